What follows belongs to an exercise in optimizing a design on an open flow for small area and a short achievable clock period; a production flow would make more cautious choices. In this exercise RTL edits were held to simulation tests only and were not proved equivalent to the original. Runs are listed by start time; runs that overlapped did not see each other's results, and the first one shown may already differ from the original design. Not every run is shown, and edits may drop behaviour that the tests do not exercise. No activity file was given, so power comes from the tool's default toggle rates.

==> design/flow/design.v <==
module echo_path_emulator #(
  parameter int DATA_WIDTH    = 16,
  parameter int MAX_DELAY     = 256,
  parameter int DEFAULT_DELAY = 16,
  parameter int DEFAULT_GAIN  = 16384
) (
  input  logic                          clk,
  input  logic                          rst,
  input  logic                          sample_valid,
  input  logic signed [DATA_WIDTH-1:0]  near_signal,
  input  logic signed [DATA_WIDTH-1:0]  far_signal,
  input  logic                          cfg_valid,
  input  logic [$clog2(MAX_DELAY)-1:0]  cfg_delay,
  input  logic signed [15:0]            cfg_gain,
  output logic                          cfg_ready,
  output logic signed [DATA_WIDTH-1:0]  input_signal,
  output logic signed [DATA_WIDTH-1:0]  echo_signal,
  output logic                          out_valid
);
  localparam int AW = $clog2(MAX_DELAY);
  localparam int NS = MAX_DELAY - 2;       
  logic                  run;              
  logic [AW-1:0]         flush_cnt;
  logic [15:0]           dhi, dlo;          
  logic [15:0]           gain;
  logic                  accept;
  logic [16*NS-1:0]      sr;
  assign accept = sample_valid & run;
  always_ff @(posedge clk) begin
    if (!run || sample_valid)
      sr <= {sr[16*NS-17:0], (run ? far_signal : 16'h0000)};
  end
  always_ff @(posedge clk) begin
    if (rst) begin
      run       <= 1'b0;
      flush_cnt <= '0;
      dhi       <= 16'(1) << (DEFAULT_DELAY / 16);
      dlo       <= 16'(1) << (DEFAULT_DELAY % 16);
      gain      <= 16'(DEFAULT_GAIN);
    end else if (!run) begin
      flush_cnt <= flush_cnt + 1'b1;
      if (&flush_cnt) run <= 1'b1;
    end else if (cfg_valid) begin
      dhi       <= 16'(1) << cfg_delay[7:4];
      dlo       <= 16'(1) << cfg_delay[3:0];
      gain      <= cfg_gain;
      run       <= 1'b0;
    end
  end
  assign cfg_ready = run;
  logic [MAX_DELAY-1:0]  tap_sel;
  always_comb begin
    for (int k = 0; k < MAX_DELAY; k++)
      tap_sel[k] = dhi[k / 16] & dlo[k % 16];
  end
  logic [15:0]           tap_sr, tap_d, tap_q;
  logic                  tapmin_d, tapmin_q;
  logic [15:0][84:0]     tap_n;
  for (genvar b = 0; b < 16; b++) begin : g_tap_bit
    for (genvar g = 0; g < 84; g++) begin : g_tap_grp
      epe_ao222 u_ao (
        .a0(sr[16*(3*g)+b]), .a1(sr[16*(3*g+1)+b]), .a2(sr[16*(3*g+2)+b]),
        .s0(tap_sel[3*g+2]), .s1(tap_sel[3*g+3]), .s2(tap_sel[3*g+4]),
        .y(tap_n[b][g])
      );
    end
    epe_ao22 u_ao_last (
      .a0(sr[16*252+b]), .a1(sr[16*253+b]),
      .s0(tap_sel[254]), .s1(tap_sel[255]),
      .y(tap_n[b][84])
    );
    assign tap_sr[b] = ~&tap_n[b];
  end
  assign tap_d    = ({16{tap_sel[1]}} & far_signal) | tap_sr;
  assign tapmin_d = (tap_d == 16'h8000);
  always_ff @(posedge clk) begin
    if (!run) begin
      tap_q    <= '0;
      tapmin_q <= 1'b0;
    end else if (sample_valid) begin
      tap_q    <= tap_d;
      tapmin_q <= tapmin_d;
    end
  end
  logic [15:0] x;
  assign x = tap_sel[0] ? far_signal : tap_q;
  logic gmin, xmin, flag;
  assign gmin = (gain == 16'h8000);
  assign xmin = tap_sel[0] ? (far_signal == 16'h8000) : tapmin_q;
  assign flag = gmin & xmin;
  logic [7:0] bone, btwo, bneg;
  always_comb begin
    for (int i = 0; i < 8; i++) begin
      logic g2, g1, g0;
      g2 = gain[2*i+1];
      g1 = gain[2*i];
      g0 = (i == 0) ? 1'b0 : gain[2*i-1];
      bone[i] = g1 ^ g0;
      btwo[i] = (g2 & ~g1 & ~g0) | (~g2 & g1 & g0);
      bneg[i] = g2 & ~(g1 & g0);
    end
  end
  logic [16:0] xe, xe7;
  assign xe  = {x[15], x};
  assign xe7 = {x[15], x[15:1], x[0] | flag};
  logic [16:0] pp0, pp1, pp2, pp3, pp4, pp5, pp6, pp7;
  assign pp0 = ((xe  & {17{bone[0]}}) | ({xe[15:0],  1'b0} & {17{btwo[0]}})) ^ {17{bneg[0]}};
  assign pp1 = ((xe  & {17{bone[1]}}) | ({xe[15:0],  1'b0} & {17{btwo[1]}})) ^ {17{bneg[1]}};
  assign pp2 = ((xe  & {17{bone[2]}}) | ({xe[15:0],  1'b0} & {17{btwo[2]}})) ^ {17{bneg[2]}};
  assign pp3 = ((xe  & {17{bone[3]}}) | ({xe[15:0],  1'b0} & {17{btwo[3]}})) ^ {17{bneg[3]}};
  assign pp4 = ((xe  & {17{bone[4]}}) | ({xe[15:0],  1'b0} & {17{btwo[4]}})) ^ {17{bneg[4]}};
  assign pp5 = ((xe  & {17{bone[5]}}) | ({xe[15:0],  1'b0} & {17{btwo[5]}})) ^ {17{bneg[5]}};
  assign pp6 = ((xe  & {17{bone[6]}}) | ({xe[15:0],  1'b0} & {17{btwo[6]}})) ^ {17{bneg[6]}};
  assign pp7 = ((xe7 & {17{bone[7]}}) | ({xe7[15:0], 1'b0} & {17{btwo[7]}})) ^ {17{bneg[7]}};
  logic [1:0][31:0] cs_d, cs_q;
  logic s1, c2, s3, c4, s5, c6, s7, c8, s9, c10, s11, c12;
  logic s13, c14, s15, c16, s17, c18, s19, c20, s21, c22, s23, c24;
  logic s25, c26, s27, c28, s29, c30, s31, c32, s33, c34, s35, c36;
  logic s37, c38, s39, c40, s41, c42, s43, c44, s45, c46, s47, c48;
  logic s49, c50, s51, c52, s53, c54, s55, c56, s57, c58, s59, c60;
  logic s61, c62, s63, c64, s65, c66, s67, c68, s69, c70, s71, c72;
  logic s73, c74, s75, c76, s77, c78, s79, c80, s81, c82, s83, c84;
  logic s85, c86, s87, c88, s89, c90, s91, c92, s93, c94, s95, c96;
  logic s97, c98, s99, c100, s101, c102, s103, c104, s105, c106, s107, c108;
  logic s109, c110, s111, c112, s113, c114, s115, c116, s117, c118, s119, c120;
  logic s121, c122, s123, c124, s125, c126, s127, c128, s129, c130, s131, c132;
  logic s133, c134, s135, c136, s137, c138, s139, c140, s141, c142, s143, c144;
  logic s145, c146, s147, c148, s149, c150, s151, c152, s153, c154, s155, c156;
  logic s157, c158, s159, c160, s161, c162, s163, c164, s165, c166, s167, c168;
  logic s169, c170, s171, c172, s173, c174, s175, c176, s177, c178, s179, c180;
  logic s181, c182, s183, c184, s185, c186, s187, c188, s189, c190, s191, c192;
  logic s193, c194, s195, c196, s197, c198, s199, c200, s201, c202, s203, c204;
  logic s205, c206, s207, c208, s209, c210, s211, c212, s213, c214, s215, c216;
  logic s217, c218, s219, c220, s221, c222, s223, c224, s225, c226, s227, c228;
  logic s229, c230, s231, c232, s233, c234, s235, c236, s237, c238, s239, c240;
  logic s241, c242, s243, c244, s245, c246, s247, c248, s249, c250, s251, c252;
  logic s253, c254, s255, c256;
  assign s1 = bneg[1] ^ pp0[2];
  assign c2 = bneg[1] & pp0[2];
  assign s3 = pp0[3] ^ pp1[1];
  assign c4 = pp0[3] & pp1[1];
  assign s5 = bneg[2] ^ pp0[4] ^ pp1[2];
  assign c6 = (bneg[2] & pp0[4]) | (bneg[2] & pp1[2]) | (pp0[4] & pp1[2]);
  assign s7 = pp2[0] ^ c4;
  assign c8 = pp2[0] & c4;
  assign s9 = pp0[5] ^ pp1[3] ^ pp2[1];
  assign c10 = (pp0[5] & pp1[3]) | (pp0[5] & pp2[1]) | (pp1[3] & pp2[1]);
  assign s11 = c6 ^ c8;
  assign c12 = c6 & c8;
  assign s13 = bneg[3] ^ pp0[6] ^ pp1[4];
  assign c14 = (bneg[3] & pp0[6]) | (bneg[3] & pp1[4]) | (pp0[6] & pp1[4]);
  assign s15 = pp2[2] ^ pp3[0] ^ c10;
  assign c16 = (pp2[2] & pp3[0]) | (pp2[2] & c10) | (pp3[0] & c10);
  assign s17 = s13 ^ c12;
  assign c18 = s13 & c12;
  assign s19 = pp0[7] ^ pp1[5] ^ pp2[3];
  assign c20 = (pp0[7] & pp1[5]) | (pp0[7] & pp2[3]) | (pp1[5] & pp2[3]);
  assign s21 = pp3[1] ^ c14 ^ s19;
  assign c22 = (pp3[1] & c14) | (pp3[1] & s19) | (c14 & s19);
  assign s23 = c16 ^ c18;
  assign c24 = c16 & c18;
  assign s25 = bneg[4] ^ pp0[8] ^ pp1[6];
  assign c26 = (bneg[4] & pp0[8]) | (bneg[4] & pp1[6]) | (pp0[8] & pp1[6]);
  assign s27 = pp2[4] ^ pp3[2] ^ pp4[0];
  assign c28 = (pp2[4] & pp3[2]) | (pp2[4] & pp4[0]) | (pp3[2] & pp4[0]);
  assign s29 = c20 ^ s25 ^ s27;
  assign c30 = (c20 & s25) | (c20 & s27) | (s25 & s27);
  assign s31 = c22 ^ s29;
  assign c32 = c22 & s29;
  assign s33 = pp0[9] ^ pp1[7] ^ pp2[5];
  assign c34 = (pp0[9] & pp1[7]) | (pp0[9] & pp2[5]) | (pp1[7] & pp2[5]);
  assign s35 = pp3[3] ^ pp4[1] ^ c26;
  assign c36 = (pp3[3] & pp4[1]) | (pp3[3] & c26) | (pp4[1] & c26);
  assign s37 = c28 ^ s33 ^ c30;
  assign c38 = (c28 & s33) | (c28 & c30) | (s33 & c30);
  assign s39 = s35 ^ c32;
  assign c40 = s35 & c32;
  assign s41 = bneg[5] ^ pp0[10] ^ pp1[8];
  assign c42 = (bneg[5] & pp0[10]) | (bneg[5] & pp1[8]) | (pp0[10] & pp1[8]);
  assign s43 = pp2[6] ^ pp3[4] ^ pp4[2];
  assign c44 = (pp2[6] & pp3[4]) | (pp2[6] & pp4[2]) | (pp3[4] & pp4[2]);
  assign s45 = pp5[0] ^ c34 ^ s41;
  assign c46 = (pp5[0] & c34) | (pp5[0] & s41) | (c34 & s41);
  assign s47 = s43 ^ c36 ^ s45;
  assign c48 = (s43 & c36) | (s43 & s45) | (c36 & s45);
  assign s49 = c38 ^ c40;
  assign c50 = c38 & c40;
  assign s51 = pp0[11] ^ pp1[9] ^ pp2[7];
  assign c52 = (pp0[11] & pp1[9]) | (pp0[11] & pp2[7]) | (pp1[9] & pp2[7]);
  assign s53 = pp3[5] ^ pp4[3] ^ pp5[1];
  assign c54 = (pp3[5] & pp4[3]) | (pp3[5] & pp5[1]) | (pp4[3] & pp5[1]);
  assign s55 = c42 ^ c44 ^ s51;
  assign c56 = (c42 & c44) | (c42 & s51) | (c44 & s51);
  assign s57 = s53 ^ c46 ^ s55;
  assign c58 = (s53 & c46) | (s53 & s55) | (c46 & s55);
  assign s59 = c48 ^ s57;
  assign c60 = c48 & s57;
  assign s61 = bneg[6] ^ pp0[12] ^ pp1[10];
  assign c62 = (bneg[6] & pp0[12]) | (bneg[6] & pp1[10]) | (pp0[12] & pp1[10]);
  assign s63 = pp2[8] ^ pp3[6] ^ pp4[4];
  assign c64 = (pp2[8] & pp3[6]) | (pp2[8] & pp4[4]) | (pp3[6] & pp4[4]);
  assign s65 = pp5[2] ^ pp6[0] ^ c52;
  assign c66 = (pp5[2] & pp6[0]) | (pp5[2] & c52) | (pp6[0] & c52);
  assign s67 = c54 ^ s61 ^ s63;
  assign c68 = (c54 & s61) | (c54 & s63) | (s61 & s63);
  assign s69 = c56 ^ s65 ^ s67;
  assign c70 = (c56 & s65) | (c56 & s67) | (s65 & s67);
  assign s71 = c58 ^ s69;
  assign c72 = c58 & s69;
  assign s73 = pp0[13] ^ pp1[11] ^ pp2[9];
  assign c74 = (pp0[13] & pp1[11]) | (pp0[13] & pp2[9]) | (pp1[11] & pp2[9]);
  assign s75 = pp3[7] ^ pp4[5] ^ pp5[3];
  assign c76 = (pp3[7] & pp4[5]) | (pp3[7] & pp5[3]) | (pp4[5] & pp5[3]);
  assign s77 = pp6[1] ^ c62 ^ c64;
  assign c78 = (pp6[1] & c62) | (pp6[1] & c64) | (c62 & c64);
  assign s79 = s73 ^ s75 ^ c66;
  assign c80 = (s73 & s75) | (s73 & c66) | (s75 & c66);
  assign s81 = c68 ^ s77 ^ s79;
  assign c82 = (c68 & s77) | (c68 & s79) | (s77 & s79);
  assign s83 = c70 ^ c72;
  assign c84 = c70 & c72;
  assign s85 = bneg[7] ^ pp0[14] ^ pp1[12];
  assign c86 = (bneg[7] & pp0[14]) | (bneg[7] & pp1[12]) | (pp0[14] & pp1[12]);
  assign s87 = pp2[10] ^ pp3[8] ^ pp4[6];
  assign c88 = (pp2[10] & pp3[8]) | (pp2[10] & pp4[6]) | (pp3[8] & pp4[6]);
  assign s89 = pp5[4] ^ pp6[2] ^ pp7[0];
  assign c90 = (pp5[4] & pp6[2]) | (pp5[4] & pp7[0]) | (pp6[2] & pp7[0]);
  assign s91 = c74 ^ c76 ^ s85;
  assign c92 = (c74 & c76) | (c74 & s85) | (c76 & s85);
  assign s93 = s87 ^ s89 ^ c78;
  assign c94 = (s87 & s89) | (s87 & c78) | (s89 & c78);
  assign s95 = s91 ^ c80 ^ s93;
  assign c96 = (s91 & c80) | (s91 & s93) | (c80 & s93);
  assign s97 = c82 ^ s95;
  assign c98 = c82 & s95;
  assign s99 = near_signal[0] ^ pp0[15] ^ pp1[13];
  assign c100 = (near_signal[0] & pp0[15]) | (near_signal[0] & pp1[13]) | (pp0[15] & pp1[13]);
  assign s101 = pp2[11] ^ pp3[9] ^ pp4[7];
  assign c102 = (pp2[11] & pp3[9]) | (pp2[11] & pp4[7]) | (pp3[9] & pp4[7]);
  assign s103 = pp5[5] ^ pp6[3] ^ c86;
  assign c104 = (pp5[5] & pp6[3]) | (pp5[5] & c86) | (pp6[3] & c86);
  assign s105 = c88 ^ c90 ^ s99;
  assign c106 = (c88 & c90) | (c88 & s99) | (c90 & s99);
  assign s107 = s101 ^ pp7[1] ^ c92;
  assign c108 = (s101 & pp7[1]) | (s101 & c92) | (pp7[1] & c92);
  assign s109 = s103 ^ s105 ^ c94;
  assign c110 = (s103 & s105) | (s103 & c94) | (s105 & c94);
  assign s111 = s107 ^ c96 ^ s109;
  assign c112 = (s107 & c96) | (s107 & s109) | (c96 & s109);
  assign s113 = 1'b1 ^ near_signal[1] ^ ~pp0[16];
  assign c114 = (1'b1 & near_signal[1]) | (1'b1 & ~pp0[16]) | (near_signal[1] & ~pp0[16]);
  assign s115 = pp1[14] ^ pp2[12] ^ pp3[10];
  assign c116 = (pp1[14] & pp2[12]) | (pp1[14] & pp3[10]) | (pp2[12] & pp3[10]);
  assign s117 = pp4[8] ^ pp5[6] ^ pp6[4];
  assign c118 = (pp4[8] & pp5[6]) | (pp4[8] & pp6[4]) | (pp5[6] & pp6[4]);
  assign s119 = pp7[2] ^ c100 ^ c102;
  assign c120 = (pp7[2] & c100) | (pp7[2] & c102) | (c100 & c102);
  assign s121 = s113 ^ s115 ^ s117;
  assign c122 = (s113 & s115) | (s113 & s117) | (s115 & s117);
  assign s123 = c104 ^ c106 ^ s119;
  assign c124 = (c104 & c106) | (c104 & s119) | (c106 & s119);
  assign s125 = s121 ^ c108 ^ s123;
  assign c126 = (s121 & c108) | (s121 & s123) | (c108 & s123);
  assign s127 = c110 ^ s125;
  assign c128 = c110 & s125;
  assign s129 = 1'b1 ^ near_signal[2] ^ pp1[15];
  assign c130 = (1'b1 & near_signal[2]) | (1'b1 & pp1[15]) | (near_signal[2] & pp1[15]);
  assign s131 = pp2[13] ^ pp3[11] ^ pp4[9];
  assign c132 = (pp2[13] & pp3[11]) | (pp2[13] & pp4[9]) | (pp3[11] & pp4[9]);
  assign s133 = pp5[7] ^ pp6[5] ^ pp7[3];
  assign c134 = (pp5[7] & pp6[5]) | (pp5[7] & pp7[3]) | (pp6[5] & pp7[3]);
  assign s135 = c114 ^ c116 ^ c118;
  assign c136 = (c114 & c116) | (c114 & c118) | (c116 & c118);
  assign s137 = s129 ^ s131 ^ s133;
  assign c138 = (s129 & s131) | (s129 & s133) | (s131 & s133);
  assign s139 = c120 ^ c122 ^ s135;
  assign c140 = (c120 & c122) | (c120 & s135) | (c122 & s135);
  assign s141 = s137 ^ c124 ^ s139;
  assign c142 = (s137 & c124) | (s137 & s139) | (c124 & s139);
  assign s143 = c126 ^ s141;
  assign c144 = c126 & s141;
  assign s145 = near_signal[3] ^ ~pp1[16] ^ pp2[14];
  assign c146 = (near_signal[3] & ~pp1[16]) | (near_signal[3] & pp2[14]) | (~pp1[16] & pp2[14]);
  assign s147 = pp3[12] ^ pp4[10] ^ pp5[8];
  assign c148 = (pp3[12] & pp4[10]) | (pp3[12] & pp5[8]) | (pp4[10] & pp5[8]);
  assign s149 = pp6[6] ^ pp7[4] ^ c130;
  assign c150 = (pp6[6] & pp7[4]) | (pp6[6] & c130) | (pp7[4] & c130);
  assign s151 = c132 ^ c134 ^ s145;
  assign c152 = (c132 & c134) | (c132 & s145) | (c134 & s145);
  assign s153 = s147 ^ c136 ^ c138;
  assign c154 = (s147 & c136) | (s147 & c138) | (c136 & c138);
  assign s155 = s149 ^ s151 ^ c140;
  assign c156 = (s149 & s151) | (s149 & c140) | (s151 & c140);
  assign s157 = s153 ^ c142 ^ s155;
  assign c158 = (s153 & c142) | (s153 & s155) | (c142 & s155);
  assign s159 = 1'b1 ^ near_signal[4] ^ pp2[15];
  assign c160 = (1'b1 & near_signal[4]) | (1'b1 & pp2[15]) | (near_signal[4] & pp2[15]);
  assign s161 = pp3[13] ^ pp4[11] ^ pp5[9];
  assign c162 = (pp3[13] & pp4[11]) | (pp3[13] & pp5[9]) | (pp4[11] & pp5[9]);
  assign s163 = pp6[7] ^ pp7[5] ^ c146;
  assign c164 = (pp6[7] & pp7[5]) | (pp6[7] & c146) | (pp7[5] & c146);
  assign s165 = c148 ^ s159 ^ s161;
  assign c166 = (c148 & s159) | (c148 & s161) | (s159 & s161);
  assign s167 = c150 ^ c152 ^ s163;
  assign c168 = (c150 & c152) | (c150 & s163) | (c152 & s163);
  assign s169 = s165 ^ c154 ^ s167;
  assign c170 = (s165 & c154) | (s165 & s167) | (c154 & s167);
  assign s171 = c156 ^ s169;
  assign c172 = c156 & s169;
  assign s173 = near_signal[5] ^ ~pp2[16] ^ pp3[14];
  assign c174 = (near_signal[5] & ~pp2[16]) | (near_signal[5] & pp3[14]) | (~pp2[16] & pp3[14]);
  assign s175 = pp4[12] ^ pp5[10] ^ pp6[8];
  assign c176 = (pp4[12] & pp5[10]) | (pp4[12] & pp6[8]) | (pp5[10] & pp6[8]);
  assign s177 = pp7[6] ^ c160 ^ c162;
  assign c178 = (pp7[6] & c160) | (pp7[6] & c162) | (c160 & c162);
  assign s179 = s173 ^ s175 ^ c164;
  assign c180 = (s173 & s175) | (s173 & c164) | (s175 & c164);
  assign s181 = c166 ^ s177 ^ c168;
  assign c182 = (c166 & s177) | (c166 & c168) | (s177 & c168);
  assign s183 = s179 ^ c170 ^ s181;
  assign c184 = (s179 & c170) | (s179 & s181) | (c170 & s181);
  assign s185 = 1'b1 ^ near_signal[6] ^ pp3[15];
  assign c186 = (1'b1 & near_signal[6]) | (1'b1 & pp3[15]) | (near_signal[6] & pp3[15]);
  assign s187 = pp4[13] ^ pp5[11] ^ pp6[9];
  assign c188 = (pp4[13] & pp5[11]) | (pp4[13] & pp6[9]) | (pp5[11] & pp6[9]);
  assign s189 = pp7[7] ^ c174 ^ c176;
  assign c190 = (pp7[7] & c174) | (pp7[7] & c176) | (c174 & c176);
  assign s191 = s185 ^ s187 ^ c178;
  assign c192 = (s185 & s187) | (s185 & c178) | (s187 & c178);
  assign s193 = s189 ^ c180 ^ s191;
  assign c194 = (s189 & c180) | (s189 & s191) | (c180 & s191);
  assign s195 = c182 ^ s193;
  assign c196 = c182 & s193;
  assign s197 = near_signal[7] ^ ~pp3[16] ^ pp4[14];
  assign c198 = (near_signal[7] & ~pp3[16]) | (near_signal[7] & pp4[14]) | (~pp3[16] & pp4[14]);
  assign s199 = pp5[12] ^ pp6[10] ^ pp7[8];
  assign c200 = (pp5[12] & pp6[10]) | (pp5[12] & pp7[8]) | (pp6[10] & pp7[8]);
  assign s201 = c186 ^ c188 ^ s197;
  assign c202 = (c186 & c188) | (c186 & s197) | (c188 & s197);
  assign s203 = s199 ^ c190 ^ s201;
  assign c204 = (s199 & c190) | (s199 & s201) | (c190 & s201);
  assign s205 = c192 ^ s203 ^ c194;
  assign c206 = (c192 & s203) | (c192 & c194) | (s203 & c194);
  assign s207 = 1'b1 ^ near_signal[8] ^ pp4[15];
  assign c208 = (1'b1 & near_signal[8]) | (1'b1 & pp4[15]) | (near_signal[8] & pp4[15]);
  assign s209 = pp5[13] ^ pp6[11] ^ pp7[9];
  assign c210 = (pp5[13] & pp6[11]) | (pp5[13] & pp7[9]) | (pp6[11] & pp7[9]);
  assign s211 = c198 ^ c200 ^ s207;
  assign c212 = (c198 & c200) | (c198 & s207) | (c200 & s207);
  assign s213 = s209 ^ c202 ^ s211;
  assign c214 = (s209 & c202) | (s209 & s211) | (c202 & s211);
  assign s215 = c204 ^ s213;
  assign c216 = c204 & s213;
  assign s217 = near_signal[9] ^ ~pp4[16] ^ pp5[14];
  assign c218 = (near_signal[9] & ~pp4[16]) | (near_signal[9] & pp5[14]) | (~pp4[16] & pp5[14]);
  assign s219 = pp6[12] ^ pp7[10] ^ c208;
  assign c220 = (pp6[12] & pp7[10]) | (pp6[12] & c208) | (pp7[10] & c208);
  assign s221 = c210 ^ s217 ^ c212;
  assign c222 = (c210 & s217) | (c210 & c212) | (s217 & c212);
  assign s223 = s219 ^ c214 ^ s221;
  assign c224 = (s219 & c214) | (s219 & s221) | (c214 & s221);
  assign s225 = 1'b1 ^ near_signal[10] ^ pp5[15];
  assign c226 = (1'b1 & near_signal[10]) | (1'b1 & pp5[15]) | (near_signal[10] & pp5[15]);
  assign s227 = pp6[13] ^ pp7[11] ^ c218;
  assign c228 = (pp6[13] & pp7[11]) | (pp6[13] & c218) | (pp7[11] & c218);
  assign s229 = s225 ^ c220 ^ s227;
  assign c230 = (s225 & c220) | (s225 & s227) | (c220 & s227);
  assign s231 = c222 ^ s229;
  assign c232 = c222 & s229;
  assign s233 = near_signal[11] ^ ~pp5[16] ^ pp6[14];
  assign c234 = (near_signal[11] & ~pp5[16]) | (near_signal[11] & pp6[14]) | (~pp5[16] & pp6[14]);
  assign s235 = pp7[12] ^ c226 ^ s233;
  assign c236 = (pp7[12] & c226) | (pp7[12] & s233) | (c226 & s233);
  assign s237 = c228 ^ s235 ^ c230;
  assign c238 = (c228 & s235) | (c228 & c230) | (s235 & c230);
  assign s239 = 1'b1 ^ near_signal[12] ^ pp6[15];
  assign c240 = (1'b1 & near_signal[12]) | (1'b1 & pp6[15]) | (near_signal[12] & pp6[15]);
  assign s241 = pp7[13] ^ c234 ^ s239;
  assign c242 = (pp7[13] & c234) | (pp7[13] & s239) | (c234 & s239);
  assign s243 = c236 ^ s241;
  assign c244 = c236 & s241;
  assign s245 = near_signal[13] ^ ~pp6[16] ^ pp7[14];
  assign c246 = (near_signal[13] & ~pp6[16]) | (near_signal[13] & pp7[14]) | (~pp6[16] & pp7[14]);
  assign s247 = c240 ^ s245 ^ c242;
  assign c248 = (c240 & s245) | (c240 & c242) | (s245 & c242);
  assign s249 = 1'b1 ^ near_signal[14] ^ pp7[15];
  assign c250 = (1'b1 & near_signal[14]) | (1'b1 & pp7[15]) | (near_signal[14] & pp7[15]);
  assign s251 = c246 ^ s249;
  assign c252 = c246 & s249;
  assign s253 = 1'b1 ^ ~near_signal[15] ^ ~pp7[16];
  assign c254 = (1'b1 & ~near_signal[15]) | (1'b1 & ~pp7[16]) | (~near_signal[15] & ~pp7[16]);
  assign s255 = c250 ^ s253;
  assign c256 = c250 & s253;
  assign cs_d[0] = {c254, c252, c248, c244, c238, c232, c224, c216, c206, c196, c184, c172, c158, c144, c128, c112, c98, c84, s81, c60, c50, s47, s37, c24, s21, s15, s9, s5, c2, pp1[0], pp0[1], pp0[0]};
  assign cs_d[1] = {c256, s255, s251, s247, s243, s237, s231, s223, s215, s205, s195, s183, s171, s157, s143, s127, s111, s97, s83, s71, s59, s49, s39, s31, s23, s17, s11, s7, s3, s1, 1'b0, bneg[0]};
  logic out_zero;
  always_ff @(posedge clk) begin
    if (accept) cs_q <= cs_d;
  end
  always_ff @(posedge clk) begin
    if (rst) begin
      out_zero    <= 1'b1;
      echo_signal <= '0;
      out_valid   <= 1'b0;
    end else begin
      out_valid <= accept;
      if (accept) begin
        out_zero    <= 1'b0;
        echo_signal <= far_signal;
      end
    end
  end
  logic [31:0] sum;
  logic [16:0] r;
  assign sum = cs_q[0] + cs_q[1];
  assign r   = sum[31:15];
  always_comb begin
    if (out_zero)             input_signal = '0;
    else if (r[16] == r[15])  input_signal = r[15:0];
    else if (r[16])           input_signal = 16'h8000;
    else                      input_signal = 16'h7fff;
  end
endmodule
module epe_ao222 (
  input  logic a0, a1, a2,
  input  logic s0, s1, s2,
  output logic y
);
  assign y = ~((a0 & s0) | (a1 & s1) | (a2 & s2));
endmodule
module epe_ao22 (
  input  logic a0, a1,
  input  logic s0, s1,
  output logic y
);
  assign y = ~((a0 & s0) | (a1 & s1));
endmodule
==> design/flow/flow/run.sh <==
#!/bin/bash
# Own layout flow: the standard flow with the standard synthesis unchanged, and two
# changes to how the layout is made:
#  * clock tree synthesis without dummy loads, with clkbuf_8 buffers and clusters of at most
#    16 sinks within 50 um (as in config.mk).
# ORFS writes each tool's full log under orfs/logs/; make's own output goes to make.log.
set -euo pipefail
bash standard.sh SETUP_SLACK_MARGIN=9 \
  "CTS_ARGS=-sink_clustering_enable -repair_clock_nets -dont_use_dummy_load -buf_list sky130_fd_sc_hd__clkbuf_8 -sink_clustering_size 16 -sink_clustering_max_diameter 50" \
  finish > make.log 2>&1
==> design/flow/standard.sh <==
#!/bin/bash
# synth_recipe.tcl (not shown) runs the flow's synth.tcl, then flattens the netlist and writes it again
# the make line also repeats each setting of config.mk as NAME=value (left out here)
make -C /OpenROAD-flow-scripts/flow DESIGN_CONFIG=/design/flow/config.mk WORK_HOME=/design/flow/orfs CLKGATE_MAP_FILE= SYNTH_SCRIPT=/design/flow/synth_recipe.tcl "${@:-finish}"
==> design/flow/config.mk <==
export PLATFORM = sky130hd
export DESIGN_NAME = echo_path_emulator
export DESIGN_NICKNAME = echo_path_emulator
export VERILOG_FILES = /design/flow/design.v
export SDC_FILE = /design/flow/constraint.sdc
export NUM_CORES = 4
export LEC_CHECK = 0
export CAP_MARGIN = 20
export CELL_PAD_IN_SITES_DETAIL_PLACEMENT = 1
export CELL_PAD_IN_SITES_GLOBAL_PLACEMENT = 1
export CORE_MARGIN = 2
export CORE_UTILIZATION = 30
export CTS_BUF_LIST = sky130_fd_sc_hd__clkbuf_8
export CTS_CLUSTER_DIAMETER = 50
export CTS_CLUSTER_SIZE = 16
export PLACE_DENSITY = 0.42
export SETUP_SLACK_MARGIN = 5
export SLEW_MARGIN = 20
export SYNTH_HIERARCHICAL = 1
export SYNTH_MEMORY_MAX_BITS = 8192
==> design/flow/constraint.sdc <==
create_clock -name core_clock -period 15.0 [get_ports {clk}]
set_input_delay 3.0000 -clock core_clock [delete_from_list [all_inputs] [get_ports {clk}]]
set_output_delay 3.0000 -clock core_clock [all_outputs]
set_load 0.01 [all_outputs]
==> impl_results.md, run 1 <==
- Mux share of post-synthesis cell area: less than 1%
- CTS tree: built
- I/O pin cnt: 94
- Vias/cell: between 5 and 6
- Yosys cell types: 62
- Clock-pin slew on the worst setup and hold paths: 0.10 ns
- Seq cells post-synth: roughly 4200
- Adder-Cell Fraction of Synth Area: under 10%
- Avg Cell Area, Syn: a little over 20 um2
- Die area: 0.515 mm2
- Clock sinks: between 4000 and 5000
- # rows: around 260
- Die height: around 720 um
- Detailed Route WL: between 500000 and 600000 um
- Status: timing/DRC/antenna clean
- CP Capture Type: primary output
- M3 GR Usage: 2.52%
- Max_cap viols: 0
- Grt ovf: 0
- Post-synthesis sequential area ratio: 82.3%
- Deepest clock path buffer count: 4
- Final GP Congestion: roughly 0.84
- Clock Latency Late Sink: roughly 1.2 ns
- Ys async rst share: 0%
- Global route hottest layer: met2
- Fraction of layout cells with a size suffix above 1: 13.0%
- ANT nets after route: 0
- Area growth syn-to-layout: 13.1%
- Post-synthesis compound-gate area fraction: a little over a tenth
- Period utilisation layout: between 40% and 50%
- Hold Crit Start: sr[3676]
- Worst setup SP type: flop
- Htree depth: 5
- R2r setup slk: ~9.4 ns
- Hold Path Class: reg -> reg
- Num CTS Buffers: around 470
- Hold_buf cts: 0
- Crit path capture: input_signal[9]
- Starting DRT DRC Count: about 18000
- DPL Wire Length: about 370000 um
- Tmin final: about 7.0 ns
- Clk_skew: between 0.15 and 0.2 ns
- Buffers on Ports: 93
- Initial Util: 30.1%
- Drt drc: 0
- Core area: roughly 0.51 mm2
- Largest net degree at the start of global routing: between 150 and 200
- Max Freq: 144 MHz
- Crit path max fanout: 5
- Total Routing Usage GR: 20.8%
- RR Startpoint: dlo[12]
- WL/cell: between 30 and 40 um
- Post-synthesis simple-gate area fraction: under 10%
- Hold Fails Final Rpt: 0
- Critical path class: reg -> out
- Met2 Resource Use GR: between 30 and 40%
- Crit. Startpoint: cs_q[2]
- Number of synthesized flops with an enable pin: just over 4000
- CTS Root Cell: clkbuf_8
- Post-synthesis xor/xnor area fraction: less than 1%
- Drt pass-1 iters: 13
- Main combinational cell family by area after synthesis: compound AO/OA/AOI/OAI gates
- Reg2reg end: tapmin_q
- Ys Warns: 7
- Initial antenna violation count: 60
- Slew headroom: 13.6%
- Syn_nets: between 7000 and 8000
- Vias after detailed routing: around 88000
- Syn Inst Count: between 7000 and 8000
- Req. time, crit path: 12.00 ns
- Post-Syn Area: 0.153 mm2
- Number of global-route vias before repair: 86972
- Main synth FF type: edfxtp_1
- First-pass GRT wire length: 761000 um
- RSZ-0062 raised after global routing: true
- Met1 Usage GRT: 30.3%
- Die width: 718 um
- Slew Limit Fails: 0
- Worst slew pin tran: around 1.3 ns
- Final nets: between 8000 and 9000
- R2R depth: 11
- Setup_tns: 0 ns
- Crit path DAT: between 3 and 4 ns
- Final setup violation count: 0
metrics by stage:
stage	setup slack, ns	util [%]	std cells	cell area, um2	hold WS (ns)
global placement	6.86	32.4	14586	165000	0.428
floorplan	-49.86	-	7531	153000	0.417
CTS	7.89	33.8	15103	172000	0.320
global route	7.84	34.0	15158	173000	0.359
finish	8.05	34.0	15196	173000	0.315
detailed placement	6.96	32.4	14601	165000	0.433
worst min path at each step:
stage | endpoint | cells after the start
5_1_grt | sr[2056] | 0
3_5_place_dp | sr[3811] | 0
2_1_floorplan | tap_q[15] | 2
6_report | sr[3692] | 0
3_3_place_gp | sr[2910] | 0
4_1_cts | sr[3692] | 0
Yosys stat by module (local to each module, per instance):
| module | cells inside | cell area (um2) | times used |
|---|---|---|---|
| epe_ao22 | 1 | 12.5 | 16 |
| echo_path_emulator | 6171 | 139000 | 1 |
| epe_ao222 | 1 | 10.0 | 1344 |
per-layer routing:
metal  wire length (um)  up-vias  part of all wire, %
li1                   -    35394                    -
met1             238000    47839                   43
met2             261000     4378                   47
met3              41400      659                  7.5
met4              15100        4                  2.7
met5                 23        -               0.0041
final cells by class:
type,instances,area (um2)
antenna,62,155
clock buffer,472,6500
fill,49950,336000
inverter,134,508
multi-input combinational,3060,26900
sequential,4219,126000
tap,6732,8420
timing repair buffer,516,4580
timing repair inverter,1,5.00
what timing repair did:
item / in CTS / in global routing
setup buffers: 29 / 20
endpoints found under the hold margin: 0 / 0
pin swaps: 29 / 23
gates resized for setup: 157 / 101
endpoints found under the setup margin: 837 / 1996
gates cloned: 1 / 6
critical path: stages (launching register included):
cell	delay (ns)
edfxtp_1	0.38
ha_1	0.30
nand4_1	0.15
a21oi_2	0.13
or4_4	0.46
a31oi_4	0.17
o2111ai_2	0.18
xor2_2	0.23
buf_4	0.16
o21bai_4	0.20
buf_4	0.15
o21ai_2	0.05
buf_2	0.15
layout by cell type (no fill, tap or decap), types with 12 or more instances in the layout:
cell,Yosys,layout
buf_2,12,20
edfxtp_1,4127,4127
nand3_1,26,26
nor4_1,85,52
mux2_4,0,15
o21ai_0,39,30
diode_2,0,62
nand2_1,172,170
a22oi_2,16,19
a21oi_1,65,61
o211a_1,15,15
ha_4,0,12
xnor2_1,95,94
nand4_1,348,348
clkdlybuf4s50_1,0,66
o21ai_2,11,15
nor4_2,0,29
dfxtp_1,92,74
buf_6,2,31
a211oi_1,20,16
xor2_1,62,61
fa_1,97,90
clkbuf_8,0,472
inv_1,131,129
buf_4,0,354
buf_12,0,17
a222oi_1,1344,1344
a22oi_1,125,122
and2_1,273,271
nor2_1,80,77
dfxtp_2,0,12
ha_1,68,53
logic make-up after synthesis:
family,after synthesis
buffers and inverters,253
AOI/OAI and AO/OA,1691
DFF,4219
and+or+nand+nor,1029
muxes,17
xor gates and xnor gates,157
adders and majority gates,165
cell usage after synthesis, drive strengths merged, types with 2 or more instances:
library cell	instances	area share [%]
edfxtp	4127	81
and3	9	0.037
nor3b	2	0.013
o211a	15	0.098
or4	2	0.0098
a21o	3	0.015
a2bb2oi	5	0.029
inv	133	0.33
nand4	349	1.4
a31o	2	0.011
dfxtp	92	1.2
o31ai	3	0.015
nand3b	3	0.015
o21a	4	0.020
a32oi	10	0.057
xnor2	95	0.54
a222oi	1344	8.8
a21oi	65	0.21
nand2	172	0.42
a211o	2	0.011
buf	21	0.071
o2111ai	2	0.011
fa	97	1.3
and2	273	1.1
ha	68	0.56
o21ai	58	0.22
or3	3	0.012
a22oi	141	0.74
mux2	16	0.12
clkbuf	98	0.24
nand2b	2	0.0082
a31oi	4	0.016
nor3	8	0.026
o211ai	3	0.015
nor4	85	0.35
a221oi	2	0.011
a211oi	21	0.11
nand3	26	0.085
nor2b	12	0.049
xor2	62	0.36
nor2	80	0.20
sequential cells by signal, indices dropped and copies added, names as in the netlist:
signal / flops
tapmin_q: 1
tap_q: 16
dhi: 16
out_zero: 1
gain: 16
flush_cnt: 8
sr: 4064
run: 1
cs_q: 63
out_valid: 1
dlo: 16
echo_signal: 16
Power of run 1 is not shown: the default activity estimate is doubtful for this run.
==> inputs of run 2 (changes only) <==
--- a/design/flow/design.v
+++ b/design/flow/design.v
@@ -23,3 +23,3 @@
   logic [AW-1:0]         flush_cnt;
-  logic [15:0]           dhi, dlo;          
+  logic [15:0]           dhi_n, dlo_n;      
   logic [15:0]           gain;
@@ -36,4 +36,4 @@
       flush_cnt <= '0;
-      dhi       <= 16'(1) << (DEFAULT_DELAY / 16);
-      dlo       <= 16'(1) << (DEFAULT_DELAY % 16);
+      dhi_n     <= ~(16'(1) << (DEFAULT_DELAY / 16));
+      dlo_n     <= ~(16'(1) << (DEFAULT_DELAY % 16));
       gain      <= 16'(DEFAULT_GAIN);
@@ -43,4 +43,4 @@
     end else if (cfg_valid) begin
-      dhi       <= 16'(1) << cfg_delay[7:4];
-      dlo       <= 16'(1) << cfg_delay[3:0];
+      dhi_n     <= ~(16'(1) << cfg_delay[7:4]);
+      dlo_n     <= ~(16'(1) << cfg_delay[3:0]);
       gain      <= cfg_gain;
@@ -53,3 +53,3 @@
     for (int k = 0; k < MAX_DELAY; k++)
-      tap_sel[k] = dhi[k / 16] & dlo[k % 16];
+      tap_sel[k] = ~(dhi_n[k / 16] | dlo_n[k % 16]);
   end
@@ -86,6 +86,6 @@
   assign x = tap_sel[0] ? far_signal : tap_q;
-  logic gmin, xmin, flag;
-  assign gmin = (gain == 16'h8000);
-  assign xmin = tap_sel[0] ? (far_signal == 16'h8000) : tapmin_q;
-  assign flag = gmin & xmin;
+  logic gmin, far_min, flag;
+  assign gmin    = (gain == 16'h8000);
+  assign far_min = (far_signal == 16'h8000);
+  assign flag    = (gmin & tap_sel[0] & far_min) | (gmin & ~tap_sel[0] & tapmin_q);
   logic [7:0] bone, btwo, bneg;
@@ -102,6 +102,5 @@
   end
-  logic [16:0] xe, xe7;
+  logic [16:0] xe;
   assign xe  = {x[15], x};
-  assign xe7 = {x[15], x[15:1], x[0] | flag};
-  logic [16:0] pp0, pp1, pp2, pp3, pp4, pp5, pp6, pp7;
+  logic [16:0] pp0, pp1, pp2, pp3, pp4, pp5, pp6, pp7, pp7r;
   assign pp0 = ((xe  & {17{bone[0]}}) | ({xe[15:0],  1'b0} & {17{btwo[0]}})) ^ {17{bneg[0]}};
@@ -113,4 +112,5 @@
   assign pp6 = ((xe  & {17{bone[6]}}) | ({xe[15:0],  1'b0} & {17{btwo[6]}})) ^ {17{bneg[6]}};
-  assign pp7 = ((xe7 & {17{bone[7]}}) | ({xe7[15:0], 1'b0} & {17{btwo[7]}})) ^ {17{bneg[7]}};
-  logic [1:0][31:0] cs_d, cs_q;
+  assign pp7r = ((xe  & {17{bone[7]}}) | ({xe[15:0],  1'b0} & {17{btwo[7]}})) ^ {17{bneg[7]}};
+  assign pp7 = {pp7r[16:2], pp7r[1] & ~flag, pp7r[0]};
+  logic [1:0][31:0] cs_d;
   logic s1, c2, s3, c4, s5, c6, s7, c8, s9, c10, s11, c12;
@@ -147,4 +147,4 @@
   assign c10 = (pp0[5] & pp1[3]) | (pp0[5] & pp2[1]) | (pp1[3] & pp2[1]);
-  assign s11 = c6 ^ c8;
-  assign c12 = c6 & c8;
+  assign s11 = c8 ^ c6;
+  assign c12 = c8 & c6;
   assign s13 = bneg[3] ^ pp0[6] ^ pp1[4];
@@ -159,4 +159,4 @@
   assign c22 = (pp3[1] & c14) | (pp3[1] & s19) | (c14 & s19);
-  assign s23 = c16 ^ c18;
-  assign c24 = c16 & c18;
+  assign s23 = c18 ^ c16;
+  assign c24 = c18 & c16;
   assign s25 = bneg[4] ^ pp0[8] ^ pp1[6];
@@ -395,5 +395,23 @@
   assign cs_d[1] = {c256, s255, s251, s247, s243, s237, s231, s223, s215, s205, s195, s183, s171, s157, s143, s127, s111, s97, s83, s71, s59, s49, s39, s31, s23, s17, s11, s7, s3, s1, 1'b0, bneg[0]};
-  logic out_zero;
+  logic [31:0] p_d, g_d, g0_d, p0_d, g1_d, p1_d;
+  logic [31:0] p_q, g1_q, p1_q;
+  assign p_d  = cs_d[0] ^ cs_d[1];
+  assign g_d  = cs_d[0] & cs_d[1];
+  assign g0_d = g_d | (p_d & {g_d[30:0], 1'b0});
+  assign p0_d = p_d & {p_d[30:0], 1'b1};
+  logic [31:0] gm_d, pm_d;
+  assign gm_d = g0_d | (p0_d & {g0_d[29:0], 2'b00});
+  assign pm_d = p0_d & {p0_d[29:0], 2'b11};
+  assign g1_d = gm_d | (pm_d & {gm_d[27:0], 4'b0000});
+  assign p1_d = pm_d & {pm_d[27:0], 4'b1111};
   always_ff @(posedge clk) begin
-    if (accept) cs_q <= cs_d;
+    if (rst) begin
+      p_q  <= '0;
+      g1_q <= '0;
+      p1_q <= '0;
+    end else if (accept) begin
+      p_q  <= p_d;
+      g1_q <= g1_d;
+      p1_q <= p1_d;
+    end
   end
@@ -401,3 +419,2 @@
     if (rst) begin
-      out_zero    <= 1'b1;
       echo_signal <= '0;
@@ -406,5 +423,16 @@
       out_valid <= accept;
-      if (accept) begin
-        out_zero    <= 1'b0;
-        echo_signal <= far_signal;
+      if (accept) echo_signal <= far_signal;
+    end
+  end
+  logic [2:0][31:0] kg, kp;
+  assign kg[0] = g1_q;
+  assign kp[0] = p1_q;
+  for (genvar l = 0; l < 2; l++) begin : g_ks
+    for (genvar i = 0; i < 32; i++) begin : g_ks_bit
+      if (i >= (8 << l)) begin : g_op
+        assign kg[l+1][i] = kg[l][i] | (kp[l][i] & kg[l][i-(8<<l)]);
+        assign kp[l+1][i] = kp[l][i] & kp[l][i-(8<<l)];
+      end else begin : g_pass
+        assign kg[l+1][i] = kg[l][i];
+        assign kp[l+1][i] = kp[l][i];
       end
@@ -414,7 +442,6 @@
   logic [16:0] r;
-  assign sum = cs_q[0] + cs_q[1];
+  assign sum = p_q ^ {kg[2][30:0], 1'b0};
   assign r   = sum[31:15];
   always_comb begin
-    if (out_zero)             input_signal = '0;
-    else if (r[16] == r[15])  input_signal = r[15:0];
+    if (r[16] == r[15])       input_signal = r[15:0];
     else if (r[16])           input_signal = 16'h8000;
==> design/flow/flow/run.sh (replaced) <==
#!/bin/bash
# Own layout flow: the standard flow with the standard synthesis unchanged, and three
# changes to how the layout is made:
#  * the port buffers are buf_4 rather than the delay buffer that buffer_ports picks by
#    itself (every input and output still gets its own buffer);
#  * clock tree synthesis without dummy loads, with clkbuf_8 buffers and clusters of at most
#    16 sinks within 65 um (as in config.mk).
# ORFS writes each tool's full log under orfs/logs/; make's own output goes to make.log.
set -euo pipefail
bash standard.sh SETUP_SLACK_MARGIN=9 \
  "BUFFER_PORTS_ARGS=-buffer_cell sky130_fd_sc_hd__buf_4" \
  "CTS_ARGS=-sink_clustering_enable -repair_clock_nets -dont_use_dummy_load -buf_list sky130_fd_sc_hd__clkbuf_8 -sink_clustering_size 16 -sink_clustering_max_diameter 65" \
  finish > make.log 2>&1
--- a/design/flow/config.mk
+++ b/design/flow/config.mk
@@ -13,3 +13,3 @@
 export CTS_BUF_LIST = sky130_fd_sc_hd__clkbuf_8
-export CTS_CLUSTER_DIAMETER = 50
+export CTS_CLUSTER_DIAMETER = 65
 export CTS_CLUSTER_SIZE = 16
==> impl_results.md, run 2 <==
- Vias after detailed routing: 89065
- Number of synthesized flops with an enable pin: just over 4000
- Final Cell Area: 0.173 mm2
- Die area: ~0.52 mm2
- Final nets: ~8900
- Buffers on Ports: 93
- Power density over the cells: 117 mW/mm2
- Slew headroom: a little under an eighth
- Max Freq: between 150 and 200 MHz
- Worst slew pin tran: ~1.3 ns
- Slew Limit Fails: 0
- Top flop regs: sr (4064), g1_q (31), p1_q (23)
- Syn_nets: about 8000
- Setup_tns: 0 ns
- Total Routing Usage GR: a little over a fifth
- RSZ-0062 raised after global routing: true
- Max reg flops: 4064
- Register area: about 0.13 mm2
- Status: timing/DRC/antenna clean
- Final GP Congestion: approximately 0.87
- Seq cells post-synth: ~4200
- Htree depth: 5
- Post-Syn Area: roughly 0.15 mm2
- Most common cell after layout, fill and taps aside: edfxtp_1
- Synth top cells by count: edfxtp_1 (4064), a222oi_1 (1344), nor2_1 (402)
- Tmin final: 6.24 ns
- Detailed Route WL: 567000 um
- Grt ovf: 0
- DP Area: 0.166 mm2
- Clk_skew: 0.144 ns
- # rows: about 260
- Biggest register: sr
- Post-synth top area share: approximately 80%
- Worst setup SP type: primary input
- Die width: approximately 720 um
- WL/cell: approximately 37 um
- Ys async rst share: 0%
- Core area: roughly 0.51 mm2
- Req. time, crit path: between 15 and 20 ns
- Most numerous cell in the Yosys netlist: edfxtp_1
- Fraction of layout cells with a size suffix above 1: ~16%
- DPL Wire Length: slightly below 400000 um
- Starting DRT DRC Count: about 18000
- I/O pin cnt: 94
- Initial antenna violation count: 61
- Crit. Startpoint: far_signal[7]
- Hold_buf cts: 0
- Main synth FF type: edfxtp_1
- Critical path class: in -> reg
- Syn Inst Count: 7820
- Largest net degree at the start of global routing: 204
- CTS tree: built
- Clock-pin slew on the worst setup and hold paths: 0.11 ns
- Crit path max fanout: 7
- Max VDD drop: about 0.000074 V
- Vias/cell: approximately 5.8
- CTS Root Cell: clkbuf_8
- Synth area leader: edfxtp_1
- Area contributors post-synth: edfxtp_1 (80%), a222oi_1 (8.8%), dfxtp_1 (2.1%)
- Yosys cell types: between 60 and 70
- ANT nets after route: 0
- Initial Util: 30.1%
- Clock Latency Late Sink: ~1.2 ns
- Period utilisation layout: 41.6%
- Num CTS Buffers: ~370
- Lkg Pwr: 63.0 nW
- Max_cap viols: 0
- # fillers: approximately 50000
- RR Startpoint: dlo_n[5]
- Deepest clock path buffer count: 4
- Drt drc: 0
- Area used by multi-input combinational logic: approximately 0.028 mm2
- Die height: between 700 and 800 um
- Area growth syn-to-layout: 13.0%
- Avg Cell Area, Syn: just under 20 um2
- Commonest cells after routing, fill and taps aside: edfxtp_1 (4064), a222oi_1 (1344), buf_4 (591)
- CP Capture Type: flop
- Hold Path Class: reg -> reg
- Final setup violation count: 0
- Crit path DAT: 7.22 ns
- Drt pass-1 iters: 13
- First-pass GRT wire length: 776000 um
- Hold Fails Final Rpt: 0
- Hold Crit Start: sr[719]
- Post-synthesis sequential area ratio: between 80 and 90%
- Clock sinks: ~4200
- Number of global-route vias before repair: 89048
- Ys Warns: 7
run 2: changes by cell type after synthesis, moves of 18 or more:
cell / previous run / this run
a21o_1: 3 / 32
and2_1: 273 / 19
dfxtp_1: 92 / 162
nand2_1: 172 / 215
a21oi_1: 65 / 119
o21ai_0: 39 / 61
edfxtp_1: 4127 / 4064
nor2_1: 80 / 402
clkbuf_1: 98 / 116
run 2: per-stage QoR:
stage / hold WS (ns) / utilization (%) / total power, mW / cells / setup WS [ns]
2_1_floorplan: 0.426 / - / 14.2 / 7820 / -16.95
3_3_place_gp: 0.429 / 32.6 / 14.5 / 14949 / 6.55
3_5_place_dp: 0.433 / 32.6 / 14.5 / 14968 / 6.65
4_1_cts: 0.355 / 33.9 / 20.6 / 15401 / 8.86
5_1_grt: 0.375 / 34.0 / 21.0 / 15434 / 8.70
6_report: 0.375 / 34.0 / 20.3 / 15456 / 8.76
run 2: timing repair:
item                       CTS  global route
setup buffers               66            20
cloned                       0             3
pin swaps                  101            83
resized for setup          205            96
setup endpoints to repair   73           640
run 2: final timing paths:
| check | to | slack, ns | cells past startpoint |
|---|---|---|---|
| setup / recovery | g1_q[23] | 8.76 | 17 |
| hold / removal | sr[735] | 0.37 | 0 |
| setup reg to reg | tapmin_q | 8.81 | 11 |
| hold reg to reg | sr[735] | 0.37 | 0 |
run 2: power breakdown:
part           switching, mW  internal [mW]  leakage [nW]
clock network           3.86           2.18          2.64
registers              0.458           13.7          48.6
logic                 0.0825         0.0549          11.8
total                   4.41           15.9          63.0
run 2: kinds of logic after synthesis:
kind of cell             count (synthesis)  synth area share (%)
flip-flops                            4226                  81.9
XOR/XNOR                               156                 0.893
AO/OA/AOI/OAI                         1793                  10.8
AND/OR/NAND/NOR                       1154                  3.69
buffers and inverters                  309                 0.799
adder cells (fa/ha/maj)                165                  1.82
multiplexers                            17                 0.127
run 2: Yosys stat by module, one instance, submodules excluded:
module              copies in the design  cells
echo_path_emulator                     1   6460
epe_ao22                              16      1
epe_ao222                           1344      1
run 2: cell type report:
class,count,area share [%]
diodes,26,0.0376
clock buffers,367,2.92
inverters,140,0.304
multi-input cells,3287,16.2
flip-flops and latches,4226,72.4
well taps,6732,4.87
repair buffers,678,3.26
run 2: worst max-delay path, cell delays in order:
cell	delay [ns]
buf_16	0.13
mux2_4	0.35
buf_6	0.15
a22oi_2	0.13
xor2_1	0.11
fa_2	0.57
inv_2	0.04
fa_2	0.33
fa_2	0.57
fa_2	0.47
ha_4	0.30
ha_4	0.19
a21o_1	0.19
a21o_1	0.18
a21o_1	0.19
a221oi_2	0.21
nor2_1	0.06
run 2: metal layers:
metal  vias to the layer above  part of all wire [%]  track usage [%]
met5                         -                 0.011                0
met2                      4045                    48             34.8
met4                        10                   3.1             5.74
met1                     48230                    42             29.4
li1                      36190                     -                -
met3                       590                   7.5             3.48
==> inputs of run 3 (changes only) <==
--- a/design/flow/design.v
+++ b/design/flow/design.v
@@ -444,6 +444,5 @@
   assign r   = sum[31:15];
-  always_comb begin
-    if (r[16] == r[15])       input_signal = r[15:0];
-    else if (r[16])           input_signal = 16'h8000;
-    else                      input_signal = 16'h7fff;
+  assign input_signal[15] = r[16];
+  for (genvar k = 0; k < 5; k++) begin : g_sat
+    epe_sat3 u_sat (.s16(r[16]), .s15(r[15]), .v(r[3*k +: 3]), .y(input_signal[3*k +: 3]));
   end
@@ -464 +463,8 @@
 endmodule
+module epe_sat3 (
+  input  logic       s16, s15,
+  input  logic [2:0] v,
+  output logic [2:0] y
+);
+  assign y = (s16 == s15) ? v : {3{~s16}};
+endmodule
==> impl_results.md, run 3 <==
- Status: timing/DRC/antenna clean
- Biggest register: sr
- Clk_skew: 0.121 ns
- Routed length on met1: 244000 um
- Grt ovf: 0
- Worst setup SP type: primary input
- CTS Root Cell: clkbuf_8
- Seq cells post-synth: between 4000 and 5000
- Num CTS Buffers: a little under 400
- Ys async rst share: 0%
- Area contributors post-synth: edfxtp_1 (80%), a222oi_1 (8.8%), dfxtp_1 (2.1%)
- Period utilisation layout: a little over two fifths
- Final setup violation count: 0
- ANT nets after route: 0
- Deepest clock path buffer count: 4
- Drt pass-1 iters: 13
- Clock Latency Late Sink: approximately 1.2 ns
- Max Freq: approximately 160 MHz
- Buffers on Ports: 93
- Commonest cells after routing, fill and taps aside: edfxtp_1 (4064), a222oi_1 (1344), buf_4 (533)
- Routed wl met2: approximately 270000 um
- Critical path class: in -> reg
- Total Routing Usage GR: a little over a fifth
- WL/cell: 37.0 um
- Number of global-route vias before repair: 89048
- Clock-pin slew on the worst setup and hold paths: 0.10 ns
- Hold path depth: 0
- Vias after detailed routing: 89482
- Most used cell, CP: fa_2
- Die area: a little over 0.5 mm2
- RSZ-0062 raised after global routing: true
- CP Capture Type: flop
- Tmin final: between 6 and 7 ns
- Post-synthesis sequential area ratio: 81.8%
- Die width: just over 700 um
- CTS tree: built
- Top flop regs: sr (4064), g1_q (31), p1_q (23)
- Post-Syn Area: between 0.15 and 0.2 mm2
- Detailed Route WL: between 500000 and 600000 um
- Largest net degree at the start of global routing: around 190
- Slew headroom: 12.9%
- Ys Warns: 7
- Avg Cell Area, Syn: 19.5 um2
- Family with the most delay on the worst path: adder cells
- Met3 wire len: about 42000 um
- WHS: between 0.3 and 0.4 ns
- Initial antenna violation count: 63
- Hold Path Class: reg -> reg
- Crit path DAT: 7.30 ns
- Hold_buf cts: 0
- R2r setup slk: a little over 9 ns
- I/O pin cnt: 94
- Final GP Congestion: 0.847
- Post-synth top area share: between 70% and 80%
- Hold Fails Final Rpt: 0
- Htree depth: 5
- Most common cell after layout, fill and taps aside: edfxtp_1
- R2R depth: 11
- Area growth syn-to-layout: 13.2%
- Syn_nets: between 8000 and 9000
- Yosys cell types: 60
- Synth area leader: edfxtp_1
- Crit-path cells: buf_16 > mux2_4 > buf_12 > buf_12 > a22oi_2 > xnor2_2 > fa_2 > fa_2 > fa_1 > fa_2 > fa_1 > inv_2 > ha_4 > a21o_1 > a21oi_2 > nand2_1 > o21ai_1 > o31a_1 > nor2_1
- Setup_tns: 0 ns
- Core area: around 0.51 mm2
- Most numerous cell in the Yosys netlist: edfxtp_1
- Main synth FF type: edfxtp_1
- Slowest cell delay on critical path: 0.55 ns
- Max_cap viols: 0
- Drt drc: 0
- # rows: between 200 and 300
- Syn Inst Count: roughly 7800
- First-pass GRT wire length: 780000 um
- Number of synthesized flops with an enable pin: just over 4000
- Slew Limit Fails: 0
- Top sig layer: met5
- Die height: 718 um
- Crit path depth: 19
- Final nets: 8909
- Worst slew pin tran: approximately 1.3 ns
- Max reg flops: about 4000
- CP max stage cell: fa_1
- Synth top cells by count: edfxtp_1 (4064), a222oi_1 (1344), nor2_1 (409)
- CP Buf/Inv Count: 4
- Crit path max fanout: 6
- Starting DRT DRC Count: roughly 17000
- Fraction of layout cells with a size suffix above 1: between 15 and 20%
- Initial Util: roughly 30%
- Vias/cell: between 5 and 6
- DPL Wire Length: 393000 um
- Req. time, crit path: between 15 and 20 ns
- Clock sinks: about 4200
## run 3: changes by cell type in the layout (fill, tap and decap cells not counted), sizes merged, moves of 13 or more
cell | before | now
nand2 | 215 | 244
o21a | 16 | 3
a22oi | 127 | 141
a21oi | 119 | 104
buf | 673 | 616
o21ai | 69 | 84
clkbuf | 372 | 393
## run 3: worst paths after layout
| check | startpoint | endpoint |
|---|---|---|
| setup reg to reg | dlo_n[4] | tapmin_q |
| setup / recovery | far_signal[8] | g1_q[23] |
| hold reg to reg | sr[402] | sr[418] |
| hold / removal | sr[402] | sr[418] |
## run 3: what timing repair did
item / in CTS / in global routing
pin swaps: 123 / 82
setup buffers: 65 / 15
endpoints found under the setup margin: 65 / 100
gates resized for setup: 230 / 152
cloned: 2 / 1
endpoints found under the hold margin: 0 / 0
## run 3: metrics by stage
step	setup WS, ns	area (um2)	std cells	util [%]
2_1_floorplan	-49.86	153000	7840	-
3_3_place_gp	6.56	165000	14921	32.5
3_5_place_dp	6.56	165000	14937	32.5
4_1_cts	8.85	172000	15393	33.9
5_1_grt	8.63	173000	15420	34.0
6_report	8.72	173000	15439	34.0
## run 3: kinds of logic after synthesis
logic type               synth area share (%)
flip-flops                               81.8
AO/OA/AOI/OAI                            10.8
buffers and inverters                   0.777
adder cells (fa/ha/maj)                  1.82
multiplexers                            0.127
AND/OR/NAND/NOR                          3.76
XOR/XNOR                                0.904
## run 3: cell type report
cell class	count	area [um2]
Inverter	133	503
Clock buffer	389	5350
Timing Repair Buffer	620	5230
Multi-Input combinational cell	3314	28300
Sequential cell	4226	125000
Antenna cell	25	62.6
Tap cell	6732	8420
Fill cell	50537	336000
## run 3: Yosys stat by module, one instance, submodules excluded
module	copies in the design	flip-flops and latches	cells inside
epe_ao22	16	0	1
epe_sat3	5	0	9
epe_ao222	1344	0	1
echo_path_emulator	1	4226	6435
## run 3: layer usage
layer  GRT usage (%)  vias up
li1                -    36170
met1            30.6    48442
met2            34.3     4245
met3            3.06      615
met4            5.46       10
met5               0        -
## run 3: worst register-to-register path: stages, from the launching register on
cell      delay [ns]
dfxtp_4         0.73
buf_4           0.51
nor2_1          0.14
buf_4           0.23
a222oi_1        0.88
nand4_1         0.48
nor4_1          1.19
nand2_1         0.57
nor2_1          0.38
nand4_1         0.15
or4_1           0.44
o21ai_1         0.15
Power of run 3 is not shown: the default activity estimate is doubtful for this run.
==> inputs of run 4 (changes only) <==
--- a/design/flow/design.v
+++ b/design/flow/design.v
@@ -84,8 +84,7 @@
   end
-  logic [15:0] x;
-  assign x = tap_sel[0] ? far_signal : tap_q;
-  logic gmin, far_min, flag;
+  logic dz, gmin, far_min, flag;
+  assign dz      = tap_sel[0];
   assign gmin    = (gain == 16'h8000);
   assign far_min = (far_signal == 16'h8000);
-  assign flag    = (gmin & tap_sel[0] & far_min) | (gmin & ~tap_sel[0] & tapmin_q);
+  assign flag    = (gmin & dz & far_min) | (gmin & ~dz & tapmin_q);
   logic [7:0] bone, btwo, bneg;
@@ -102,13 +101,37 @@
   end
-  logic [16:0] xe;
-  assign xe  = {x[15], x};
+  logic [7:0] s1fp, s2fp, s1fn, s2fn, s1tp, s2tp, s1tn, s2tn;
+  always_comb begin
+    for (int i = 0; i < 8; i++) begin
+      s1fp[i] = dz  & bone[i] & ~bneg[i];
+      s2fp[i] = dz  & btwo[i] & ~bneg[i];
+      s1fn[i] = dz  & bone[i] &  bneg[i];
+      s2fn[i] = dz  & btwo[i] &  bneg[i];
+      s1tp[i] = ~dz & bone[i] & ~bneg[i];
+      s2tp[i] = ~dz & btwo[i] & ~bneg[i];
+      s1tn[i] = ~dz & bone[i] &  bneg[i];
+      s2tn[i] = ~dz & btwo[i] &  bneg[i];
+    end
+  end
+  logic [17:0] fe, te;
+  assign fe = {far_signal[15], far_signal, 1'b0};
+  assign te = {tap_q[15], tap_q, 1'b0};
+  logic [7:0][16:0] ppf_n, ppt_n, ppa;
+  for (genvar i = 0; i < 8; i++) begin : g_pp_row
+    for (genvar j = 0; j < 17; j++) begin : g_pp_bit
+      assign ppf_n[i][j] = ~((s1fp[i] & fe[j+1]) | (s2fp[i] & fe[j]) |
+                             (s1fn[i] & ~fe[j+1]) | (s2fn[i] & ~fe[j]));
+      assign ppt_n[i][j] = ~((s1tp[i] & te[j+1]) | (s2tp[i] & te[j]) |
+                             (s1tn[i] & ~te[j+1]) | (s2tn[i] & ~te[j]));
+      assign ppa[i][j]   = ~(ppf_n[i][j] & ppt_n[i][j]);
+    end
+  end
   logic [16:0] pp0, pp1, pp2, pp3, pp4, pp5, pp6, pp7, pp7r;
-  assign pp0 = ((xe  & {17{bone[0]}}) | ({xe[15:0],  1'b0} & {17{btwo[0]}})) ^ {17{bneg[0]}};
-  assign pp1 = ((xe  & {17{bone[1]}}) | ({xe[15:0],  1'b0} & {17{btwo[1]}})) ^ {17{bneg[1]}};
-  assign pp2 = ((xe  & {17{bone[2]}}) | ({xe[15:0],  1'b0} & {17{btwo[2]}})) ^ {17{bneg[2]}};
-  assign pp3 = ((xe  & {17{bone[3]}}) | ({xe[15:0],  1'b0} & {17{btwo[3]}})) ^ {17{bneg[3]}};
-  assign pp4 = ((xe  & {17{bone[4]}}) | ({xe[15:0],  1'b0} & {17{btwo[4]}})) ^ {17{bneg[4]}};
-  assign pp5 = ((xe  & {17{bone[5]}}) | ({xe[15:0],  1'b0} & {17{btwo[5]}})) ^ {17{bneg[5]}};
-  assign pp6 = ((xe  & {17{bone[6]}}) | ({xe[15:0],  1'b0} & {17{btwo[6]}})) ^ {17{bneg[6]}};
-  assign pp7r = ((xe  & {17{bone[7]}}) | ({xe[15:0],  1'b0} & {17{btwo[7]}})) ^ {17{bneg[7]}};
+  assign pp0  = ppa[0];
+  assign pp1  = ppa[1];
+  assign pp2  = ppa[2];
+  assign pp3  = ppa[3];
+  assign pp4  = ppa[4];
+  assign pp5  = ppa[5];
+  assign pp6  = ppa[6];
+  assign pp7r = ppa[7];
   assign pp7 = {pp7r[16:2], pp7r[1] & ~flag, pp7r[0]};
@@ -404,4 +427,7 @@
   assign pm_d = p0_d & {p0_d[29:0], 2'b11};
-  assign g1_d = gm_d | (pm_d & {gm_d[27:0], 4'b0000});
-  assign p1_d = pm_d & {pm_d[27:0], 4'b1111};
+  logic [31:0] gn_d, pn_d;
+  assign gn_d = gm_d | (pm_d & {gm_d[27:0], 4'b0000});
+  assign pn_d = pm_d & {pm_d[27:0], 4'b1111};
+  assign g1_d = gn_d | (pn_d & {gn_d[23:0], 8'h00});
+  assign p1_d = pn_d & {pn_d[23:0], 8'hff};
   always_ff @(posedge clk) begin
@@ -426,10 +452,10 @@
   end
-  logic [2:0][31:0] kg, kp;
+  logic [1:0][31:0] kg, kp;
   assign kg[0] = g1_q;
   assign kp[0] = p1_q;
-  for (genvar l = 0; l < 2; l++) begin : g_ks
+  for (genvar l = 0; l < 1; l++) begin : g_ks
     for (genvar i = 0; i < 32; i++) begin : g_ks_bit
-      if (i >= (8 << l)) begin : g_op
-        assign kg[l+1][i] = kg[l][i] | (kp[l][i] & kg[l][i-(8<<l)]);
-        assign kp[l+1][i] = kp[l][i] & kp[l][i-(8<<l)];
+      if (i >= (16 << l)) begin : g_op
+        assign kg[l+1][i] = kg[l][i] | (kp[l][i] & kg[l][i-(16<<l)]);
+        assign kp[l+1][i] = kp[l][i] & kp[l][i-(16<<l)];
       end else begin : g_pass
@@ -442,3 +468,3 @@
   logic [16:0] r;
-  assign sum = p_q ^ {kg[2][30:0], 1'b0};
+  assign sum = p_q ^ {kg[1][30:0], 1'b0};
   assign r   = sum[31:15];
==> impl_results.md, run 4 <==
- CTS tree: built
- Vias after detailed routing: 91346
- CTS Root Cell: clkbuf_8
- Main synth FF type: edfxtp_1
- Post-Syn Area: about 0.15 mm2
- I/O pin cnt: 94
- Family with the most delay on the worst path: adder cells
- Slew Limit Fails: 0
- Final worst slack: 8.51 ns
- Syn_nets: between 8000 and 9000
- Hold Fails Final Rpt: 0
- Htree depth: 5
- Die height: 721 um
- Yosys cell types: 73
- Worst setup SP type: primary input
- Slew headroom: between 10% and 20%
- DP Worst Slack: roughly 6.4 ns
- Critical path class: in -> reg
- Clock sinks: ~4200
- Most used cell, CP: fa_2
- Seq cells post-synth: 4218
- Deepest clock path buffer count: 4
- Initial Util: between 30% and 40%
- Crit-path cells: buf_16 > mux2i_4 > buf_6 > buf_6 > nor2_1 > a221o_1 > fa_2 > inv_1 > fa_1 > inv_1 > fa_2 > fa_2 > ha_4 > a21oi_4 > o21bai_1 > a21o_1 > a21o_1 > a21oi_1 > or2_2 > a311oi_1
- Buffers on Ports: 93
- CP max stage cell: fa_2
- Core area: ~0.51 mm2
- Number of global-route vias before repair: roughly 90000
- First-pass GRT wire length: slightly below 800000 um
- Drt drc: 0
- Final nets: between 9000 and 10000
- Top flop regs: sr (4064), g1_q (31), p_q (17)
- Syn Inst Count: 8021
- Clk_skew: between 0.1 and 0.15 ns
- Detailed Route WL: approximately 570000 um
- Avg Cell Area, Syn: ~19 um2
- Clock-pin slew on the worst setup and hold paths: 0.10 ns
- Initial antenna violation count: 57
- # rows: 263
- Req. time, crit path: approximately 16 ns
- Drt pass-1 iters: 13
- Worst slew pin tran: about 1.3 ns
- Fraction of layout cells with a size suffix above 1: 15.8%
- Final GP Congestion: roughly 0.83
- Biggest register: sr
- Ys Warns: 7
- Die width: ~700 um
- Synth area leader: edfxtp_1
- Area growth syn-to-layout: 13.1%
- Grt ovf: 0
- Clock Latency Late Sink: 1.16 ns
- Slowest cell delay on critical path: ~0.59 ns
- Hold_buf cts: 0
- DPL Wire Length: between 300000 and 400000 um
- Most common cell after layout, fill and taps aside: edfxtp_1
- ANT nets after route: 0
- WL/cell: 36.5 um
- Number of synthesized flops with an enable pin: around 4100
- Hold Path Class: reg -> reg
- CP Capture Type: flop
- Die area: 0.520 mm2
- Most numerous cell in the Yosys netlist: edfxtp_1
- Crit path max fanout: 7
- Synth top cells by count: edfxtp_1 (4064), a222oi_1 (1344), nor2_1 (486)
- RSZ-0062 raised after global routing: true
- Starting DRT DRC Count: approximately 19000
- CP Buf/Inv Count: 5
- Total Routing Usage GR: between 20% and 30%
- Area contributors post-synth: edfxtp_1 (79%), a222oi_1 (8.7%), dfxtp_1 (2.0%)
- Vias/cell: between 5 and 6
- Ys async rst share: 0%
- Crit path DAT: 7.51 ns
- Tmin final: 6.49 ns
- Post-synthesis sequential area ratio: roughly 81%
- Post-synth top area share: 79.1%
- Num CTS Buffers: 381
- Commonest cells after routing, fill and taps aside: edfxtp_1 (4064), a222oi_1 (1344), buf_4 (618)
- Setup_tns: 0 ns
- Largest net degree at the start of global routing: about 170
- Max_cap viols: 0
- Final setup violation count: 0
- Status: timing/DRC/antenna clean
- Period utilisation layout: between 40% and 50%
- Max reg flops: between 4000 and 5000
- Post-layout util: 34.0%
- Max Freq: between 150 and 200 MHz
## run 4: cell types whose count changed after synthesis, sizes merged, moves of 30 or more
cell,previous run,this run
xnor2,98,143
o21ai,84,54
nor2,411,487
a221o,0,52
a21oi,104,157
xor2,60,14
a22oi,141,29
## run 4: kinds of logic after synthesis
kind of cell	Yosys count	share of synthesized area, %
xor+xnor	157	0.891
simple gates	1287	4.03
buf+inv	326	0.839
compound gates	1841	11.1
flops	4218	81.1
mux	27	0.273
fa+ha+maj	165	1.81
## run 4: per-layer routing
metal / GRT usage, % / wire length, um / part of all wire [%] / up-vias
li1: - / - / - / 37016
met1: 31.3 / 250000 / 44 / 49516
met2: 33.5 / 263000 / 46 / 4229
met3: 3.30 / 44600 / 7.8 / 565
met4: 4.76 / 14200 / 2.5 / 20
met5: 0 / 116 / 0.020 / -
## run 4: worst register-to-register path, stage by stage (launching register included)
cell	delay (ns)
dfxtp_1	0.49
ha_1	0.22
and2b_1	0.17
buf_4	0.22
clkinv_1	0.07
buf_4	0.29
nor3_2	0.07
buf_4	0.23
nor2_1	0.13
a21oi_1	0.05
a211oi_1	0.37
a21oi_1	0.21
fa_2	0.62
inv_1	0.06
fa_1	0.50
inv_1	0.06
fa_2	0.39
fa_2	0.50
ha_4	0.33
a21oi_4	0.07
o21bai_1	0.13
a21o_1	0.17
a21o_1	0.12
a21oi_1	0.06
or2_2	0.28
a311oi_1	0.23
## run 4: area by class of cell
type,count,area [um2]
diodes,6,15.0
repair buffers,703,5900
inverters,124,468
multi-input cells,3479,29300
well taps,6757,8450
clock buffers,381,5240
fillers,50812,338000
flip-flops and latches,4218,125000
## run 4: path summary, 6_finish.rpt
kind / endpoint / startpoint / slack [ns] / cells after the start
max: g1_q[28] / far_signal[8] / 8.51 / 20
min: sr[2810] / sr[2794] / 0.36 / 0
max reg2reg: g1_q[28] / gain[9] / 8.86 / 25
min reg2reg: sr[2810] / sr[2794] / 0.36 / 0
## run 4: metrics by stage
| step | cell area [um2] | cells | hold WS [ns] |
|---|---|---|---|
| after global routing | 175000 | 15663 | 0.403 |
| after floorplan | 154000 | 8021 | 0.426 |
| final | 175000 | 15668 | 0.361 |
| after detailed placement | 167000 | 15149 | 0.433 |
| after global placement | 167000 | 15144 | 0.430 |
| after CTS | 174000 | 15628 | 0.381 |
## run 4: per-module statistics from Yosys (local to each module, per instance)
module	cells	times used
epe_sat3	9	5
echo_path_emulator	6616	1
epe_ao22	1	16
epe_ao222	1	1344
## run 4: repair_timing
item,4_1_cts,5_1_grt
gates resized for setup,214,94
setup buffers,93,31
pin swaps,89,76
setup endpoints to repair,49,355
cloned,5,0
Power of run 4 is not shown: the default activity estimate is doubtful for this run.
==> inputs of run 5 (changes only) <==
==> design/flow/design.v: back to that of run 2 <==
--- a/design/flow/config.mk
+++ b/design/flow/config.mk
@@ -11,3 +11,3 @@
 export CORE_MARGIN = 2
-export CORE_UTILIZATION = 30
+export CORE_UTILIZATION = 35
 export CTS_BUF_LIST = sky130_fd_sc_hd__clkbuf_8
@@ -15,3 +15,3 @@
 export CTS_CLUSTER_SIZE = 16
-export PLACE_DENSITY = 0.42
+export PLACE_DENSITY = 0.5
 export SETUP_SLACK_MARGIN = 5
==> impl_results.md, run 5 <==
- Status: timing/DRC/antenna clean
- CTS tree: built
- Non-Filler Instances: 14359
- Yosys cell types: 65
- Max VDD drop: around 0.000075 V
- Post-Place Cells: about 14000
- Htree depth: 5
- Final GP Congestion: between 0.8 and 0.9
- Buffers on Ports: 93
- Largest net degree at the start of global routing: a little over 200
- RR Startpoint: dlo_n[14]
- Syn_nets: around 8000
- Post-synthesis simple-gate area fraction: under 10%
- Ys async rst share: 0%
- Period utilisation layout: 41.8%
- Crit-path cells: buf_12 > mux2_4 > a22oi_2 > xnor2_2 > fa_2 > inv_2 > fa_2 > fa_2 > fa_2 > ha_4 > ha_4 > a21o_1 > a21o_1 > a21o_1 > a221oi_2 > nor2_1
- Hold path depth: 0
- Commonest cells after routing, fill and taps aside: edfxtp_1 (4064), a222oi_1 (1344), buf_4 (519)
- DP Worst Slack: approximately 6.7 ns
- CP max stage cell: fa_2
- Top flop regs: sr (4064), g1_q (31), p1_q (23)
- Lkg Pwr: 62.6 nW
- Clock sinks: around 4200
- Power density over the cells: 117 mW/mm2
- Net Sw Frac: 21.3%
- Post-layout util: 39.3%
- Number of global-route vias before repair: roughly 88000
- Post-Syn Area: roughly 0.15 mm2
- Tmin final: between 6 and 7 ns
- Drt pass-1 iters: 15
- Clock-pin slew on the worst setup and hold paths: approximately 0.11 ns
- Slew Limit Fails: 0
- Core area: ~0.43 mm2
- Pwr Total: 20.0 mW
- Starting DRT DRC Count: approximately 19000
- Synth top cells by count: edfxtp_1 (4064), a222oi_1 (1344), nor2_1 (402)
- Top sig layer: met5
- Critical path class: in -> reg
- Internal Pwr Total: roughly 16 mW
- Grt ovf: 0
- Post-synth top area share: 79.7%
- Most used cell, CP: fa_2
- WHS: between 0.3 and 0.4 ns
- Initial Util: between 30% and 40%
- Setup_tns: 0 ns
- Routed wl met2: 251000 um
- # rows: between 200 and 250
- Die width: between 600 and 700 um
- Most common cell after layout, fill and taps aside: edfxtp_1
- Deepest clock path buffer count: 4
- Total Routing Usage GR: around a quarter
- Seq cells post-synth: around 4200
- WL/cell: 37.3 um
- Hold Crit Start: sr[3565]
- Die area: 0.443 mm2
- Clk pwr share: between 20% and 30%
- First-pass GRT wire length: around 740000 um
- CP Capture Type: flop
- Clk_skew: about 0.13 ns
- Final Cell Area: between 0.15 and 0.2 mm2
- Final setup violation count: 0
- Num CTS Buffers: roughly 340
- Main synth FF type: edfxtp_1
- Worst slew pin tran: between 1 and 1.5 ns
- Fraction of layout cells with a size suffix above 1: about 15%
- R2r setup slk: roughly 9.0 ns
- Final nets: ~9000
- Comb power frac: less than 1%
- Vias/cell: just over 6
- Drt drc: 0
- Biggest register: sr
- Hold Path Sink: sr[3581]
- Mux share of post-synthesis cell area: less than 1%
- CTS Root Cell: clkbuf_8
- Detailed Route WL: between 500000 and 600000 um
- Reg2reg end: tapmin_q
- Seq pwr share: between 70% and 80%
- Crit path max fanout: 5
- Family with the most delay on the worst path: adder cells
- Main combinational cell family by area after synthesis: compound AO/OA/AOI/OAI gates
- Die height: 665 um
- Slew headroom: between 9 and 10%
- Post-synthesis compound-gate area fraction: around 11%
- Post-synthesis sequential area ratio: roughly four fifths
- Hold Path Class: reg -> reg
- Synth area leader: edfxtp_1
- RSZ-0062 raised after global routing: true
- Clock Latency Late Sink: about 1.2 ns
- Vias after detailed routing: 89438
- Hold_buf cts: 0
- R2R depth: 11
- Post-synthesis xor/xnor area fraction: less than 1%
- Crit path DAT: roughly 7.2 ns
- Met3 wire len: 44200 um
- Req. time, crit path: roughly 16 ns
- Final worst slack: 8.73 ns
- Hold Fails Final Rpt: 0
- Number of synthesized flops with an enable pin: a little over 4000
- Max_cap viols: 0
- Initial antenna violation count: 46
- P_sw: approximately 4.3 mW
- Area growth syn-to-layout: 11.7%
- ANT nets after route: 0
- Syn Inst Count: approximately 7800
- Worst setup SP type: primary input
- I/O pin cnt: 94
- DP Area: ~0.16 mm2
- Max reg flops: between 4000 and 5000
- Slowest cell delay on critical path: 0.59 ns
- Routed length on met1: ~220000 um
- Max Freq: between 150 and 200 MHz
- DPL Wire Length: about 360000 um
- Ys Warns: 7
- CP Buf/Inv Count: 2
- Most numerous cell in the Yosys netlist: edfxtp_1
- Avg Cell Area, Syn: between 15 and 20 um2
- Adder-Cell Fraction of Synth Area: under 10%
- Area contributors post-synth: edfxtp_1 (80%), a222oi_1 (8.8%), dfxtp_1 (2.1%)
run 5: cell types whose count changed after synthesis, moves of 25 or more:
cell      before  now
clkbuf_1     153  116
a21oi_1      155  119
xnor2_1      143   96
a221oi_1      29    4
a221o_1       52    0
o21ai_0       36   61
nor2_1       486  402
xor2_1        14   60
a22o_1        25    0
a22oi_1       13  110
run 5: kinds of logic (layout without fill, tap and decap cells):
group                    after synthesis  count (layout)
buffers and inverters                309            1099
other                                  0              14
multiplexers                          17              17
AND/OR/NAND/NOR                     1154            1155
adder cells (fa/ha/maj)              165             165
AO/OA/AOI/OAI                       1793            1793
XOR/XNOR                             156             156
flip-flops                          4226            4226
run 5: per-module statistics from Yosys, one instance, submodules excluded:
module	cell area, um2	copies in the design	flops+latches	cells inside
epe_ao222	10.0	1344	0	1
epe_ao22	12.5	16	0	1
echo_path_emulator	139000	1	4226	6460
run 5: worst max path at each step:
stage                    from   endpoint  slack (ns)  cells after the start
2_1_floorplan    sample_valid  tap_q[15]      -16.95                      3
3_3_place_gp    far_signal[7]   g1_q[23]        6.62                     18
3_5_place_dp    far_signal[7]   g1_q[23]        6.67                     18
4_1_cts        far_signal[14]   g1_q[26]        8.87                     17
5_1_grt        far_signal[14]   g1_q[26]        8.64                     19
6_report        far_signal[3]   g1_q[23]        8.73                     16
run 5: metal layers:
| metal | GRT usage (%) | vias to the layer above |
|---|---|---|
| met2 | 37.4 | 4737 |
| met5 | 0 | - |
| met4 | 7.50 | 24 |
| li1 | - | 36006 |
| met3 | 3.58 | 627 |
| met1 | 33.6 | 48044 |
run 5: worst register-to-register path, delay by kind of cell, from the launching register on:
kind	cells	cell delay, ns
AO/OA/AOI/OAI	2	1.00
buffers and inverters	2	0.93
flip-flops	1	0.81
AND/OR/NAND/NOR	7	3.29
run 5: power by group through the flow:
| stage | sequential [mW] | combinational [mW] | clock [mW] |
|---|---|---|---|
| 2_1_floorplan | 14.1 | 0.0509 | 0 |
| 3_3_place_gp | 14.3 | 0.101 | 0 |
| 3_5_place_dp | 14.4 | 0.101 | 0 |
| 4_1_cts | 14.1 | 0.129 | 5.95 |
| 5_1_grt | 14.2 | 0.157 | 6.32 |
| 6_report | 14.1 | 0.146 | 5.74 |
run 5: layout make-up:
type	count	area [um2]
Inverter	140	526
Timing Repair Buffer	618	5230
Sequential cell	4226	125000
Multi-Input combinational cell	3286	28000
Fill cell	41886	264000
Antenna cell	14	35.0
Tap cell	5734	7170
Clock buffer	341	4690
run 5: timing repair:
| item | in CTS | in global routing |
|---|---|---|
| cloned | 1 | 1 |
| endpoints found under the setup margin | 383 | 897 |
| pin swaps | 129 | 78 |
| resized for setup | 259 | 106 |
| setup buffers | 72 | 19 |
| hold endpoints to repair | 0 | 0 |
==> inputs of run 6 (changes only) <==
--- a/design/flow/config.mk
+++ b/design/flow/config.mk
@@ -11,3 +11,3 @@
 export CORE_MARGIN = 2
-export CORE_UTILIZATION = 35
+export CORE_UTILIZATION = 40
 export CTS_BUF_LIST = sky130_fd_sc_hd__clkbuf_8
@@ -15,3 +15,3 @@
 export CTS_CLUSTER_SIZE = 16
-export PLACE_DENSITY = 0.5
+export PLACE_DENSITY = 0.6
 export SETUP_SLACK_MARGIN = 5
==> impl_results.md, run 6 <==
- Status: timing/DRC/antenna clean
- Drt drc: 0
- Starting DRT DRC Count: roughly 21000
- Post-layout util: ~44%
- Most numerous cell in the Yosys netlist: edfxtp_1
- CTS Root Cell: clkbuf_8
- Vias/cell: 6.56
- Hold_buf cts: 0
- Main synth FF type: edfxtp_1
- Deepest clock path buffer count: 4
- R2r setup slk: 9.20 ns
- Max Freq: approximately 160 MHz
- Largest net degree at the start of global routing: about 210
- Initial Util: ~40%
- Total Routing Usage GR: 24.5%
- Clock Latency Late Sink: between 1 and 1.5 ns
- Max VDD drop: 0.0000674 V
- Main combinational cell family by area after synthesis: compound AO/OA/AOI/OAI gates
- I/O pin cnt: 94
- Crit path DAT: 7.21 ns
- Biggest register: sr
- Synth area leader: edfxtp_1
- Syn Inst Count: ~7800
- Post-synthesis sequential area ratio: between 80% and 90%
- ANT nets after route: 0
- Post-synthesis simple-gate area fraction: about 3.7%
- Tmin final: 6.33 ns
- Clk_skew: approximately 0.11 ns
- Initial antenna violation count: 35
- Non-Filler Instances: 13637
- Vias after detailed routing: around 89000
- Period utilisation layout: between 40% and 50%
- Most common cell after layout, fill and taps aside: edfxtp_1
- RSZ-0062 raised after global routing: true
- Power density over the cells: around 120 mW/mm2
- Routed wl met2: 223000 um
- Slew headroom: 9.22%
- Buffers on Ports: 93
- Post-synth top area share: 79.7%
- Max_cap viols: 0
- Final setup violation count: 0
- Worst slew pin tran: approximately 1.4 ns
- Number of global-route vias before repair: just under 90000
- Ys async rst share: 0%
- Die area: between 0.3 and 0.4 mm2
- Setup_tns: 0 ns
- Routed length on met1: ~200000 um
- Core area: around 0.38 mm2
- CTS tree: built
- Htree depth: 5
- Critical path class: in -> reg
- Die height: between 600 and 700 um
- Die width: around 620 um
- First-pass GRT wire length: 688000 um
- Max reg flops: roughly 4100
- Avg Cell Area, Syn: between 15 and 20 um2
- Grt ovf: 0
- Num CTS Buffers: 320
- Drt pass-1 iters: 13
- Slew Limit Fails: 0
- Clock sinks: roughly 4200
- Commonest cells after routing, fill and taps aside: edfxtp_1 (4064), a222oi_1 (1344), buf_4 (546)
- Post-Place Cells: between 10000 and 15000
- Met3 wire len: 52300 um
- Req. time, crit path: roughly 16 ns
- Mux share of post-synthesis cell area: less than 1%
- Post-synthesis compound-gate area fraction: about 11%
- Lkg Pwr: around 62 nW
- Top flop regs: sr (4064), g1_q (31), p1_q (23)
- Post-synthesis xor/xnor area fraction: 0.893%
- DP Area: 0.163 mm2
- Final GP Congestion: around 0.88
- DPL Wire Length: between 300000 and 400000 um
- Synth top cells by count: edfxtp_1 (4064), a222oi_1 (1344), nor2_1 (402)
- Top sig layer: met5
- # rows: 227
- Hold Fails Final Rpt: 0
- Final Cell Area: between 0.15 and 0.2 mm2
- Post-Syn Area: around 0.15 mm2
- Area growth syn-to-layout: 10.9%
- Hold Path Class: reg -> reg
- Yosys cell types: 65
- Fraction of layout cells with a size suffix above 1: 15.1%
- Area contributors post-synth: edfxtp_1 (80%), a222oi_1 (8.8%), dfxtp_1 (2.1%)
- Ys Warns: 7
- Seq cells post-synth: around 4200
- WL/cell: roughly 36 um
- Final nets: about 8800
- Crit path max fanout: 6
- Detailed Route WL: ~490000 um
- Worst setup SP type: primary input
- Adder-Cell Fraction of Synth Area: about 1.8%
- Number of synthesized flops with an enable pin: around 4100
- Clock-pin slew on the worst setup and hold paths: about 0.1 ns
- CP Capture Type: flop
- Syn_nets: 8045
## run 6: cell count changes in the layout (fill, tap and decap cells not counted), moves of 8 or more
cell      delta
clkbuf_8    -21
buf_4       +27
buf_6       -22
dfxtp_4      -8
nor2_2      +12
nor2_1      -13
## run 6: stage by stage
stage / worst slack [ns] / hold WS, ns / power (mW)
floorplan: -16.95 / 0.426 / 14.2
global placement: 6.85 / 0.429 / 14.4
detailed placement: 6.86 / 0.433 / 14.4
CTS: 8.88 / 0.365 / 19.9
global route: 8.60 / 0.388 / 20.4
finish: 8.67 / 0.379 / 19.8
## run 6: worst paths after layout
check | from | end | cells after the start
max | far_signal[9] | g1_q[23] | 19
min | sr[3337] | sr[3353] | 0
max reg2reg | dlo_n[1] | tapmin_q | 12
min reg2reg | sr[3337] | sr[3353] | 0
## run 6: repair_timing
| item | CTS | global route |
|---|---|---|
| gates resized for setup | 210 | 123 |
| setup buffers | 80 | 16 |
| endpoints found under the setup margin | 64 | 435 |
| cloned | 1 | 0 |
| pin swaps | 131 | 80 |
## run 6: modules after synthesis, one instance, submodules excluded
module | cells | flops+latches
epe_ao222 | 1 | 0
echo_path_emulator | 6460 | 4226
epe_ao22 | 1 | 0
## run 6: kinds of logic (layout without fill, tap and decap cells)
group	Yosys count	in the layout
adders and majority gates	165	165
xor gates and xnor gates	156	156
buffers and inverters	309	1079
muxes	17	18
DFF	4226	4226
other	0	8
AOI/OAI and AO/OA	1793	1793
and+or+nand+nor	1154	1154
## run 6: final cells by class
class	instances	area (um2)
timing repair buffer	619	5130
multi-input combinational	3286	28000
clock buffer	320	4400
antenna	8	20.0
tap	5038	6300
inverter	140	526
sequential	4226	125000
fill	35715	212000
## run 6: critical path: stages
cell and delay (ns):
buf_12 0.11, mux2_4 0.34, buf_6 0.14, a22oi_2 0.14, xor2_1 0.11, fa_2 0.38
fa_1 0.53, inv_2 0.04, fa_1 0.47, inv_1 0.05, fa_1 0.52, inv_2 0.05
ha_4 0.16, ha_4 0.24, a21o_1 0.22, a21o_1 0.16, a21o_1 0.19, a221oi_2 0.25
nor2_1 0.08
## run 6: routing by layer
metal | vias to the layer above | track usage [%]
li1 | 35971 | -
met1 | 47396 | 35.6
met2 | 5416 | 37.6
met3 | 608 | 4.57
met4 | 10 | 7.65
met5 | - | 0
## run 6: power by group
part	leakage [nW]	internal, mW	switching [mW]
clock	2.30	1.92	3.61
sequential	48.6	13.7	0.449
combinational	11.5	0.0544	0.0766

==> afterwards: timing with drivers on the ports <==
The flow's constraints put no driver on any port. The routed layouts listed below were extracted and timed again, unchanged, in two steps.
Step 1 (the two cells are an assumption about what drives the block):
set clk [get_ports {clk}]
set_driving_cell -lib_cell sky130_fd_sc_hd__clkbuf_16 $clk
set_driving_cell -lib_cell sky130_fd_sc_hd__buf_2 [delete_from_list [all_inputs] $clk]
Step 2 moves the port delays by t, midway between the first and last clock arrival at a register: inputs arrive t later, outputs are due t later. That takes back most of the time a late clock gives input paths.
Slacks: no drivers / after step 1 / after step 2; pairs: no drivers / after step 1.
run	t (ns)	setup slack, ns	slew at the worst register clock pin (ns)
run 1	1.285	8.045 / 7.932 / 7.803	0.11 / 0.11
run 2	1.262	8.765 / 8.789 / 7.527	0.11 / 0.11
run 3	1.256	8.718 / 8.775 / 7.519	0.11 / 0.11
run 4	1.241	8.514 / 8.537 / 7.296	0.11 / 0.11
run 5	1.188	8.729 / 8.738 / 7.550	0.11 / 0.11
run 6	1.180	8.667 / 8.631 / 7.450	0.11 / 0.11
After both steps setup and hold are still met in every run listed. For run 2, which loses most, drivers alone change the setup slack by +0.024 ns; drivers and shift together by -1.238 ns.
